What follows belongs to an exercise in optimizing a design on an open flow for small area; a production flow would make more cautious choices.
The RTL was checked by simulation tests, not by an equivalence proof against the original design.
Runs are listed by start time; runs that overlapped did not see each other's results, and the first one shown may already differ from the original design.
The series may have gaps, and a smaller design here may also do less where the tests do not look.
The flow treats the clock pin as an ideal source, which a real chip does not have.

## flow/run.sh

```bash
#!/bin/bash
# synth_recipe.tcl (not shown) runs the flow's synth.tcl, then flattens the netlist and writes it again
# the make line also repeats each setting of config.mk as NAME=value (left out here)
make -C /OpenROAD-flow-scripts/flow DESIGN_CONFIG=/design/flow/config.mk WORK_HOME=/design/flow/orfs CLKGATE_MAP_FILE= SYNTH_SCRIPT=/design/flow/synth_recipe.tcl finish
```

## flow/config.mk

```make
export PLATFORM = sky130hd
export DESIGN_NAME = cpu
export DESIGN_NICKNAME = cpu
export VERILOG_FILES = /design/flow/design.v
export SDC_FILE = /design/flow/constraint.sdc
export NUM_CORES = 4
export LEC_CHECK = 0
export CAP_MARGIN = 20
export CORE_MARGIN = 2
export CORE_UTILIZATION = 40
export SLEW_MARGIN = 20
```

## flow/constraint.sdc

```tcl
create_clock -name core_clock -period 9.5 [get_ports {clk}]
set_input_delay 1.9000 -clock core_clock [delete_from_list [all_inputs] [get_ports {clk}]]
set_output_delay 1.9000 -clock core_clock [all_outputs]
set_load 0.01 [all_outputs]
```

## flow/design.v

```verilog
package cpu_pkg;
    typedef enum logic [6:0] {
        OPC_LOAD   = 7'b0000011,
        OPC_STORE  = 7'b0100011,
        OPC_OP_IMM = 7'b0010011,
        OPC_OP     = 7'b0110011,
        OPC_BRANCH = 7'b1100011,
        OPC_LUI    = 7'b0110111,
        OPC_AUIPC  = 7'b0010111,
        OPC_JAL    = 7'b1101111,
        OPC_JALR   = 7'b1100111
    } opcode_e;
    typedef enum logic [3:0] {
        ALU_ADD, ALU_SUB, ALU_SLL, ALU_SLT, ALU_SLTU, ALU_XOR,
        ALU_SRL, ALU_SRA, ALU_OR, ALU_AND, ALU_PASS_B
    } alu_op_e;
    typedef enum logic [3:0] {
        KIND_ALU, KIND_LOAD, KIND_STORE, KIND_BRANCH, KIND_JAL,
        KIND_JALR, KIND_LUI, KIND_AUIPC, KIND_NOP
    } kind_e;
    typedef struct packed {
        logic [6:0]                 funct7;
        logic [5-1:0] rs2;
        logic [5-1:0] rs1;
        logic [2:0]                 funct3;
        logic [5-1:0] rd;
        opcode_e                    opcode;
    } r_view_t;
    typedef struct packed {
        logic [6:0]                 imm_hi;  
        logic [5-1:0] rs2;
        logic [5-1:0] rs1;
        logic [2:0]                 funct3;
        logic [4:0]                 imm_lo;  
        opcode_e                    opcode;
    } s_view_t;
    typedef union packed {
        r_view_t r;
        s_view_t s;
    } instr_t;
    typedef struct packed {
        kind_e                      kind;
        alu_op_e                    alu_op;
        logic                       use_imm;
        logic [2:0]                 funct3;   
        logic [5-1:0] rs1;
        logic [5-1:0] rs2;
        logic [5-1:0] rd;
        logic [32-1:0]       imm;      
    } decoded_t;
endpackage
`timescale 1ns/1ps
import cpu_pkg::*;
module instr_decoder (
    input  cpu_pkg::instr_t   instr,
    output cpu_pkg::decoded_t dec
);
    logic [32-1:0] imm_i;
    logic [32-1:0] imm_s;
    logic [32-1:0] imm_b;
    logic [32-1:0] imm_u;
    logic [32-1:0] imm_j;
    logic                 alt;
    logic                 ok_f7;
    function automatic logic [3:0] arith_op(input logic [2:0] f3, input logic sub, input logic sra);
        case (f3)
            3'b000:  arith_op = sub ? ALU_SUB : ALU_ADD;
            3'b001:  arith_op = ALU_SLL;
            3'b010:  arith_op = ALU_SLT;
            3'b011:  arith_op = ALU_SLTU;
            3'b100:  arith_op = ALU_XOR;
            3'b101:  arith_op = sra ? ALU_SRA : ALU_SRL;
            3'b110:  arith_op = ALU_OR;
            default: arith_op = ALU_AND;
        endcase
    endfunction
    assign imm_i = {{20{instr.r.funct7[6]}}, instr.r.funct7, instr.r.rs2};
    assign imm_s = {{20{instr.s.imm_hi[6]}}, instr.s.imm_hi, instr.s.imm_lo};
    assign imm_b = {{20{instr.s.imm_hi[6]}}, instr.s.imm_lo[0], instr.s.imm_hi[5:0],
                    instr.s.imm_lo[4:1], 1'b0};
    assign imm_u = {instr.r.funct7, instr.r.rs2, instr.r.rs1, instr.r.funct3, 12'b0};
    assign imm_j = {{12{instr.r.funct7[6]}}, instr.r.rs1, instr.r.funct3, instr.r.rs2[0],
                    instr.r.funct7[5:0], instr.r.rs2[4:1], 1'b0};
    assign alt   = instr.r.funct7[5];   
    assign ok_f7 = (instr.r.funct7 == 7'b0000000) ||
                   (instr.r.funct7 == 7'b0100000 &&
                    (instr.r.funct3 == 3'b000 || instr.r.funct3 == 3'b101));
    always_comb begin
        dec        = '0;
        dec.kind   = KIND_NOP;
        dec.funct3 = instr.r.funct3;
        dec.rs1    = instr.r.rs1;
        dec.rs2    = instr.r.rs2;
        dec.rd     = instr.r.rd;
        case (instr.r.opcode)
            OPC_OP: begin
                if (ok_f7) begin
                    dec.kind   = KIND_ALU;
                    dec.alu_op = cpu_pkg::alu_op_e'(arith_op(instr.r.funct3, alt, alt));
                end
            end
            OPC_OP_IMM: begin
                if (instr.r.funct3[1:0] != 2'b01 || ok_f7) begin   
                    dec.kind    = KIND_ALU;
                    dec.use_imm = 1'b1;
                    dec.imm     = imm_i;
                    dec.alu_op  = cpu_pkg::alu_op_e'(arith_op(instr.r.funct3, 1'b0, alt));
                end
            end
            OPC_LOAD: begin
                if (instr.r.funct3 == 3'b010) begin   
                    dec.kind    = KIND_LOAD;
                    dec.use_imm = 1'b1;
                    dec.imm     = imm_i;
                end
            end
            OPC_STORE: begin
                if (instr.s.funct3 == 3'b010) begin   
                    dec.kind    = KIND_STORE;
                    dec.use_imm = 1'b1;
                    dec.imm     = imm_s;
                end
            end
            OPC_BRANCH: begin
                if (instr.r.funct3[2:1] != 2'b01) begin
                    dec.kind = KIND_BRANCH;
                    dec.imm  = imm_b;
                end
            end
            OPC_LUI: begin
                dec.kind    = KIND_LUI;
                dec.use_imm = 1'b1;
                dec.imm     = imm_u;
                dec.alu_op  = ALU_PASS_B;
            end
            OPC_AUIPC: begin
                dec.kind    = KIND_AUIPC;
                dec.use_imm = 1'b1;
                dec.imm     = imm_u;
            end
            OPC_JAL: begin
                dec.kind    = KIND_JAL;
                dec.use_imm = 1'b1;
                dec.imm     = imm_j;
            end
            OPC_JALR: begin
                if (instr.r.funct3 == 3'b000) begin
                    dec.kind    = KIND_JALR;
                    dec.use_imm = 1'b1;
                    dec.imm     = imm_i;
                end
            end
            default: ;   
        endcase
    end
endmodule
`timescale 1ns/1ps
module register_file (
    input  logic                       clk,
    input  logic                       reset,
    input  logic [5-1:0] raddr1,
    input  logic [5-1:0] raddr2,
    output logic [32-1:0]       rdata1,
    output logic [32-1:0]       rdata2,
    input  logic                       we,
    input  logic [5-1:0] waddr,
    input  logic [32-1:0]       wdata
);
    logic [32-1:0] regs [32];
    always_ff @(posedge clk) begin
        if (reset) begin
            for (int i = 0; i < 32; i++) begin
                regs[i] <= '0;
            end
        end else if (we && waddr != '0) begin   
            regs[waddr] <= wdata;
        end
    end
    assign rdata1 = (raddr1 == '0) ? '0 : regs[raddr1];
    assign rdata2 = (raddr2 == '0) ? '0 : regs[raddr2];
endmodule
`timescale 1ns/1ps
import cpu_pkg::*;
module alu (
    input  cpu_pkg::alu_op_e              op,
    input  logic [2:0]           funct3,
    input  logic [32-1:0] a,
    input  logic [32-1:0] b,
    output logic [32-1:0] result,
    output logic                 taken
);
    logic [4:0] shamt;
    logic       lt_signed;
    logic       lt_unsigned;
    assign shamt       = b[4:0];
    assign lt_signed   = $signed(a) < $signed(b);
    assign lt_unsigned = a < b;
    always_comb begin
        case (op)
            ALU_SUB:    result = a - b;
            ALU_SLL:    result = a << shamt;
            ALU_SLT:    result = {{(32-1){1'b0}}, lt_signed};
            ALU_SLTU:   result = {{(32-1){1'b0}}, lt_unsigned};
            ALU_XOR:    result = a ^ b;
            ALU_SRL:    result = a >> shamt;
            ALU_SRA:    result = $signed(a) >>> shamt;
            ALU_OR:     result = a | b;
            ALU_AND:    result = a & b;
            ALU_PASS_B: result = b;
            default:    result = a + b;   
        endcase
    end
    always_comb begin
        case (funct3)
            3'b000:  taken = (a == b);      
            3'b001:  taken = (a != b);      
            3'b100:  taken = lt_signed;     
            3'b101:  taken = !lt_signed;    
            3'b110:  taken = lt_unsigned;   
            3'b111:  taken = !lt_unsigned;  
            default: taken = 1'b0;
        endcase
    end
endmodule
`timescale 1ns/1ps
import cpu_pkg::*;
module cpu_control (
    input  logic                       clk,
    input  logic                       reset,
    input  cpu_pkg::decoded_t                   dec,
    input  logic [32-1:0]       rdata1,
    input  logic [32-1:0]       rdata2,
    input  logic [32-1:0]       alu_result,
    input  logic                       taken,
    input  logic [32-1:0]       drdata,
    output cpu_pkg::alu_op_e                    alu_op,
    output logic [2:0]                 alu_funct3,
    output logic [32-1:0]       alu_a,
    output logic [32-1:0]       alu_b,
    output logic [5-1:0] rs1,
    output logic [5-1:0] rs2,
    output logic                       rf_we,
    output logic [5-1:0] rf_waddr,
    output logic [32-1:0]       rf_wdata,
    output logic [32-1:0]       iaddr,
    output logic [32-1:0]       daddr,
    output logic [32-1:0]       dwdata,
    output logic [3:0]                 dwe
);
    typedef enum logic [1:0] {PH_DECODE, PH_EXECUTE, PH_MEMORY, PH_WRITEBACK} phase_e;
    phase_e               phase;
    cpu_pkg::decoded_t             dec_q;
    logic [32-1:0] load_q;
    logic [32-1:0] pc_plus4;
    logic [32-1:0] next_pc;
    always_ff @(posedge clk) begin
        if (reset) begin
            phase <= PH_DECODE;
            iaddr <= 32'h0000_0000;
            dwe   <= '0;
        end else begin
            case (phase)
                PH_DECODE: phase <= PH_EXECUTE;
                PH_EXECUTE: begin
                    phase <= PH_MEMORY;
                    if (dec_q.kind == KIND_STORE) begin
                        dwe <= '1;   
                    end
                end
                PH_MEMORY: begin
                    phase <= PH_WRITEBACK;
                    dwe   <= '0;
                end
                default: begin
                    phase <= PH_DECODE;
                    iaddr <= next_pc;
                end
            endcase
        end
    end
    always_ff @(posedge clk) begin
        case (phase)
            PH_DECODE: dec_q <= dec;
            PH_EXECUTE: begin
                if (dec_q.kind == KIND_STORE) begin
                    dwdata <= rdata2;
                end
            end
            PH_MEMORY: begin
                if (dec_q.kind == KIND_LOAD) begin
                    load_q <= drdata;
                end
            end
            default: ;
        endcase
    end
    always_ff @(posedge clk) begin
        if (reset) begin
            daddr <= '0;
        end else if (phase == PH_EXECUTE && (dec_q.kind == KIND_LOAD || dec_q.kind == KIND_STORE)) begin
            daddr <= alu_result;
        end
    end
    assign rs1        = dec_q.rs1;
    assign rs2        = dec_q.rs2;
    assign alu_op     = dec_q.alu_op;
    assign alu_funct3 = dec_q.funct3;
    assign alu_a      = (dec_q.kind == KIND_JAL || dec_q.kind == KIND_AUIPC) ? iaddr : rdata1;
    assign alu_b      = dec_q.use_imm ? dec_q.imm : rdata2;
    assign pc_plus4   = iaddr + 4;
    assign rf_waddr = dec_q.rd;
    assign rf_we    = (phase == PH_WRITEBACK) &&
                      (dec_q.kind == KIND_ALU || dec_q.kind == KIND_LOAD ||
                       dec_q.kind == KIND_JAL || dec_q.kind == KIND_JALR ||
                       dec_q.kind == KIND_LUI || dec_q.kind == KIND_AUIPC);
    always_comb begin
        case (dec_q.kind)
            KIND_LOAD:           rf_wdata = load_q;
            KIND_JAL, KIND_JALR: rf_wdata = pc_plus4;   
            default:             rf_wdata = alu_result;   
        endcase
    end
    always_comb begin
        case (dec_q.kind)
            KIND_BRANCH: next_pc = taken ? iaddr + dec_q.imm : pc_plus4;
            KIND_JAL:    next_pc = alu_result;   
            KIND_JALR:   next_pc = {alu_result[32-1:1], 1'b0};
            default:     next_pc = pc_plus4;
        endcase
    end
endmodule
`timescale 1ns/1ps
import cpu_pkg::*;
module cpu (
    input  logic                 clk,
    input  logic                 reset,
    output logic [32-1:0] iaddr,
    input  logic [32-1:0] idata,
    output logic [32-1:0] daddr,
    input  logic [32-1:0] drdata,
    output logic [32-1:0] dwdata,
    output logic [3:0]           dwe
);
    cpu_pkg::decoded_t                   dec;
    logic [5-1:0] rs1;
    logic [5-1:0] rs2;
    logic [32-1:0]       rdata1;
    logic [32-1:0]       rdata2;
    logic                       rf_we;
    logic [5-1:0] rf_waddr;
    logic [32-1:0]       rf_wdata;
    cpu_pkg::alu_op_e                    alu_op;
    logic [2:0]                 alu_funct3;
    logic [32-1:0]       alu_a;
    logic [32-1:0]       alu_b;
    logic [32-1:0]       alu_result;
    logic                       taken;
    instr_decoder u_decoder (
        .instr (idata),
        .dec   (dec)
    );
    register_file u_regfile (
        .clk    (clk),
        .reset  (reset),
        .raddr1 (rs1),
        .raddr2 (rs2),
        .rdata1 (rdata1),
        .rdata2 (rdata2),
        .we     (rf_we),
        .waddr  (rf_waddr),
        .wdata  (rf_wdata)
    );
    alu u_alu (
        .op     (alu_op),
        .funct3 (alu_funct3),
        .a      (alu_a),
        .b      (alu_b),
        .result (alu_result),
        .taken  (taken)
    );
    cpu_control u_control (
        .clk        (clk),
        .reset      (reset),
        .dec        (dec),
        .rdata1     (rdata1),
        .rdata2     (rdata2),
        .alu_result (alu_result),
        .taken      (taken),
        .drdata     (drdata),
        .alu_op     (alu_op),
        .alu_funct3 (alu_funct3),
        .alu_a      (alu_a),
        .alu_b      (alu_b),
        .rs1        (rs1),
        .rs2        (rs2),
        .rf_we      (rf_we),
        .rf_waddr   (rf_waddr),
        .rf_wdata   (rf_wdata),
        .iaddr      (iaddr),
        .daddr      (daddr),
        .dwdata     (dwdata),
        .dwe        (dwe)
    );
endmodule
```

==> results of run 1 <==
[critical path, cell delays in order (launching register included)]
cell	delay [ps]
dfxtp_4	640
buf_12	350
mux4_2	550
nor2b_1	140
a2111oi_0	870
o41a_2	660
ha_1	450
nor2b_1	180
o21ai_0	350
a21oi_1	210
nor4_1	600
o21ai_0	250
xor2_1	200
a221oi_1	630
o211ai_1	190
o22ai_1	280
a41oi_1	250
a222oi_1	720
buf_4	500
nor2_1	80
[worst paths after layout]
check / from / to / slack, ps
max: register / u_regfile.regs[5][10] / 1000
min: u_control.daddr[13] / u_control.daddr[13] / 460
max reg2reg: register / u_regfile.regs[5][10] / 1000
min reg2reg: u_control.daddr[13] / u_control.daddr[13] / 460
[final cells by class]
class / count / area, um^2
flip-flops and latches: 1224 / 36010
clock buffers: 180 / 3770
inverters: 123 / 464.2
repair buffers: 434 / 3872
well taps: 2370 / 2965
clock inverters: 77 / 800.8
fillers: 16360 / 98290
diodes: 5 / 12.51
multi-input cells: 4252 / 34560
[placed cells by master (no fill, tap or decap), types with 66 or more instances in the layout]
master / count
a211oi_1: 115
a21oi_1: 255
a22oi_1: 80
buf_4: 253
clkbuf_16: 145
clkdlybuf4s50_1: 164
dfxtp_1: 68
edfxtp_1: 1147
ha_1: 132
inv_1: 113
mux2i_1: 233
mux4_2: 504
nand2_1: 254
nand3_1: 66
nor2_1: 1258
nor2b_1: 71
nor3_1: 139
o21ai_0: 140
[through the flow]
step           util [%]  cells  hold WS, ps  worst slack [ps]  instance area, um^2
6_report          45.62   8665        456.0             995.6                82450
5_1_grt           45.61   8660        473.1             734.6                82440
4_1_cts           45.60   8659        458.3              1150                82420
3_5_place_dp      43.07   8402        447.6              1216                77850
3_3_place_gp      43.06   8402        443.4              1306                77840
2_1_floorplan         -   6162        466.7              2705                72860
[state kept, by name (all words and copies together) (netlist names), named ones only]
register,flops
u_control.daddr,32
u_control.dec_q,59
u_control.dwdata,32
u_control.dwe,1
u_control.iaddr,32
u_control.load_q,32
u_control.phase,2
u_regfile.regs,1024
[layer usage]
layer	share of wire [%]	vias up
li1	-	23430
met5	0.043	-
met1	36	29690
met3	12	936
met2	45	4484
met4	7.5	22
[cells by family after synthesis]
group	synth area share [%]
multiplexers	19.74
other	0.005155
AND/OR/NAND/NOR	12.16
flip-flops	49.47
XOR/XNOR	1.156
AO/OA/AOI/OAI	10.84
adder cells (fa/ha/maj)	2.388
buffers and inverters	4.235
==> flow_summary.json, run 1 <==
{
  "die_area_mm2": 0.1853,
  "hpwlAfterDp_um": 220300,
  "drtIter0Drc": 9243,
  "grt_pass1_wl_um": 446900,
  "ant_nets": 0,
  "min_period_over_period_pct": 89.52,
  "wire_per_inst_um": 37.54,
  "place_congestion": 1.012,
  "finalSetupViolCount": 0,
  "cts_num_sinks": 1224,
  "syn_area_mm2": 0.07274,
  "clock-skew-final_ps": 56.14,
  "die_y_um": 430.4,
  "crit_arrival_ps": 9010,
  "synth_area_per_cell_um2": 11.86,
  "fmax_mhz": 117.6,
  "drc": 0,
  "cts_tree": "built",
  "htree_levels": 4,
  "ys_ff_latch": 1224,
  "busiest_layer": "met2",
  "synth_common_cells": "nor2_1 (1,265), edfxtp_1 (1,147), mux4_2 (504)",
  "worst-r2r-cell-count": 19,
  "status": "complete, no violations",
  "drv_cap": 0,
  "start_kind": "register",
  "worst_slew_pin_slew_ps": 1252,
  "seq_area_frac_synth_pct": 49.47,
  "finalHoldViolations": 0,
  "yosysTopAreaCell": "edfxtp_1",
  "async_reset_ff_share_pct": 0,
  "tns_ps": 0,
  "dr.pass1.iters": 7,
  "ios": 166,
  "synth_cells": 6131,
  "rsz0062_at_grt": "no",
  "postCtsSetupRepairBufs": 0,
  "max_slew_margin_pct": 15.92,
  "drive_above_1_share_pct": 19.38,
  "initial_core_util_pct": 40.24,
  "period_minus_slack_ps": 8504,
  "syn_to_final_growth_pct": 13.35,
  "endpoint_kind": "register",
  "whs_path_depth": 2,
  "drv_slew": 0,
  "ctsResizeCount": 0,
  "die_w_um": 430.4,
  "grt_pass1_vias": 56210,
  "yosysTopAreaCellShare_pct": 47.35,
  "use_met3_pct": 8.908,
  "critPathKind": "reg -> reg",
  "coreArea_mm2": 0.1807,
  "io_buffers": 165,
  "met2_usage_pct": 53.07,
  "crit_fanout": 37,
  "clockBufferDepth": 3,
  "overflow": 0,
  "clk_latency_ps": 830,
  "met1_usage_pct": 43.29,
  "cts-root-buf": "clkbuf_16",
  "antenna_found_initial": 12,
  "synth_flop_cell": "edfxtp_1",
  "grt_max_degree": 89,
  "synth_cell_types": 94,
  "required_ps": 10000,
  "grt_usage_pct": 34.44,
  "ys.warnings.count": 4,
  "placementRows": 156,
  "synth.area.top_cells": "edfxtp_1 (47%), mux4_2 (16%), nor2_1 (6.5%)",
  "drt_wl_total_um": 325300,
  "yosysMostFrequentCell": "nor2_1",
  "hold_buffers": 0,
  "clk_pin_slew_ps": 80,
  "hp-class": "reg -> reg",
  "drt-vias-per-instance": 6.759,
  "cts_made_buffers": 139,
  "synth_edf_count": 1147,
  "layout.nets": 6377,
  "vias": 58570
}
Power of run 1 is not shown: the default activity estimate is doubtful for this run.
==> inputs of run 2 (changes only) <==
==> flow/design.v (replaced) <==
`timescale 1ns/1ps
module register_file (
    input  logic       clk,
    input  logic       clr,       
    input  logic [4:0] raddr1,
    input  logic [4:0] raddr2,
    output logic [3:0] rdata1,
    output logic [3:0] rdata2,
    input  logic       we,
    input  logic [4:0] waddr,
    input  logic [3:0] wdata
);
    logic [127:0] heads;
    assign heads[3:0] = 4'b0;
    genvar r;
    generate
        for (r = 1; r < 32; r++) begin : g_reg
            logic [31:0] q;
            logic        wr;
            assign wr = clr | (we && waddr == r);
            always_ff @(posedge clk) begin
                q <= {wr ? (wdata & {4{~clr}}) : q[3:0], q[31:4]};
            end
            assign heads[4*r +: 4] = q[3:0];
        end
    endgenerate
    assign rdata1 = heads[{raddr1, 2'b00} +: 4];
    assign rdata2 = heads[{raddr2, 2'b00} +: 4];
endmodule
`timescale 1ns/1ps
module cpu (
    input  logic                 clk,
    input  logic                 reset,
    output logic [32-1:0] iaddr,
    input  logic [32-1:0] idata,
    output logic [32-1:0] daddr,
    input  logic [32-1:0] drdata,
    output logic [32-1:0] dwdata,
    output logic [3:0]           dwe
);
    logic [3:0]  cnt;         
    logic        clr;         
    logic [2:0]  ph;
    logic        r2;
    logic        ph0;
    logic        ph7;
    assign ph  = cnt[2:0];
    assign r2  = cnt[3];
    assign ph0 = (ph == 3'd0);
    assign ph7 = (ph == 3'd7);
    always_ff @(posedge clk) begin
        if (reset) begin
            cnt <= 4'd0;
            clr <= 1'b1;
        end else begin
            cnt <= {cnt[3] ^ (&cnt[2:0] & ~clr), cnt[2:0] + 3'd1};
            if (ph7) clr <= 1'b0;
        end
    end
    logic [6:0] opc;
    logic [2:0] f3;
    logic [6:0] f7;
    logic       ok_f7;
    logic       is_op, is_opimm, is_alu, is_load, is_store, is_branch;
    logic       is_lui, is_auipc, is_jal, is_jalr;
    logic       is_shift, is_slt, is_sub, is_logic;
    logic       right;
    assign opc = idata[6:0];
    assign f3  = idata[14:12];
    assign f7  = idata[31:25];
    assign ok_f7     = (f7 == 7'b0000000) ||
                       (f7 == 7'b0100000 && (f3 == 3'b000 || f3 == 3'b101));
    assign is_op     = (opc == 7'b0110011) && ok_f7;
    assign is_opimm  = (opc == 7'b0010011) && (f3[1:0] != 2'b01 || ok_f7);
    assign is_alu    = is_op | is_opimm;
    assign is_load   = (opc == 7'b0000011) && (f3 == 3'b010);
    assign is_store  = (opc == 7'b0100011) && (f3 == 3'b010);
    assign is_branch = (opc == 7'b1100011) && (f3[2:1] != 2'b01);
    assign is_lui    = (opc == 7'b0110111);
    assign is_auipc  = (opc == 7'b0010111);
    assign is_jal    = (opc == 7'b1101111);
    assign is_jalr   = (opc == 7'b1100111) && (f3 == 3'b000);
    assign is_shift  = is_alu && (f3[1:0] == 2'b01);
    assign is_slt    = is_alu && (f3[2:1] == 2'b01);
    assign is_sub    = is_op && (f3 == 3'b000) && f7[5];
    assign is_logic  = is_alu && f3[2] && (f3[1:0] != 2'b01);
    assign right     = f3[2];
    logic [31:0] imm;
    always_comb begin
        if (is_lui | is_auipc)
            imm = {idata[31:12], 12'b0};
        else if (is_jal)
            imm = {{12{idata[31]}}, idata[19:12], idata[20], idata[30:21], 1'b0};
        else if (is_branch)
            imm = {{20{idata[31]}}, idata[7], idata[30:25], idata[11:8], 1'b0};
        else if (is_store)
            imm = {{20{idata[31]}}, idata[31:25], idata[11:7]};
        else
            imm = {{20{idata[31]}}, idata[31:20]};
    end
    logic [31:1] pc;
    logic [31:0] d;           
    logic [31:0] t;           
    logic        carry;
    logic        flag;        
    logic [4:0]  shamt;
    logic [3:0]  a;           
    logic [3:0]  b;           
    logic [3:0]  p;           
    logic [3:0]  im;          
    logic [3:0]  four;
    logic [31:0] pc32;
    assign pc32 = {pc, 1'b0};
    assign p    = pc32[{ph, 2'b00} +: 4];
    assign im   = imm[{ph, 2'b00} +: 4];
    assign four = ph0 ? 4'b0100 : 4'b0000;
    logic       rf_we;
    logic [3:0] rf_wd;
    register_file u_regfile (
        .clk    (clk),
        .clr    (clr),
        .raddr1 (idata[19:15]),
        .raddr2 (idata[24:20]),
        .rdata1 (a),
        .rdata2 (b),
        .we     (rf_we),
        .waddr  (idata[11:7]),
        .wdata  (rf_wd)
    );
    logic [3:0] x;
    logic [3:0] y;
    logic       inv;
    logic       cin;
    logic [4:0] sum;
    always_comb begin
        if (r2)
            x = p;
        else if (is_auipc | is_jal)
            x = p;
        else if (is_lui)
            x = 4'b0;
        else
            x = a;
    end
    always_comb begin
        if (r2)
            y = (is_jal | (is_branch & flag)) ? im : four;
        else if (is_op | is_branch)
            y = b;
        else if (is_jal)
            y = four;
        else
            y = im;
    end
    assign inv = ~r2 & (is_sub | is_slt | is_branch);
    assign cin = ph0 ? inv : carry;
    assign sum = {1'b0, x} + {1'b0, y ^ {4{inv}}} + {4'b0, cin};
    always_ff @(posedge clk) begin
        carry <= sum[4];
    end
    logic z;
    logic lt;
    logic cond;
    assign z    = (sum[3:0] == 4'b0) & (ph0 | flag);
    assign lt   = ~sum[4] ^ ((is_branch ? ~f3[1] : ~f3[0]) & (a[3] ^ y[3]));
    assign cond = is_branch ? ((f3[2] ? lt : z) ^ f3[0]) : lt;
    always_ff @(posedge clk) begin
        if (~r2) flag <= ph7 ? cond : z;
    end
    always_ff @(posedge clk) begin
        if (~r2 & ph0) shamt[3:0] <= y[3:0];
        if (~r2 & (ph == 3'd1)) shamt[4] <= y[0];
    end
    logic [3:0]  t_in;
    logic [3:0]  fill;
    logic        t_load;
    assign fill   = {4{f7[5] & t[31]}};
    assign t_load = r2 & ph0 & is_load;
    always_comb begin
        if (~r2)
            t_in = is_store ? b : (right ? a : 4'b0);
        else
            t_in = right ? fill : a;
    end
    always_ff @(posedge clk) begin
        if (t_load)
            t <= {drdata[3:0], drdata[31:4]};
        else
            t <= {t_in, t[31:4]};
    end
    logic [35:0] s;
    logic [2:0]  idx;
    logic [2:0]  off;
    logic [7:0]  win;
    logic [3:0]  sh_out;
    assign s   = {t_in, t};
    assign idx = right ? shamt[4:2] : ~shamt[4:2];
    assign off = right ? {1'b0, shamt[1:0]} : (3'd4 - {1'b0, shamt[1:0]});
    assign win = s[{idx, 2'b00} +: 8];
    assign sh_out = win[off +: 4];
    logic [3:0] lg;
    always_comb begin
        case (f3[1:0])
            2'b00:   lg = a ^ y;
            2'b10:   lg = a | y;
            default: lg = a & y;
        endcase
    end
    assign rf_we = r2 ? (is_slt | is_shift | is_load | is_jalr)
                      : ((is_alu & ~is_shift & ~is_slt) | is_lui | is_auipc | is_jal);
    always_comb begin
        if (~r2)
            rf_wd = is_logic ? lg : sum[3:0];
        else if (is_slt)
            rf_wd = {3'b0, flag & ph0};
        else if (is_shift)
            rf_wd = sh_out;
        else if (is_load)
            rf_wd = ph0 ? drdata[3:0] : t[3:0];
        else
            rf_wd = sum[3:0];
    end
    logic [3:0]  d_in;
    logic [31:0] d_next;
    always_comb begin
        if (clr)
            d_in = 4'b0;
        else if (r2 & is_jalr)
            d_in = d[3:0];
        else
            d_in = sum[3:0];
    end
    assign d_next = {d_in, d[31:4]};
    always_ff @(posedge clk) begin
        d <= d_next;
        if (ph7 & (r2 | clr)) pc <= d_next[31:1];
    end
    assign iaddr  = {pc, 1'b0};
    assign daddr  = d;
    assign dwdata = t;
    assign dwe    = {4{is_store & r2 & ph0}};
endmodule
==> flow_summary.json, run 2 <==
{
  "status": "complete, no violations",
  "hold_buffers": 0,
  "io_buffers": 164,
  "drt_wl_total_um": 85470,
  "drtIter0Drc": 1682,
  "slowest_delay_ps": 800,
  "synth_cells": 2465,
  "clock-skew-final_ps": 39.20,
  "diodes": 0,
  "critPathKind": "in -> reg",
  "synth_flop_cell": "dfxtp_1",
  "max_slew_margin_pct": 20.29,
  "clockBufferDepth": 3,
  "final_cells": 3795,
  "syn_area_mm2": 0.03229,
  "crit_arrival_ps": 7760,
  "cts-root-buf": "clkbuf_16",
  "grt_usage_pct": 20.40,
  "placementRows": 104,
  "place_congestion": 0.9173,
  "die_area_mm2": 0.08301,
  "drv_slew": 0,
  "n_fill_cell": 6869,
  "finalSetupViolCount": 0,
  "hpwlAfterDp_um": 58060,
  "period_minus_slack_ps": 7259,
  "largest_register": "u_regfile.g.q",
  "met3WireLength_um": 5450,
  "met2WireLength_um": 38370,
  "cts_num_sinks": 1099,
  "utilization_pct": 48.28,
  "cts_tree": "built",
  "grt_pass1_wl_um": 126000,
  "htree_levels": 3,
  "drive_above_1_share_pct": 14.66,
  "drt-vias-per-instance": 5.201,
  "ctsResizeCount": 0,
  "cts_made_buffers": 104,
  "start_kind": "primary input",
  "required_ps": 10010,
  "yosysMostFrequentCell": "dfxtp_1",
  "layout_common_cells": "dfxtp_1 (1,061), clkdlybuf4s50_1 (162), clkbuf_16 (106)",
  "wire_per_inst_um": 22.52,
  "layout.nets": 2729,
  "async_reset_ff_share_pct": 0,
  "critPathSlowestCell": "nor2b_1",
  "vias": 19740,
  "fmax_mhz": 137.8,
  "hp-class": "reg -> reg",
  "ant_nets": 0,
  "clk_pin_slew_ps": 60,
  "rsz0062_at_grt": "no",
  "ys_ff_latch": 1099,
  "die_w_um": 288.1,
  "path_cells": "clkdlybuf4s50_1 > buf_4 > nor2b_1 > a21oi_1 > nand3_1 > o311a_1 > o22ai_1 > o21bai_1 > xnor2_1 > mux2_2 > ha_1 > a21oi_1 > o21ai_0 > xor2_1 > o21a_1 > o21ai_0 > o2111ai_1 > o31ai_4 > buf_4 > o21ai_0",
  "die_y_um": 288.1,
  "dp_cells": 3594,
  "final_common_cell": "dfxtp_1",
  "synth_common_cells": "dfxtp_1 (1,062), o21ai_0 (103), mux2i_1 (96)",
  "dr.pass1.iters": 5,
  "crit_fanout": 31,
  "antenna_found_initial": 7,
  "syn_to_final_growth_pct": 20.04,
  "maxUsedRoutingLayer": "met5",
  "grt_pass1_vias": 19580,
  "overflow": 0,
  "initial_core_util_pct": 40.22,
  "reg.largest.list": "u_regfile.g.q: 992 flops, d: 32 flops, t: 32 flops",
  "synth_area_per_cell_um2": 13.10,
  "synth.area.top_cells": "dfxtp_1 (66%), mux4_2 (3.5%), edfxtp_1 (3.4%)",
  "seq_area_frac_synth_pct": 69.28,
  "synth_edf_count": 37,
  "worst_slew_pin_slew_ps": 1190,
  "coreArea_mm2": 0.08029,
  "wl_met1_um": 38800,
  "largest_register_ffs": 992,
  "drv_cap": 0,
  "synth_cell_types": 96,
  "cpMostUsedCell": "o21ai_0",
  "postCtsSetupRepairBufs": 0,
  "ios": 166,
  "endpoint_kind": "register",
  "grt_max_degree": 83,
  "yosysTopAreaCellShare_pct": 65.84,
  "finalHoldViolations": 0,
  "clk_latency_ps": 670,
  "min_period_over_period_pct": 76.41,
  "yosysTopAreaCell": "dfxtp_1",
  "ys.warnings.count": 2,
  "tns_ps": 0,
  "drc": 0
}
==> run 2: cell count changes in the layout (fill, tap and decap cells not counted), sizes merged, moves of 117 or more <==
cell	before	now
nor2	1265	70
edfxtp	1147	37
dfxtp	77	1062
mux4	504	51
buf	270	44
nand2	286	79
a21oi	259	92
mux2i	234	96
ha	134	17
==> run 2: path summary, 6_finish.rpt <==
| path | from | end | slack (ps) | depth (start not counted) |
|---|---|---|---|---|
| worst max register to register | u_regfile.g_reg[27].q[1] | u_regfile.g_reg[12].q[29] | 4480 | 12 |
| worst min register to register | u_regfile.g_reg[21].q[22] | u_regfile.g_reg[21].q[18] | 300 | 0 |
| worst max-delay path | idata[21] | u_regfile.g_reg[31].q[31] | 2240 | 20 |
| worst min-delay path | u_regfile.g_reg[21].q[22] | u_regfile.g_reg[21].q[18] | 300 | 0 |
==> run 2: kinds of logic after synthesis <==
family,share of synthesized area (%)
flip-flops,69.28
AO/OA/AOI/OAI,10.27
AND/OR/NAND/NOR,7.901
multiplexers,8.753
buffers and inverters,2.697
adder cells (fa/ha/maj),0.7827
XOR/XNOR,0.2984
other,0.01161
==> run 2: metrics by stage <==
stage	setup WS [ps]	hold slack, ps	area [um^2]
finish	2241	303.8	38760
detailed placement	1632	312.1	34920
global placement	1289	309.6	34920
floorplan	3310	309.6	32290
CTS	2299	309.8	38720
global route	1908	316.8	38760
==> run 2: metal layers <==
metal | vias to the layer above | global-route usage, %
li1 | 9110 | -
met1 | 9697 | 27.90
met2 | 745 | 32.18
met3 | 174 | 3.803
met4 | 10 | 7.694
met5 | - | 0.2273
==> run 2: cell type report <==
type,count,area [um^2],share of cell area (%)
clock inverters,68,904.6,2.334
repair buffers,206,1954,5.042
well taps,1060,1326,3.422
multi-input cells,1182,9120,23.53
clock buffers,129,2889,7.453
inverters,51,191.4,0.4939
flip-flops and latches,1099,22380,57.73
==> run 2: critical path, delay by kind of cell <==
| family | cells | cell delay (ps) |
|---|---|---|
| buffers and inverters | 3 | 1570 |
| multiplexers | 1 | 290 |
| XOR/XNOR | 2 | 380 |
| adder cells (fa/ha/maj) | 1 | 330 |
| AO/OA/AOI/OAI | 11 | 2220 |
| AND/OR/NAND/NOR | 2 | 1020 |
Power of run 2 is not shown: the default activity estimate is doubtful for this run.
==> inputs of run 3 (changes only) <==
--- a/flow/config.mk
+++ b/flow/config.mk
@@ -7,5 +7,8 @@
 export LEC_CHECK = 0
 export CAP_MARGIN = 20
 export CORE_MARGIN = 2
-export CORE_UTILIZATION = 40
+export CORE_UTILIZATION = 60
+export CTS_BUF_LIST = sky130_fd_sc_hd__clkbuf_4 sky130_fd_sc_hd__clkbuf_8
+export CTS_CLUSTER_SIZE = 20
+export PLACE_DENSITY = 0.75
 export SLEW_MARGIN = 20
==> flow_summary.json, run 3 <==
{
  "ctsResizeCount": 0,
  "crit_fanout": 31,
  "n_fill_cell": 3639,
  "grt_max_degree": 72,
  "worst_slew_pin_slew_ps": 1104,
  "drive_above_1_share_pct": 16.63,
  "die_area_mm2": 0.05569,
  "largest_register": "u_regfile.g.q",
  "ys.warnings.count": 2,
  "crit_arrival_ps": 8110,
  "rsz0062_at_grt": "no",
  "die_y_um": 236.0,
  "hpwlAfterDp_um": 55180,
  "ant_nets": 0,
  "max_slew_margin_pct": 26.24,
  "grt_usage_pct": 29.39,
  "layout.nets": 2771,
  "cts_num_sinks": 1099,
  "drv_slew": 0,
  "synth.area.top_cells": "dfxtp_1 (66%), mux4_2 (3.5%), edfxtp_1 (3.4%)",
  "synth_flop_cell": "dfxtp_1",
  "slowest_delay_ps": 950,
  "drt_wl_total_um": 81860,
  "fmax_mhz": 133.7,
  "io_buffers": 164,
  "synth_area_per_cell_um2": 13.10,
  "synth_cell_types": 96,
  "coreArea_mm2": 0.05350,
  "hold_buffers": 0,
  "drv_cap": 0,
  "tns_ps": 0,
  "finalSetupViolCount": 0,
  "final_common_cell": "dfxtp_1",
  "hp-class": "reg -> reg",
  "drc": 0,
  "layout_common_cells": "dfxtp_1 (1,061), clkbuf_8 (194), clkdlybuf4s50_1 (162)",
  "drt-vias-per-instance": 5.752,
  "met2_usage_pct": 45.70,
  "clockBufferDepth": 3,
  "clk_pin_slew_ps": 70,
  "syn_to_final_growth_pct": 16.75,
  "htree_levels": 4,
  "finalHoldViolations": 0,
  "endpoint_kind": "register",
  "wire_per_inst_um": 23.44,
  "worst-r2r-cell-count": 16,
  "reg.largest.list": "u_regfile.g.q: 992 flops, d: 32 flops, t: 32 flops",
  "async_reset_ff_share_pct": 0,
  "postCtsSetupRepairBufs": 0,
  "layout_setup_ws_ps": 2021,
  "clk_latency_ps": 800,
  "use_met3_pct": 6.273,
  "die_w_um": 236.0,
  "vias": 20090,
  "critPathKind": "in -> reg",
  "grt_pass1_vias": 20320,
  "busiest_layer": "met2",
  "whs_ps": 309.9,
  "yosysMostFrequentCell": "dfxtp_1",
  "dr.pass1.iters": 7,
  "synth_edf_count": 37,
  "status": "complete, no violations",
  "synth_cells": 2465,
  "place_ws_ps": 1259,
  "critPathSlowestCell": "nor2b_1",
  "required_ps": 10130,
  "cpMostUsedCell": "o21ai_0",
  "met1_usage_pct": 39.34,
  "place_congestion": 0.9118,
  "ios": 166,
  "synth_common_cells": "dfxtp_1 (1,062), o21ai_0 (103), mux2i_1 (96)",
  "ys_ff_latch": 1099,
  "cts_made_buffers": 156,
  "antenna_found_initial": 1,
  "cts_tree": "built",
  "diodes": 0,
  "start_kind": "primary input",
  "initial_core_util_pct": 60.36,
  "period_minus_slack_ps": 7479,
  "clock-skew-final_ps": 33.66,
  "seq_area_frac_synth_pct": 69.28,
  "overflow": 0,
  "min_period_over_period_pct": 78.73,
  "placementRows": 85,
  "largest_register_ffs": 992,
  "yosysTopAreaCell": "dfxtp_1",
  "cts-root-buf": "clkbuf_8",
  "yosysTopAreaCellShare_pct": 65.84,
  "drtIter0Drc": 1827,
  "whs_path_depth": 0,
  "grt_pass1_wl_um": 123200,
  "path_cells": "clkdlybuf4s50_1 > nor2b_1 > a21oi_1 > and3_1 > nor4_2 > o21ai_0 > o311ai_0 > ha_1 > nand2_1 > o21ai_0 > xor2_1 > o21a_1 > o21ai_0 > o2111ai_1 > o31ai_4 > buf_4 > o21ai_1",
  "syn_area_mm2": 0.03229
}
==> run 3: final timing paths <==
| kind | startpoint | end | slack, ps |
|---|---|---|---|
| setup / recovery | idata[21] | u_regfile.g_reg[21].q[31] | 2020 |
| hold / removal | u_regfile.g_reg[1].q[7] | u_regfile.g_reg[1].q[3] | 310 |
| setup reg to reg | u_regfile.g_reg[13].q[1] | u_regfile.g_reg[21].q[31] | 4160 |
| hold reg to reg | u_regfile.g_reg[1].q[7] | u_regfile.g_reg[1].q[3] | 310 |
==> run 3: final cells by class <==
class / instances / area, um^2 / share of cell area (%)
flip-flops and latches: 1099 / 22380 / 59.35
well taps: 696 / 870.8 / 2.310
repair buffers: 196 / 1887 / 5.005
clock buffers: 233 / 2963 / 7.860
clock inverters: 35 / 316.6 / 0.8397
inverters: 51 / 191.4 / 0.5078
multi-input cells: 1182 / 9094 / 24.12
==> run 3: metrics by stage <==
stage	util [%]	area [um^2]	std cells
3_5_place_dp	64.29	34390	3221
6_report	70.47	37700	3492
2_1_floorplan	-	32290	2465
3_3_place_gp	64.29	34390	3221
5_1_grt	70.47	37700	3492
4_1_cts	70.42	37670	3489
==> run 3: routing by layer <==
| layer | share of wire (%) | up-vias |
|---|---|---|
| li1 | - | 9180 |
| met1 | 44 | 9846 |
| met2 | 46 | 869 |
| met3 | 6.5 | 189 |
| met4 | 3.9 | 2 |
| met5 | 0.011 | - |
==> run 3: worst max-delay path: cells and delay by family <==
family | cells | cell delay (ps)
AOI/OAI and AO/OA | 9 | 2200
and+or+nand+nor | 4 | 1990
buffers and inverters | 2 | 1420
adders and majority gates | 1 | 350
xor gates and xnor gates | 1 | 210
==> run 3: logic make-up (layout without fill, tap and decap cells) <==
logic type                 count (synthesis)  count (layout)  synth area share (%)
buffers and inverters                    184             515                 2.697
muxes                                    210             210                 8.753
adders and majority gates                 19              19                0.7827
and+or+nand+nor                          444             444                 7.901
other                                      1               1               0.01161
AOI/OAI and AO/OA                        497             497                 10.27
DFF                                     1099            1099                 69.28
xor gates and xnor gates                  11              11                0.2984
Power of run 3 is not shown: the default activity estimate is doubtful for this run.
==> inputs of run 4 (changes only) <==
--- a/flow/config.mk
+++ b/flow/config.mk
@@ -8,7 +8,7 @@
 export CAP_MARGIN = 20
 export CORE_MARGIN = 2
 export CORE_UTILIZATION = 60
-export CTS_BUF_LIST = sky130_fd_sc_hd__clkbuf_4 sky130_fd_sc_hd__clkbuf_8
+export CTS_BUF_LIST = sky130_fd_sc_hd__clkbuf_8
+export CTS_CLUSTER_DIAMETER = 40
 export CTS_CLUSTER_SIZE = 20
-export PLACE_DENSITY = 0.75
 export SLEW_MARGIN = 20
==> flow_summary.json, run 4 <==
{
  "status": "complete, no violations",
  "crit_arrival_ps": 8000,
  "initial_core_util_pct": 60.36,
  "synthAdderAreaFrac_pct": 0.7827,
  "syn_to_final_growth_pct": 14.15,
  "die_area_mm2": 0.05569,
  "yosysMostFrequentCell": "dfxtp_1",
  "synth.area.top_cells": "dfxtp_1 (66%), mux4_2 (3.5%), edfxtp_1 (3.4%)",
  "min_period_over_period_pct": 77.91,
  "largest_register_ffs": 992,
  "period_minus_slack_ps": 7401,
  "yosysTopAreaCellShare_pct": 65.84,
  "ctsResizeCount": 0,
  "synth_common_cells": "dfxtp_1 (1,062), o21ai_0 (103), mux2i_1 (96)",
  "drive_above_1_share_pct": 14.45,
  "utilization_pct": 68.90,
  "die_y_um": 236.0,
  "rr_startpoint": "u_regfile.g_reg[13].q[1]",
  "muxShareOfSynthArea_pct": 8.753,
  "synth_cells": 2465,
  "reg.largest.list": "u_regfile.g.q: 992 flops, d: 32 flops, t: 32 flops",
  "cts_tree": "built",
  "synth_cell_types": 96,
  "ys.warnings.count": 2,
  "die_w_um": 236.0,
  "ys_ff_latch": 1099,
  "ios": 166,
  "regArea_mm2": 0.02238,
  "grt_usage_pct": 29.03,
  "synth_edf_count": 37,
  "layout.nets": 2722,
  "final_common_cell": "dfxtp_1",
  "critPathKind": "in -> reg",
  "max_slew_margin_pct": 15.32,
  "finalHoldViolations": 0,
  "cp-startpoint": "idata[21]",
  "vias": 19630,
  "synth_flop_cell": "dfxtp_1",
  "synth_compound_area_share_pct": 10.27,
  "cts_num_sinks": 1099,
  "start_kind": "primary input",
  "drc": 0,
  "place_congestion": 0.9214,
  "drt_wl_total_um": 80860,
  "hold_buffers": 0,
  "place_ws_ps": 1507,
  "coreArea_mm2": 0.05350,
  "r2r_end": "u_regfile.g_reg[29].q[30]",
  "drv_cap": 0,
  "overflow": 0,
  "async_reset_ff_share_pct": 0,
  "worst-r2r-cell-count": 11,
  "antenna_found_initial": 5,
  "final_cells": 3424,
  "io_buffers": 164,
  "r2r_slack_ps": 4270,
  "worst_slew_pin_slew_ps": 1265,
  "fmax_mhz": 135.1,
  "synth_comb_area_leader": "compound AO/OA/AOI/OAI gates",
  "crit_fanout": 31,
  "endpoint_kind": "register",
  "placementRows": 85,
  "yosys.area_share.xor_xnor_pct": 0.2984,
  "drt-vias-per-instance": 5.733,
  "ant_nets": 0,
  "dp_cells": 3228,
  "layout_common_cells": "dfxtp_1 (1,061), clkdlybuf4s50_1 (162), clkbuf_8 (106)",
  "clockBufferDepth": 3,
  "grt_max_degree": 72,
  "grt_pass1_wl_um": 121300,
  "multi_input_area_mm2": 0.009111,
  "synth_simple_gate_area_share_pct": 7.901,
  "clk_pin_slew_ps": 100,
  "cts_made_buffers": 103,
  "largest_register": "u_regfile.g.q",
  "postCtsSetupRepairBufs": 0,
  "clock-skew-final_ps": 73.04,
  "n_fill_cell": 3760,
  "seq_area_frac_synth_pct": 69.28,
  "drtIter0Drc": 1608,
  "syn_area_mm2": 0.03229,
  "crit_end": "u_regfile.g_reg[29].q[30]",
  "htree_levels": 3,
  "tns_ps": 0,
  "yosysTopAreaCell": "dfxtp_1",
  "dr.pass1.iters": 5,
  "drv_slew": 0,
  "cts-root-buf": "clkbuf_8",
  "layout_setup_ws_ps": 2099,
  "finalSetupViolCount": 0,
  "wire_per_inst_um": 23.62,
  "hp-class": "reg -> reg",
  "hpwlAfterDp_um": 56180,
  "rsz0062_at_grt": "no",
  "clk_latency_ps": 750,
  "grt_pass1_vias": 19390,
  "required_ps": 10100,
  "synth_area_per_cell_um2": 13.10
}
[run 4: cell counts after synthesis]
No cell type changed its count.
[run 4: stage by stage]
step | hold WS [ps] | cell area (um^2)
2_1_floorplan | 309.6 | 32290
3_3_place_gp | 309.5 | 34460
3_5_place_dp | 312.1 | 34460
4_1_cts | 302.2 | 36850
5_1_grt | 291.1 | 36860
6_report | 293.4 | 36860
[run 4: kinds of logic after synthesis]
| family | after synthesis |
|---|---|
| and+or+nand+nor | 444 |
| other | 1 |
| adders and majority gates | 19 |
| DFF | 1099 |
| muxes | 210 |
| AOI/OAI and AO/OA | 497 |
| buffers and inverters | 184 |
| xor gates and xnor gates | 11 |
[run 4: worst max-delay path, stage by stage]
cell	delay, ps
clkdlybuf4s50_1	730
buf_4	250
nor2b_1	890
a21oi_1	130
and3_1	300
nor4_2	620
o21ai_0	240
o311ai_0	840
fa_1	400
xor2_1	290
o21ai_0	120
a211o_2	720
o31ai_1	540
[run 4: layer usage]
layer | vias to the layer above | global-route usage [%] | routed length, um
li1 | 9087 | - | -
met1 | 9614 | 39.65 | 35760
met2 | 752 | 46.37 | 37620
met3 | 172 | 5.325 | 4763
met4 | 6 | 11.00 | 2672
met5 | - | 0 | 40
[run 4: area by class of cell]
| class | count | share of cell area [%] |
|---|---|---|
| inverters | 51 | 0.5194 |
| flip-flops and latches | 1099 | 60.71 |
| repair buffers | 200 | 5.201 |
| diodes | 2 | 0.01358 |
| clock inverters | 88 | 2.519 |
| multi-input cells | 1182 | 24.72 |
| well taps | 696 | 2.363 |
| clock buffers | 106 | 3.958 |
[run 4: worst min path at each step]
stage / start / to / depth (start not counted)
after floorplan: u_regfile.g_reg[10].q[4] / u_regfile.g_reg[10].q[0] / 0
after global placement: u_regfile.g_reg[5].q[16] / u_regfile.g_reg[5].q[12] / 0
after detailed placement: u_regfile.g_reg[14].q[24] / u_regfile.g_reg[14].q[20] / 0
after CTS: u_regfile.g_reg[19].q[21] / u_regfile.g_reg[19].q[17] / 0
after global routing: u_regfile.g_reg[19].q[21] / u_regfile.g_reg[19].q[17] / 0
final: u_regfile.g_reg[19].q[21] / u_regfile.g_reg[19].q[17] / 0
Power of run 4 is not shown: the default activity estimate is doubtful for this run.
==> inputs of run 5 (changes only) <==
==> flow/flow/run.sh (new file) <==
#!/bin/bash
# Standard ORFS layout, with the smallest buffer on the ports and no CTS dummy loads.
set -euo pipefail
export BUFFER_PORTS_ARGS="-buffer_cell sky130_fd_sc_hd__buf_1"
export CTS_ARGS="-sink_clustering_enable -repair_clock_nets -dont_use_dummy_load -buf_list sky130_fd_sc_hd__clkbuf_16 -sink_clustering_size 30 -sink_clustering_max_diameter 60"
bash standard.sh > standard_flow.log 2>&1
==> flow/standard.sh (new file) <==
#!/bin/bash
# synth_recipe.tcl (not shown) runs the flow's synth.tcl, then flattens the netlist and writes it again
# the make line also repeats each setting of config.mk as NAME=value (left out here)
make -C /OpenROAD-flow-scripts/flow DESIGN_CONFIG=/design/flow/config.mk WORK_HOME=/design/flow/orfs CLKGATE_MAP_FILE= SYNTH_SCRIPT=/design/flow/synth_recipe.tcl "${@:-finish}"
--- a/flow/config.mk
+++ b/flow/config.mk
@@ -8,7 +8,4 @@
 export CAP_MARGIN = 20
 export CORE_MARGIN = 2
 export CORE_UTILIZATION = 60
-export CTS_BUF_LIST = sky130_fd_sc_hd__clkbuf_8
-export CTS_CLUSTER_DIAMETER = 40
-export CTS_CLUSTER_SIZE = 20
 export SLEW_MARGIN = 20
removed: flow/run.sh
==> flow_summary.json, run 5 <==
{
  "coreArea_mm2": 0.05350,
  "cts_num_sinks": 1099,
  "min-delay-start": "u_regfile.g_reg[1].q[14]",
  "final_common_cell": "dfxtp_1",
  "rr_startpoint": "u_regfile.g_reg[13].q[1]",
  "ys_ff_latch": 1099,
  "critPathKind": "in -> reg",
  "synth_cells": 2465,
  "drtIter0Drc": 1735,
  "drt-vias-per-instance": 5.862,
  "vias": 19230,
  "clockBufferDepth": 3,
  "hold_buffers": 0,
  "crit_fanout": 20,
  "whs_path_depth": 0,
  "seq_area_frac_synth_pct": 69.28,
  "yosysTopAreaCellShare_pct": 65.84,
  "drc": 0,
  "synth_area_per_cell_um2": 13.10,
  "hp-class": "reg -> reg",
  "ant_nets": 0,
  "drive_above_1_share_pct": 9.834,
  "synth_common_cells": "dfxtp_1 (1,062), o21ai_0 (103), mux2i_1 (96)",
  "period_minus_slack_ps": 7266,
  "n_fill_cell": 3995,
  "largest_register": "u_regfile.g.q",
  "dr.pass1.iters": 6,
  "finalHoldViolations": 0,
  "layout_common_cells": "dfxtp_1 (1,061), buf_1 (162), o21ai_0 (103)",
  "die_y_um": 236.0,
  "multi_input_area_mm2": 0.009112,
  "grt_usage_pct": 28.44,
  "drv_cap": 0,
  "die_area_mm2": 0.05569,
  "largest_register_ffs": 992,
  "cts_made_buffers": 52,
  "crit_arrival_ps": 7740,
  "cts-root-buf": "clkbuf_16",
  "clock-skew-final_ps": 107.2,
  "reg.largest.list": "u_regfile.g.q: 992 flops, d: 32 flops, t: 32 flops",
  "antenna_found_initial": 4,
  "ys.warnings.count": 2,
  "cts_tree": "built",
  "status": "complete, no violations",
  "required_ps": 9970,
  "min_to": "u_regfile.g_reg[1].q[10]",
  "yosysTopAreaCell": "dfxtp_1",
  "syn_area_mm2": 0.03229,
  "fmax_mhz": 137.6,
  "final_cells": 3280,
  "postCtsSetupRepairBufs": 0,
  "layout.nets": 2670,
  "worst-r2r-cell-count": 16,
  "whs_ps": 262.5,
  "worst_slew_pin_slew_ps": 1121,
  "tns_ps": 0,
  "grt_max_degree": 78,
  "ctsResizeCount": 0,
  "drv_slew": 0,
  "grt_pass1_wl_um": 118500,
  "start_kind": "primary input",
  "clk_latency_ps": 650,
  "max_slew_margin_pct": 24.96,
  "synth_cell_types": 96,
  "clk_pin_slew_ps": 100,
  "synth_edf_count": 37,
  "min_period_over_period_pct": 76.48,
  "ios": 166,
  "overflow": 0,
  "grt_pass1_vias": 18710,
  "hpwlAfterDp_um": 56330,
  "regArea_mm2": 0.02238,
  "r2r_slack_ps": 4000,
  "die_w_um": 236.0,
  "finalSetupViolCount": 0,
  "htree_levels": 2,
  "wire_per_inst_um": 24.43,
  "endpoint_kind": "register",
  "rsz0062_at_grt": "no",
  "initial_core_util_pct": 60.36,
  "synth_flop_cell": "dfxtp_1",
  "r2r_end": "u_regfile.g_reg[23].q[31]",
  "io_buffers": 164,
  "yosysMostFrequentCell": "dfxtp_1",
  "drt_wl_total_um": 80120,
  "synth.area.top_cells": "dfxtp_1 (66%), mux4_2 (3.5%), edfxtp_1 (3.4%)",
  "syn_to_final_growth_pct": 7.618,
  "dp_cells": 3227,
  "async_reset_ff_share_pct": 0,
  "placementRows": 85,
  "place_congestion": 0.9100
}
## run 5: cell types whose count changed in the layout (fill, tap and decap cells not counted), moves of 9 or more
cell             before  now
buf_1                 0  162
clkbuf_16             0   52
clkbuf_8            106    0
clkdlybuf4s50_1     162    0
clkinv_2              9    0
clkinv_4             11    0
clkinv_8             11    0
clkinvlp_4           13    0
inv_6                20    0
inv_8                10    0
## run 5: kinds of logic after synthesis
kind of cell             Yosys count  synth area share (%)
buffers and inverters            184                 2.697
multiplexers                     210                 8.753
XOR/XNOR                          11                0.2984
AND/OR/NAND/NOR                  444                 7.901
flip-flops                      1099                 69.28
other                              1               0.01161
AO/OA/AOI/OAI                    497                 10.27
adder cells (fa/ha/maj)           19                0.7827
## run 5: cell type report
class | count | area share [%]
Multi-Input combinational cell | 1182 | 26.22
Inverter | 51 | 0.5509
Clock buffer | 52 | 3.745
Tap cell | 696 | 2.506
Timing Repair Buffer | 199 | 2.578
Sequential cell | 1099 | 64.39
Antenna cell | 1 | 0.007201
## run 5: layer usage
layer	track usage (%)	routed length, um
met5	0	23
met4	9.631	2772
met3	4.506	5018
met2	45.00	36190
met1	40.18	36120
## run 5: critical path, cell delays in order
cell and delay, ps:
buf_1 580, nor2b_1 270, nor3_1 700, a41oi_1 320, o21ai_0 600, inv_1 190, o311ai_0 690, ha_1 350
nand2_1 50, o21ai_0 80, xor2_1 200, o21a_1 130, o21ai_0 270, o2111ai_1 230, o31ai_4 760, buf_12 270
o21ai_1 90
## run 5: metrics by stage
step,worst slack [ps],area (um^2),util (%)
after CTS,2376,34750,64.95
after global placement,1864,33450,62.52
after floorplan,3310,32290,-
after global routing,1797,34750,64.95
final,2234,34750,64.96
after detailed placement,1707,33450,62.52
## run 5: how the worst max path moves through the flow
stage	to	cells after the start	slack (ps)	startpoint
finish	u_regfile.g_reg[23].q[31]	17	2230	idata[14]
global route	u_regfile.g_reg[23].q[31]	17	1800	idata[14]
CTS	u_regfile.g_reg[23].q[31]	17	2380	idata[14]
detailed placement	u_regfile.g_reg[23].q[31]	17	1710	idata[14]
global placement	u_regfile.g_reg[31].q[31]	17	1860	idata[14]
floorplan	u_regfile.g_reg[13].q[30]	20	3310	idata[6]
Power of run 5 is not shown: the default activity estimate is doubtful for this run.
==> inputs of run 6 (changes only) <==
--- a/flow/design.v
+++ b/flow/design.v
@@ -1,3 +1,22 @@
+`timescale 1ns/1ps
+module nibble_sel (
+    input  logic [31:0] v,
+    input  logic [2:0]  ph,
+    output logic [3:0]  o
+);
+    always_comb begin
+        case (ph)
+            3'd0:    o = v[3:0];
+            3'd1:    o = v[7:4];
+            3'd2:    o = v[11:8];
+            3'd3:    o = v[15:12];
+            3'd4:    o = v[19:16];
+            3'd5:    o = v[23:20];
+            3'd6:    o = v[27:24];
+            default: o = v[31:28];
+        endcase
+    end
+endmodule
 `timescale 1ns/1ps
 module register_file (
     input  logic       clk,
@@ -26,6 +45,47 @@
     endgenerate
     assign rdata1 = heads[{raddr1, 2'b00} +: 4];
     assign rdata2 = heads[{raddr2, 2'b00} +: 4];
+endmodule
+`timescale 1ns/1ps
+module shifter (
+    input  logic [31:0] s,        
+    input  logic [4:0]  shamt,
+    input  logic        right,
+    output logic [3:0]  o
+);
+    logic [2:0] sel;
+    assign sel = right ? shamt[4:2] : ~shamt[4:2];
+    always_comb begin
+        case (sel)
+            3'd0:    o = s[3:0];
+            3'd1:    o = s[7:4];
+            3'd2:    o = s[11:8];
+            3'd3:    o = s[15:12];
+            3'd4:    o = s[19:16];
+            3'd5:    o = s[23:20];
+            3'd6:    o = s[27:24];
+            default: o = s[31:28];
+        endcase
+    end
+endmodule
+module funnel (
+    input  logic [7:0] w,         
+    input  logic [1:0] r,
+    input  logic       right,
+    output logic [3:0] o
+);
+    always_comb begin
+        case ({right, r})
+            3'b100:  o = w[3:0];
+            3'b101:  o = w[4:1];
+            3'b110:  o = w[5:2];
+            3'b111:  o = w[6:3];
+            3'b000:  o = w[7:4];
+            3'b001:  o = w[6:3];
+            3'b010:  o = w[5:2];
+            default: o = w[4:1];
+        endcase
+    end
 endmodule
 `timescale 1ns/1ps
 module cpu (
@@ -111,8 +171,8 @@
     logic [3:0]  four;
     logic [31:0] pc32;
     assign pc32 = {pc, 1'b0};
-    assign p    = pc32[{ph, 2'b00} +: 4];
-    assign im   = imm[{ph, 2'b00} +: 4];
+    nibble_sel u_psel (.v(pc32), .ph(ph), .o(p));
+    nibble_sel u_isel (.v(imm),  .ph(ph), .o(im));
     assign four = ph0 ? 4'b0100 : 4'b0000;
     logic       rf_we;
     logic [3:0] rf_wd;
@@ -171,33 +231,38 @@
         if (~r2 & ph0) shamt[3:0] <= y[3:0];
         if (~r2 & (ph == 3'd1)) shamt[4] <= y[0];
     end
+    logic [3:0]  src;         
+    logic [3:0]  prv;         
+    logic [3:0]  fill;
+    logic [3:0]  fun;
     logic [3:0]  t_in;
-    logic [3:0]  fill;
     logic        t_load;
-    assign fill   = {4{f7[5] & t[31]}};
+    assign fill   = {4{f7[5] & prv[3]}};
+    assign src    = r2 ? (right ? fill : a) : (right ? a : 4'b0);
     assign t_load = r2 & ph0 & is_load;
-    always_comb begin
-        if (~r2)
-            t_in = is_store ? b : (right ? a : 4'b0);
-        else
-            t_in = right ? fill : a;
-    end
+    always_ff @(posedge clk) begin
+        prv <= src;
+    end
+    funnel u_funnel (
+        .w     ({src, prv}),
+        .r     (shamt[1:0]),
+        .right (right),
+        .o     (fun)
+    );
+    assign t_in = (~r2 & is_store) ? b : fun;
     always_ff @(posedge clk) begin
         if (t_load)
             t <= {drdata[3:0], drdata[31:4]};
         else
             t <= {t_in, t[31:4]};
     end
-    logic [35:0] s;
-    logic [2:0]  idx;
-    logic [2:0]  off;
-    logic [7:0]  win;
-    logic [3:0]  sh_out;
-    assign s   = {t_in, t};
-    assign idx = right ? shamt[4:2] : ~shamt[4:2];
-    assign off = right ? {1'b0, shamt[1:0]} : (3'd4 - {1'b0, shamt[1:0]});
-    assign win = s[{idx, 2'b00} +: 8];
-    assign sh_out = win[off +: 4];
+    logic [3:0] sh_out;
+    shifter u_shifter (
+        .s     ({t_in, t[31:4]}),
+        .shamt (shamt),
+        .right (right),
+        .o     (sh_out)
+    );
     logic [3:0] lg;
     always_comb begin
         case (f3[1:0])
==> flow/flow/run.sh (replaced) <==
#!/bin/bash
# Standard ORFS layout with three changes:
#  - the combinational logic of the standard synthesis is re-mapped for area
#    (registers untouched), see resynth.ys
#  - the smallest buffer on the ports
#  - no CTS dummy loads
set -euo pipefail
HERE=$(pwd)
R=$HERE/orfs/results/${FLOW_PLATFORM}/cpu/base
LIB=$FLOW_HOME/platforms/${FLOW_PLATFORM}/lib/sky130_fd_sc_hd__tt_025C_1v80.lib
export BUFFER_PORTS_ARGS="-buffer_cell sky130_fd_sc_hd__buf_1"
export CTS_ARGS="-sink_clustering_enable -repair_clock_nets -dont_use_dummy_load -buf_list sky130_fd_sc_hd__clkbuf_16 -sink_clustering_size 30 -sink_clustering_max_diameter 60"

bash standard.sh synth > log_standard_synth.log 2>&1
cp "$R/1_2_yosys.v" "$HERE/std_synth.v"
sed -e "s#@LIB@#$LIB#g" -e "s#@IN@#$HERE/std_synth.v#" -e "s#@OUT@#$HERE/resynth.v#" \
    -e "s#@TOP@#$FLOW_TOP#g" -e "s#@SCRIPT@#$HERE/flow/resynth.abc#" -e "s#@STAT@#$HERE/resynth_stat.txt#" \
    flow/resynth.ys > resynth_run.ys
yosys -s resynth_run.ys > log_resynth.log 2>&1
cp "$HERE/resynth.v" "$R/1_2_yosys.v"
rm -f "$R/1_synth.odb" "$R/1_synth.sdc"
bash standard.sh > log_standard_finish.log 2>&1
==> flow/flow/resynth.abc (new file) <==
strash
&get -n
&deepsyn -T 60
&nf -R 1000
&put
topo
==> flow/flow/resynth.ys (new file) <==
# Re-map the combinational logic of the standard synthesis for area.
# Registers stay as they are: same instances, names and cell types.
read_liberty -ignore_miss_func @LIB@
read_verilog @IN@
hierarchy -top @TOP@
setattr -mod -set keep_hierarchy 1 sky130_fd_sc_hd__df* sky130_fd_sc_hd__edf* sky130_fd_sc_hd__sdf* sky130_fd_sc_hd__dl* sky130_fd_sc_hd__conb_1
flatten
delete t:$scopeinfo
blackbox sky130_fd_sc_hd__df* sky130_fd_sc_hd__edf* sky130_fd_sc_hd__sdf* sky130_fd_sc_hd__dl* sky130_fd_sc_hd__conb_1
opt_clean -purge
select @TOP@
abc -liberty @LIB@ -dont_use *probe* -dont_use *lpflow* -script @SCRIPT@
select -clear
opt_clean -purge
hilomap -singleton -hicell sky130_fd_sc_hd__conb_1 HI -locell sky130_fd_sc_hd__conb_1 LO
insbuf -buf sky130_fd_sc_hd__buf_4 A X
check -mapped
tee -o @STAT@ stat -liberty @LIB@
write_verilog -noattr -nohex -nodec @OUT@
--- a/flow/config.mk
+++ b/flow/config.mk
@@ -5,7 +5,8 @@
 export SDC_FILE = /design/flow/constraint.sdc
 export NUM_CORES = 4
 export LEC_CHECK = 0
+export ABC_AREA = 1
 export CAP_MARGIN = 20
 export CORE_MARGIN = 2
-export CORE_UTILIZATION = 60
+export CORE_UTILIZATION = 50
 export SLEW_MARGIN = 20
==> flow_summary.json, run 6 <==
{
  "largest_register_ffs": 992,
  "crit_fanout": 8,
  "placementRows": 87,
  "drc": 0,
  "drv_cap": 0,
  "die_w_um": 241.8,
  "cts_tree": "built",
  "htree_levels": 2,
  "final_common_cell": "dfxtp_1",
  "wire_per_inst_um": 21.22,
  "hold_buffers": 0,
  "cts_made_buffers": 50,
  "final_cells": 3055,
  "initial_core_util_pct": 50.32,
  "finalSetupViolCount": 0,
  "grt_pass1_wl_um": 96330,
  "min_period_over_period_pct": 72.50,
  "diodes": 0,
  "max_slew_margin_pct": 25.09,
  "grt_usage_pct": 21.74,
  "clockBufferDepth": 3,
  "endpoint_kind": "register",
  "die_y_um": 241.8,
  "syn_area_mm2": 0.02827,
  "synth_cells": 2135,
  "postCtsSetupRepairBufs": 0,
  "ys.warnings.count": 5,
  "grt_max_degree": 41,
  "whs_path_depth": 0,
  "worst_slew_pin_slew_ps": 1119,
  "rr_startpoint": "cnt[2]",
  "ios": 166,
  "regArea_mm2": 0.02245,
  "die_area_mm2": 0.05845,
  "grt_pass1_vias": 15450,
  "ant_nets": 0,
  "antenna_found_initial": 0,
  "postLayoutCellArea_mm2": 0.03076,
  "drive_above_1_share_pct": 3.654,
  "layout.nets": 2367,
  "r2r_slack_ps": 4090,
  "hpwlAfterDp_um": 44990,
  "drt-vias-per-instance": 5.297,
  "rsz0062_at_grt": "no",
  "drt_wl_total_um": 64830,
  "clock-skew-final_ps": 66.31,
  "placed_area_mm2": 0.02950,
  "multi_input_area_mm2": 0.005295,
  "reg.largest.list": "u_regfile.g.q: 992 flops, d: 32 flops, t: 32 flops",
  "layout_common_cells": "dfxtp_1 (1,066), nand2_1 (267), buf_1 (164)",
  "critPathKind": "in -> reg",
  "fmax_mhz": 145.2,
  "r2r_end": "flag",
  "dp_cells": 3005,
  "vias": 16180,
  "coreArea_mm2": 0.05617,
  "hp-class": "reg -> reg",
  "drtIter0Drc": 1902,
  "cts-root-buf": "clkbuf_16",
  "io_buffers": 164,
  "syn_to_final_growth_pct": 8.817,
  "required_ps": 9830,
  "largest_register": "u_regfile.g.q",
  "dr.pass1.iters": 10,
  "finalHoldViolations": 0,
  "crit_arrival_ps": 7220,
  "n_fill_cell": 4789,
  "cts_num_sinks": 1103,
  "clk_pin_slew_ps": 100,
  "tns_ps": 0,
  "worst-r2r-cell-count": 15,
  "synth_area_per_cell_um2": 13.24,
  "status": "complete, no violations",
  "ctsResizeCount": 0,
  "min-delay-start": "u_regfile.g_reg[18].q[10]",
  "drv_slew": 0,
  "start_kind": "primary input",
  "min_to": "u_regfile.g_reg[18].q[6]",
  "period_minus_slack_ps": 6887,
  "overflow": 0,
  "clk_latency_ps": 640,
  "place_congestion": 0.9178
}
-- run 6: metrics by stage --
| stage | hold WS, ps | util (%) | setup WS, ps |
|---|---|---|---|
| 2_1_floorplan | 309.6 | - | 1907 |
| 3_3_place_gp | 309.5 | 52.52 | 2129 |
| 3_5_place_dp | 312.1 | 52.52 | 2113 |
| 4_1_cts | 263.4 | 54.75 | 2730 |
| 5_1_grt | 258.9 | 54.76 | 1968 |
| 6_report | 268.4 | 54.76 | 2613 |
-- run 6: area by class of cell --
class	instances	area share [%]
timing repair buffer	185	2.514
inverter	11	0.1342
multi-input combinational	950	17.22
clock buffer	50	4.068
tap	756	3.075
sequential	1103	72.99
-- run 6: layer usage --
metal / routed length (um) / vias to the layer above / track usage, %
li1: - / 7614 / -
met1: 29540 / 7742 / 30.89
met2: 28940 / 684 / 34.14
met3: 4410 / 143 / 3.596
met4: 1947 / 0 / 6.935
met5: 0 / - / 0
-- run 6: how the worst max path moves through the flow --
stage / from / end / slack, ps / cells past startpoint
2_1_floorplan: idata[25] / u_regfile.g_reg[10].q[30] / 1910 / 15
3_3_place_gp: idata[13] / flag / 2130 / 19
3_5_place_dp: idata[13] / flag / 2110 / 19
4_1_cts: idata[13] / flag / 2730 / 19
5_1_grt: idata[5] / flag / 1970 / 20
6_report: idata[13] / flag / 2610 / 19
-- run 6: worst max-delay path: stages --
cell and delay [ps]:
buf_1 340, clkinv_1 270, nor2_1 210, nand4_1 140, or3b_1 470, and2_0 250, nor2_1 200, a222oi_1 90
and2_0 200, a21boi_0 130, o32ai_1 770, xor2_1 200, maj3_1 440, maj3_1 410, xor2_1 250, nor4b_1 490
nor2_1 80, nor4b_1 270, nor3_1 100
Power of run 6 is not shown: the default activity estimate is doubtful for this run.
==> inputs of run 7 (changes only) <==
--- a/flow/flow/run.sh
+++ b/flow/flow/run.sh
@@ -9,7 +9,7 @@
 R=$HERE/orfs/results/${FLOW_PLATFORM}/cpu/base
 LIB=$FLOW_HOME/platforms/${FLOW_PLATFORM}/lib/sky130_fd_sc_hd__tt_025C_1v80.lib
 export BUFFER_PORTS_ARGS="-buffer_cell sky130_fd_sc_hd__buf_1"
-export CTS_ARGS="-sink_clustering_enable -repair_clock_nets -dont_use_dummy_load -buf_list sky130_fd_sc_hd__clkbuf_16 -sink_clustering_size 30 -sink_clustering_max_diameter 60"
+export CTS_ARGS="-sink_clustering_enable -repair_clock_nets -dont_use_dummy_load -buf_list sky130_fd_sc_hd__clkbuf_8 -sink_clustering_size 20 -sink_clustering_max_diameter 50"
 
 bash standard.sh synth > log_standard_synth.log 2>&1
 cp "$R/1_2_yosys.v" "$HERE/std_synth.v"
==> flow_summary.json, run 7 <==
{
  "min_to": "u_regfile.g_reg[10].q[21]",
  "drive_above_1_share_pct": 4.854,
  "postCtsSetupRepairBufs": 0,
  "grt_pass1_wl_um": 96920,
  "cts-root-buf": "clkbuf_8",
  "drt_wl_total_um": 65230,
  "drt-vias-per-instance": 5.320,
  "ios": 166,
  "start_kind": "primary input",
  "whs_ps": 260.7,
  "ctsResizeCount": 0,
  "grt_pass1_vias": 15770,
  "largest_register": "u_regfile.g.q",
  "synth_area_per_cell_um2": 13.24,
  "place_congestion": 0.9178,
  "clock-skew-final_ps": 110.3,
  "fmax_mhz": 145.6,
  "layout.nets": 2396,
  "clk_pin_slew_ps": 110,
  "vias": 16410,
  "cts_num_sinks": 1103,
  "max_slew_margin_pct": 24.83,
  "io_buffers": 164,
  "synth_cells": 2135,
  "min_period_over_period_pct": 72.28,
  "initial_core_util_pct": 50.32,
  "finalHoldViolations": 0,
  "worst_slew_pin_slew_ps": 1123,
  "min-delay-start": "u_regfile.g_reg[10].q[25]",
  "ant_nets": 0,
  "crit_fanout": 8,
  "final_common_cell": "dfxtp_1",
  "drtIter0Drc": 1836,
  "dr.pass1.iters": 11,
  "worst-r2r-cell-count": 18,
  "drv_cap": 0,
  "crit_arrival_ps": 7220,
  "layout_common_cells": "dfxtp_1 (1,066), nand2_1 (267), buf_1 (164)",
  "drv_slew": 0,
  "tns_ps": 0,
  "reg.largest.list": "u_regfile.g.q: 992 flops, d: 32 flops, t: 32 flops",
  "required_ps": 9860,
  "grt_max_degree": 41,
  "antenna_found_initial": 1,
  "drc": 0,
  "r2r_slack_ps": 4020,
  "placementRows": 87,
  "endpoint_kind": "register",
  "die_area_mm2": 0.05845,
  "r2r_end": "flag",
  "critPathKind": "in -> reg",
  "hold_buffers": 0,
  "whs_path_depth": 0,
  "rr_startpoint": "cnt[2]",
  "die_w_um": 241.8,
  "grt_usage_pct": 21.94,
  "period_minus_slack_ps": 6866,
  "largest_register_ffs": 992,
  "status": "complete, no violations",
  "rsz0062_at_grt": "no",
  "coreArea_mm2": 0.05617,
  "die_y_um": 241.8,
  "ys.warnings.count": 5,
  "syn_to_final_growth_pct": 8.246,
  "clockBufferDepth": 3,
  "hp-class": "reg -> reg",
  "cts_tree": "built",
  "cts_made_buffers": 79,
  "hpwlAfterDp_um": 44990,
  "overflow": 0,
  "syn_area_mm2": 0.02827,
  "htree_levels": 3,
  "finalSetupViolCount": 0,
  "wire_per_inst_um": 21.14,
  "clk_latency_ps": 700
}
run 7: through the flow:
step / util [%] / cell area (um^2) / setup slack, ps / cells
2_1_floorplan: - / 28270 / 1907 / 2135
3_3_place_gp: 52.52 / 29500 / 2129 / 3005
3_5_place_dp: 52.52 / 29500 / 2113 / 3005
4_1_cts: 54.46 / 30590 / 2808 / 3084
5_1_grt: 54.47 / 30600 / 2025 / 3085
6_report: 54.47 / 30600 / 2634 / 3085
run 7: worst max path at each step:
stage	startpoint	end	slack, ps
floorplan	idata[25]	u_regfile.g_reg[10].q[30]	1910
global placement	idata[13]	flag	2130
detailed placement	idata[13]	flag	2110
CTS	idata[13]	flag	2810
global route	idata[5]	flag	2020
finish	idata[13]	flag	2630
run 7: routing by layer:
layer | GRT usage (%) | share of wire, % | vias to the layer above
met5 | 0 | 0 | -
met4 | 8.079 | 3.0 | 0
met3 | 3.918 | 6.9 | 157
met2 | 34.17 | 45 | 729
met1 | 30.79 | 46 | 7874
li1 | - | - | 7653
run 7: cell type report:
| type | instances | area (um^2) |
|---|---|---|
| clock buffer | 79 | 1087 |
| tap | 756 | 945.9 |
| timing repair buffer | 185 | 773.2 |
| sequential | 1103 | 22450 |
| antenna | 1 | 2.502 |
| fill | 4817 | 25570 |
| multi-input combinational | 950 | 5295 |
| inverter | 11 | 41.29 |
run 7: critical path, stage by stage:
cell	delay [ps]
buf_1	330
clkinv_1	270
nor2_1	220
nand4_1	140
or3b_1	470
and2_0	250
nor2_1	210
a222oi_1	90
and2_0	200
a21boi_0	130
o32ai_1	770
xor2_1	200
maj3_1	440
maj3_1	410
xor2_1	250
nor4b_1	500
nor2_1	80
nor4b_1	270
nor3_1	100
Power of run 7 is not shown: the default activity estimate is doubtful for this run.
==> inputs of run 8 (changes only) <==
--- a/flow/flow/run.sh
+++ b/flow/flow/run.sh
@@ -9,7 +9,7 @@
 R=$HERE/orfs/results/${FLOW_PLATFORM}/cpu/base
 LIB=$FLOW_HOME/platforms/${FLOW_PLATFORM}/lib/sky130_fd_sc_hd__tt_025C_1v80.lib
 export BUFFER_PORTS_ARGS="-buffer_cell sky130_fd_sc_hd__buf_1"
-export CTS_ARGS="-sink_clustering_enable -repair_clock_nets -dont_use_dummy_load -buf_list sky130_fd_sc_hd__clkbuf_8 -sink_clustering_size 20 -sink_clustering_max_diameter 50"
+export CTS_ARGS="-sink_clustering_enable -repair_clock_nets -dont_use_dummy_load -buf_list sky130_fd_sc_hd__clkbuf_4 -sink_clustering_size 12 -sink_clustering_max_diameter 40"
 
 bash standard.sh synth > log_standard_synth.log 2>&1
 cp "$R/1_2_yosys.v" "$HERE/std_synth.v"
==> flow_summary.json, run 8 <==
{
  "fmax_mhz": 150.0,
  "crit_family": "simple AND/OR/NAND/NOR gates",
  "antenna_found_initial": 2,
  "clk_pin_slew_ps": 120,
  "crit_arrival_ps": 7260,
  "cts-root-buf": "clkbuf_4",
  "layout_common_cells": "dfxtp_1 (1,066), nand2_1 (267), buf_1 (164)",
  "hold_buffers": 0,
  "die_y_um": 241.8,
  "regArea_mm2": 0.02245,
  "crit_buf_inv": 2,
  "die_w_um": 241.8,
  "grt_usage_pct": 22.14,
  "drv_cap": 0,
  "grt_pass1_vias": 16000,
  "r2r_slack_ps": 4050,
  "multi_input_area_mm2": 0.005295,
  "critPathKind": "in -> reg",
  "drive_above_1_share_pct": 6.224,
  "grt_pass1_wl_um": 97780,
  "reg.largest.list": "u_regfile.g.q: 992 flops, d: 32 flops, t: 32 flops",
  "synth_cells": 2135,
  "endpoint_kind": "register",
  "critPathSlowestCell": "nor2_1",
  "drc": 0,
  "finalSetupViolCount": 0,
  "ys.warnings.count": 5,
  "largest_register": "u_regfile.g.q",
  "status": "complete, no violations",
  "ios": 166,
  "coreArea_mm2": 0.05617,
  "drtIter0Drc": 1861,
  "worst_slew_pin_slew_ps": 1174,
  "clock-skew-final_ps": 152.5,
  "drt-vias-per-instance": 5.320,
  "finalHoldViolations": 0,
  "final_common_cell": "dfxtp_1",
  "synth_area_per_cell_um2": 13.24,
  "cts_made_buffers": 113,
  "place_congestion": 0.9178,
  "cts_tree": "built",
  "drv_slew": 0,
  "min_period_over_period_pct": 70.16,
  "drt_wl_total_um": 65170,
  "rsz0062_at_grt": "no",
  "postCtsSetupRepairBufs": 0,
  "htree_levels": 3,
  "tns_ps": 0,
  "wire_per_inst_um": 20.87,
  "clk_latency_ps": 960,
  "syn_area_mm2": 0.02827,
  "dr.pass1.iters": 8,
  "clockBufferDepth": 3,
  "required_ps": 10090,
  "die_area_mm2": 0.05845,
  "path_cells": "buf_1 > nor2_1 > a222oi_1 > a22oi_1 > a32oi_1 > o22ai_1 > clkinv_1 > maj3_1 > nor2_1 > a21oi_1 > maj3_1 > maj3_1 > xor2_1 > nor4b_1 > nor2_1 > nor4b_1 > nor3_1",
  "period_minus_slack_ps": 6665,
  "slowest_delay_ps": 990,
  "hp-class": "reg -> reg",
  "cts_num_sinks": 1103,
  "max_slew_margin_pct": 21.43,
  "hpwlAfterDp_um": 44990,
  "crit_fanout": 15,
  "grt_max_degree": 41,
  "placementRows": 87,
  "overflow": 0,
  "initial_core_util_pct": 50.32,
  "vias": 16610,
  "start_kind": "primary input",
  "largest_register_ffs": 992,
  "io_buffers": 164,
  "ctsResizeCount": 0,
  "n_fill_cell": 4851,
  "ant_nets": 0,
  "layout.nets": 2430,
  "syn_to_final_growth_pct": 7.428
}
run 8: metrics by stage:
stage | instances | util, % | instance area [um^2] | hold WS [ps] | setup slack (ps)
6_report | 3122 | 54.06 | 30370 | 233.1 | 2835
5_1_grt | 3121 | 54.06 | 30360 | 241.3 | 2291
3_3_place_gp | 3005 | 52.52 | 29500 | 309.5 | 2129
4_1_cts | 3118 | 54.03 | 30350 | 238.0 | 3079
2_1_floorplan | 2135 | - | 28270 | 309.6 | 1907
3_5_place_dp | 3005 | 52.52 | 29500 | 312.1 | 2113
run 8: worst paths after layout:
path,start,to,cells after the start
hold reg to reg,u_regfile.g_reg[22].q[13],u_regfile.g_reg[22].q[9],0
hold / removal,u_regfile.g_reg[22].q[13],u_regfile.g_reg[22].q[9],0
setup / recovery,idata[20],flag,17
setup reg to reg,cnt[2],flag,18
run 8: per-layer routing:
| metal | global-route usage [%] | routed length [um] | vias up |
|---|---|---|---|
| li1 | - | - | 7774 |
| met1 | 30.75 | 29470 | 7917 |
| met2 | 34.13 | 28920 | 738 |
| met3 | 4.761 | 4602 | 179 |
| met4 | 8.370 | 2181 | 0 |
| met5 | 0 | 0 | - |
run 8: cell type report:
type                            count  share of cell area [%]
Sequential cell                  1103                   73.94
Multi-Input combinational cell    950                   17.44
Tap cell                          756                   3.115
Clock buffer                      113                   2.794
Timing Repair Buffer              185                   2.546
Inverter                           11                  0.1360
Antenna cell                        4                 0.03296
Power of run 8 is not shown: the default activity estimate is doubtful for this run.
==> inputs of run 9 (changes only) <==
--- a/flow/flow/run.sh
+++ b/flow/flow/run.sh
@@ -9,7 +9,7 @@
 R=$HERE/orfs/results/${FLOW_PLATFORM}/cpu/base
 LIB=$FLOW_HOME/platforms/${FLOW_PLATFORM}/lib/sky130_fd_sc_hd__tt_025C_1v80.lib
 export BUFFER_PORTS_ARGS="-buffer_cell sky130_fd_sc_hd__buf_1"
-export CTS_ARGS="-sink_clustering_enable -repair_clock_nets -dont_use_dummy_load -buf_list sky130_fd_sc_hd__clkbuf_4 -sink_clustering_size 12 -sink_clustering_max_diameter 40"
+export CTS_ARGS="-sink_clustering_enable -repair_clock_nets -dont_use_dummy_load -buf_list sky130_fd_sc_hd__clkbuf_4 -sink_clustering_size 10 -sink_clustering_max_diameter 35"
 
 bash standard.sh synth > log_standard_synth.log 2>&1
 cp "$R/1_2_yosys.v" "$HERE/std_synth.v"
==> flow_summary.json, run 9 <==
{
  "met2WireLength_um": 29200,
  "hp-class": "reg -> reg",
  "slowest_delay_ps": 760,
  "whs_path_depth": 0,
  "wire_per_inst_um": 20.78,
  "postCtsSetupRepairBufs": 0,
  "finalSetupViolCount": 0,
  "place_congestion": 0.9178,
  "clock-skew-final_ps": 124.8,
  "grt_usage_pct": 22.45,
  "drv_cap": 0,
  "period_minus_slack_ps": 6503,
  "min_period_over_period_pct": 68.45,
  "grt_pass1_vias": 16370,
  "drc": 0,
  "synth_area_per_cell_um2": 13.24,
  "die_y_um": 241.8,
  "finalHoldViolations": 0,
  "hpwlAfterDp_um": 44990,
  "htree_levels": 4,
  "path_cells": "buf_1 > clkinv_1 > nor2_1 > nand4_1 > or3b_1 > and2_0 > nor2_1 > a222oi_1 > and2_0 > a21boi_0 > o32ai_1 > xor2_1 > maj3_1 > maj3_1 > xor2_1 > nor4b_1 > nor2_1 > nor4b_1 > nor3_1",
  "max_slew_margin_pct": 25.07,
  "rr_startpoint": "cnt[2]",
  "tns_ps": 0,
  "syn_to_final_growth_pct": 8.269,
  "ys.warnings.count": 5,
  "grt_max_degree": 41,
  "largest_register_ffs": 992,
  "grt_pass1_wl_um": 98350,
  "largest_register": "u_regfile.g.q",
  "syn_area_mm2": 0.02827,
  "antenna_found_initial": 2,
  "crit_family": "simple AND/OR/NAND/NOR gates",
  "endpoint_kind": "register",
  "min_to": "u_regfile.g_reg[25].q[11]",
  "final_common_cell": "dfxtp_1",
  "r2r_end": "flag",
  "met3WireLength_um": 5395,
  "drt_wl_total_um": 65510,
  "fmax_mhz": 153.8,
  "start_kind": "primary input",
  "overflow": 0,
  "worst_slew_pin_slew_ps": 1121,
  "regArea_mm2": 0.02245,
  "drv_slew": 0,
  "hold_buffers": 0,
  "layout.nets": 2462,
  "critPathKind": "in -> reg",
  "n_fill_cell": 4843,
  "dr.pass1.iters": 10,
  "placementRows": 87,
  "synth_cells": 2135,
  "crit_buf_inv": 2,
  "multi_input_area_mm2": 0.005295,
  "die_w_um": 241.8,
  "rsz0062_at_grt": "no",
  "io_buffers": 164,
  "maxUsedRoutingLayer": "met4",
  "crit_fanout": 8,
  "cpMostUsedCell": "nor2_1",
  "min-delay-start": "u_regfile.g_reg[25].q[15]",
  "clockBufferDepth": 3,
  "cts_num_sinks": 1103,
  "clk_pin_slew_ps": 90,
  "vias": 16780,
  "cts-root-buf": "clkbuf_4",
  "clk_latency_ps": 990,
  "drive_above_1_share_pct": 7.477,
  "status": "complete, no violations",
  "ios": 166,
  "crit_arrival_ps": 7190,
  "r2r_slack_ps": 4070,
  "ant_nets": 0,
  "cts_tree": "built",
  "drtIter0Drc": 1773,
  "worst-r2r-cell-count": 18,
  "wl_met1_um": 28790,
  "reg.largest.list": "u_regfile.g.q: 992 flops, d: 32 flops, t: 32 flops",
  "die_area_mm2": 0.05845,
  "required_ps": 10190,
  "coreArea_mm2": 0.05617,
  "layout_common_cells": "dfxtp_1 (1,066), nand2_1 (267), buf_1 (164)",
  "drt-vias-per-instance": 5.322,
  "initial_core_util_pct": 50.32,
  "critPathSlowestCell": "o32ai_1",
  "cts_made_buffers": 145,
  "ctsResizeCount": 0
}
-- run 9: layer usage --
layer	GRT usage, %	up-vias
met3	5.827	162
li1	-	7849
met4	9.168	0
met1	30.48	7973
met5	0	-
met2	34.36	797
-- run 9: how the worst max path moves through the flow --
stage               depth (start not counted)  startpoint  slack, ps                   endpoint
CTS                                        19   idata[13]       3180                       flag
global placement                           19   idata[13]       2130                       flag
detailed placement                         19   idata[13]       2110                       flag
finish                                     19   idata[13]       3000                       flag
floorplan                                  15   idata[25]       1910  u_regfile.g_reg[10].q[30]
global route                               20    idata[5]       2410                       flag
-- run 9: cell type report --
class / instances / area share [%]
repair buffers: 185 / 2.527
inverters: 11 / 0.1349
flip-flops and latches: 1103 / 73.36
well taps: 756 / 3.091
diodes: 3 / 0.02453
clock buffers: 145 / 3.557
multi-input cells: 950 / 17.30
-- run 9: metrics by stage --
step | cell area [um^2] | util (%) | worst slack (ps) | std cells | hold WS [ps]
floorplan | 28270 | - | 1907 | 2135 | 309.6
global placement | 29500 | 52.52 | 2129 | 3005 | 309.5
detailed placement | 29500 | 52.52 | 2113 | 3005 | 312.1
CTS | 30590 | 54.46 | 3185 | 3150 | 271.9
global route | 30600 | 54.48 | 2408 | 3152 | 270.7
finish | 30600 | 54.48 | 2997 | 3153 | 270.3
Power of run 9 is not shown: the default activity estimate is doubtful for this run.
==> inputs of run 10 (changes only) <==
--- a/flow/flow/run.sh
+++ b/flow/flow/run.sh
@@ -9,7 +9,7 @@
 R=$HERE/orfs/results/${FLOW_PLATFORM}/cpu/base
 LIB=$FLOW_HOME/platforms/${FLOW_PLATFORM}/lib/sky130_fd_sc_hd__tt_025C_1v80.lib
 export BUFFER_PORTS_ARGS="-buffer_cell sky130_fd_sc_hd__buf_1"
-export CTS_ARGS="-sink_clustering_enable -repair_clock_nets -dont_use_dummy_load -buf_list sky130_fd_sc_hd__clkbuf_4 -sink_clustering_size 10 -sink_clustering_max_diameter 35"
+export CTS_ARGS="-sink_clustering_enable -repair_clock_nets -dont_use_dummy_load -buf_list {sky130_fd_sc_hd__clkbuf_4 sky130_fd_sc_hd__clkbuf_8} -sink_clustering_size 12 -sink_clustering_max_diameter 40"
 
 bash standard.sh synth > log_standard_synth.log 2>&1
 cp "$R/1_2_yosys.v" "$HERE/std_synth.v"
==> flow_summary.json, run 10 <==
{
  "placementRows": 87,
  "drt-vias-per-instance": 5.331,
  "synth_area_per_cell_um2": 13.24,
  "drv_cap": 0,
  "min_period_over_period_pct": 71.49,
  "status": "complete, no violations",
  "grt_max_degree": 41,
  "initial_core_util_pct": 50.32,
  "drtIter0Drc": 1839,
  "required_ps": 9910,
  "clock-skew-final_ps": 91.58,
  "cts_made_buffers": 113,
  "ios": 166,
  "wire_per_inst_um": 21.00,
  "die_w_um": 241.8,
  "endpoint_kind": "register",
  "reg.largest.list": "u_regfile.g.q: 992 flops, d: 32 flops, t: 32 flops",
  "period_minus_slack_ps": 6791,
  "fmax_mhz": 147.3,
  "rsz0062_at_grt": "no",
  "clk_latency_ps": 740,
  "n_fill_cell": 4781,
  "layout.nets": 2430,
  "ant_nets": 0,
  "die_y_um": 241.8,
  "wl_met1_um": 29510,
  "coreArea_mm2": 0.05617,
  "hpwlAfterDp_um": 44990,
  "start_kind": "primary input",
  "synth_cells": 2135,
  "grt_usage_pct": 22.13,
  "tns_ps": 0,
  "cts-root-buf": "clkbuf_8",
  "critPathKind": "in -> reg",
  "met3WireLength_um": 4821,
  "grt_pass1_vias": 16070,
  "syn_area_mm2": 0.02827,
  "largest_register_ffs": 992,
  "drt_wl_total_um": 65500,
  "largest_register": "u_regfile.g.q",
  "antenna_found_initial": 1,
  "whs_path_depth": 0,
  "dr.pass1.iters": 10,
  "ctsResizeCount": 0,
  "max_slew_margin_pct": 24.11,
  "ys.warnings.count": 5,
  "grt_pass1_wl_um": 97900,
  "cts_tree": "built",
  "drc": 0,
  "drive_above_1_share_pct": 6.224,
  "crit_fanout": 15,
  "worst_slew_pin_slew_ps": 1134,
  "layout_common_cells": "dfxtp_1 (1,066), nand2_1 (267), buf_1 (164)",
  "vias": 16630,
  "met2WireLength_um": 28900,
  "syn_to_final_growth_pct": 9.902,
  "worst-r2r-cell-count": 18,
  "overflow": 0,
  "hp-class": "reg -> reg",
  "final_common_cell": "dfxtp_1",
  "io_buffers": 164,
  "maxUsedRoutingLayer": "met4",
  "hold_buffers": 0,
  "clockBufferDepth": 3,
  "place_congestion": 0.9178,
  "cts_num_sinks": 1103,
  "crit_arrival_ps": 7200,
  "die_area_mm2": 0.05845,
  "clk_pin_slew_ps": 80,
  "drv_slew": 0,
  "finalSetupViolCount": 0,
  "postCtsSetupRepairBufs": 0,
  "finalHoldViolations": 0,
  "htree_levels": 3
}
[run 10: cell types whose count changed in the layout (fill, tap and decap cells not counted), sizes merged]
cell	change
diode	-2
clkbuf	-32
[run 10: metrics by stage]
| stage | setup slack (ps) | instances | hold WS [ps] | area, um^2 | utilization (%) |
|---|---|---|---|---|---|
| floorplan | 1907 | 2135 | 309.6 | 28270 | - |
| global placement | 2129 | 3005 | 309.5 | 29500 | 52.52 |
| detailed placement | 2113 | 3005 | 312.1 | 29500 | 52.52 |
| CTS | 2839 | 3118 | 269.1 | 31060 | 55.29 |
| global route | 2073 | 3119 | 266.9 | 31060 | 55.31 |
| finish | 2709 | 3119 | 273.5 | 31060 | 55.31 |
[run 10: final timing paths]
check                                               start                   endpoint  slack [ps]
worst max-delay path                            idata[20]                       flag        2710
worst min-delay path            u_regfile.g_reg[21].q[29]  u_regfile.g_reg[21].q[25]         270
worst max register to register                     cnt[2]                       flag        4000
worst min register to register  u_regfile.g_reg[21].q[29]  u_regfile.g_reg[21].q[25]         270
[run 10: cell type report]
class | count | area (um^2) | area share (%)
Antenna cell | 1 | 2.502 | 0.008055
Clock buffer | 113 | 1555 | 5.006
Inverter | 11 | 41.29 | 0.1329
Multi-Input combinational cell | 950 | 5295 | 17.05
Sequential cell | 1103 | 22450 | 72.27
Tap cell | 756 | 945.9 | 3.045
Timing Repair Buffer | 185 | 773.2 | 2.489
[run 10: layer usage]
layer | track usage [%] | vias to the layer above
li1 | - | 7728
met1 | 30.78 | 7955
met2 | 34.14 | 759
met3 | 4.595 | 186
met4 | 8.460 | 0
met5 | 0 | -
[run 10: worst max-delay path: stages]
cell      delay, ps
buf_1           280
nor2_1          950
a222oi_1        210
a22oi_1         400
a32oi_1         230
o22ai_1         430
clkinv_1        230
maj3_1          380
nor2_1           90
a21oi_1          80
maj3_1          410
maj3_1          410
xor2_1          260
nor4b_1         490
nor2_1           80
nor4b_1         270
nor3_1          100
Power of run 10 is not shown: the default activity estimate is doubtful for this run.
==> inputs of run 11 (changes only) <==
--- a/flow/flow/run.sh
+++ b/flow/flow/run.sh
@@ -3,13 +3,16 @@
 #  - the combinational logic of the standard synthesis is re-mapped for area
 #    (registers untouched), see resynth.ys
 #  - the smallest buffer on the ports
-#  - no CTS dummy loads
+#  - a clock tree of small buffers without dummy loads; the leaf buffers of
+#    slow clock pins are upsized after CTS (post_cts.tcl)
 set -euo pipefail
 HERE=$(pwd)
 R=$HERE/orfs/results/${FLOW_PLATFORM}/cpu/base
 LIB=$FLOW_HOME/platforms/${FLOW_PLATFORM}/lib/sky130_fd_sc_hd__tt_025C_1v80.lib
 export BUFFER_PORTS_ARGS="-buffer_cell sky130_fd_sc_hd__buf_1"
-export CTS_ARGS="-sink_clustering_enable -repair_clock_nets -dont_use_dummy_load -buf_list {sky130_fd_sc_hd__clkbuf_4 sky130_fd_sc_hd__clkbuf_8} -sink_clustering_size 12 -sink_clustering_max_diameter 40"
+export CTS_ARGS="-sink_clustering_enable -repair_clock_nets -dont_use_dummy_load -buf_list sky130_fd_sc_hd__clkbuf_4 -sink_clustering_size 12 -sink_clustering_max_diameter 40"
+
+export POST_CTS_TCL="$HERE/flow/post_cts.tcl"
 
 bash standard.sh synth > log_standard_synth.log 2>&1
 cp "$R/1_2_yosys.v" "$HERE/std_synth.v"
==> flow/flow/post_cts.tcl (new file) <==
estimate_parasitics -placement
set fix {}
foreach pin [all_registers -clock_pins -edge_triggered] {
  set worst 0
  foreach edge {rise fall} {
    foreach a {min max} {
      set s [sta::time_ui_sta [get_property $pin slew_${a}_$edge]]
      set worst [expr {max($worst, $s * 1e12)}]
    }
  }
  if {$worst > 115} {
    foreach drv [get_pins -of_objects [get_nets -of_objects $pin] -filter "direction == output"] {
      dict set fix [get_full_name [get_cells -of_objects $drv]] 1
    }
  }
}
set bigger [dict create sky130_fd_sc_hd__clkbuf_2 sky130_fd_sc_hd__clkbuf_4 \
  sky130_fd_sc_hd__clkbuf_4 sky130_fd_sc_hd__clkbuf_8 sky130_fd_sc_hd__clkbuf_8 sky130_fd_sc_hd__clkbuf_16]
set n 0
foreach inst [dict keys $fix] {
  set cell [get_property [get_cells $inst] ref_name]
  if {[dict exists $bigger $cell]} {
    puts "clock slew fix: $inst $cell -> [dict get $bigger $cell]"
    replace_cell $inst [dict get $bigger $cell]
    incr n
  }
}
puts "clock slew fix: $n buffers upsized"
if {$n > 0} {
  detailed_placement
  check_placement -verbose
  estimate_parasitics -placement
}
==> flow/flow/resynth.ys (replaced) <==
# Re-map the combinational logic of the standard synthesis for area.
# Registers stay as they are: same instances, names and cell types.
# Wires named after pins of the flattened cells are hidden so that they merge.
read_liberty -ignore_miss_func @LIB@
read_verilog @IN@
hierarchy -top @TOP@
setattr -mod -set keep_hierarchy 1 sky130_fd_sc_hd__df* sky130_fd_sc_hd__edf* sky130_fd_sc_hd__sdf* sky130_fd_sc_hd__dl* sky130_fd_sc_hd__conb_1
flatten
rename -hide w:_*_.*
delete t:$scopeinfo
blackbox sky130_fd_sc_hd__df* sky130_fd_sc_hd__edf* sky130_fd_sc_hd__sdf* sky130_fd_sc_hd__dl* sky130_fd_sc_hd__conb_1
opt_clean -purge
select @TOP@
abc -liberty @LIB@ -dont_use *probe* -dont_use *lpflow* -script @SCRIPT@
select -clear
opt_clean -purge
hilomap -singleton -hicell sky130_fd_sc_hd__conb_1 HI -locell sky130_fd_sc_hd__conb_1 LO
insbuf -buf sky130_fd_sc_hd__buf_1 A X
check -mapped
tee -o @STAT@ stat -liberty @LIB@
write_verilog -noattr -nohex -nodec @OUT@
==> flow_summary.json, run 11 <==
{
  "grt_max_degree": 40,
  "grt_pass1_vias": 15960,
  "rr_startpoint": "cnt[0]",
  "overflow": 0,
  "syn_to_final_growth_pct": 9.735,
  "start_kind": "primary input",
  "endpoint_kind": "register",
  "final_common_cell": "dfxtp_1",
  "busiest_layer": "met2",
  "min_period_over_period_pct": 72.27,
  "hp-class": "reg -> reg",
  "met2_usage_pct": 36.18,
  "grt_usage_pct": 23.12,
  "drv_cap": 0,
  "die_w_um": 239.6,
  "ys.warnings.count": 5,
  "clk_latency_ps": 950,
  "worst_slew_pin_slew_ps": 1186,
  "syn_area_mm2": 0.02775,
  "max_slew_margin_pct": 20.59,
  "layout_common_cells": "dfxtp_1 (1,066), nand2_1 (267), buf_1 (164)",
  "grt_pass1_wl_um": 97810,
  "cp-startpoint": "idata[20]",
  "whs_ps": 220.4,
  "r2r_slack_ps": 3790,
  "crit_fanout": 26,
  "vias": 16630,
  "period_minus_slack_ps": 6865,
  "crit_end": "flag",
  "cts_num_sinks": 1103,
  "fmax_mhz": 145.7,
  "drc": 0,
  "required_ps": 10010,
  "ant_nets": 0,
  "die_y_um": 239.6,
  "drtIter0Drc": 2073,
  "largest_register": "u_regfile.g.q",
  "synth_area_per_cell_um2": 13.42,
  "drt-vias-per-instance": 5.349,
  "initial_core_util_pct": 50.46,
  "drt_wl_total_um": 66590,
  "crit_arrival_ps": 7380,
  "io_buffers": 164,
  "layout.nets": 2427,
  "clk_pin_slew_ps": 110,
  "drv_slew": 0,
  "largest_register_ffs": 992,
  "met1_usage_pct": 32.22,
  "drive_above_1_share_pct": 6.104,
  "rsz0062_at_grt": "no",
  "worst-r2r-cell-count": 15,
  "place_congestion": 0.9061,
  "clock-skew-final_ps": 177.8,
  "use_met3_pct": 4.253,
  "antenna_found_initial": 1,
  "finalHoldViolations": 0,
  "coreArea_mm2": 0.05499,
  "placementRows": 86,
  "ios": 166,
  "cts_tree": "built",
  "die_area_mm2": 0.05740,
  "dr.pass1.iters": 14,
  "reg.largest.list": "u_regfile.g.q: 992 flops, d: 32 flops, t: 32 flops",
  "n_fill_cell": 4673,
  "hpwlAfterDp_um": 46010,
  "synth_cells": 2068,
  "status": "complete, no violations",
  "r2r_end": "flag",
  "critPathKind": "in -> reg",
  "finalSetupViolCount": 0,
  "wire_per_inst_um": 21.43,
  "tns_ps": 0
}
run 11: critical path: stages:
cell      delay, ps
buf_1           510
nor2b_2        1060
a222oi_1        200
a22oi_1         280
a32oi_1         240
o22ai_1         440
clkinv_1        220
maj3_1          380
nor2_1           90
a21oi_1          70
maj3_1          410
maj3_1          410
xor2_1          260
nor4b_1         470
nor2_1           80
nor4b_1         240
nor3_1           90
run 11: area by class of cell:
type                    instances  area (um^2)  area share (%)
multi-input cells             950         5288           17.37
diodes                          1        2.502        0.008218
repair buffers                184        765.7           2.515
clock buffers                 111        964.7           3.168
flip-flops and latches       1103        22450           73.73
inverters                      11        41.29          0.1356
well taps                     748        935.9           3.074
run 11: worst min path at each step:
| stage | cells after the start | end | from | slack, ps |
|---|---|---|---|---|
| after floorplan | 0 | u_regfile.g_reg[10].q[0] | u_regfile.g_reg[10].q[4] | 310 |
| after global placement | 0 | u_regfile.g_reg[15].q[8] | u_regfile.g_reg[15].q[12] | 310 |
| after detailed placement | 0 | u_regfile.g_reg[10].q[17] | u_regfile.g_reg[10].q[21] | 310 |
| after global routing | 0 | u_regfile.g_reg[28].q[12] | u_regfile.g_reg[28].q[16] | 230 |
| final | 0 | u_regfile.g_reg[28].q[12] | u_regfile.g_reg[28].q[16] | 220 |
run 11: layer usage:
| layer | part of all wire, % | wire length, um |
|---|---|---|
| met5 | 0 | 0 |
| met4 | 2.7 | 1826 |
| met3 | 6.6 | 4405 |
| met2 | 45 | 29900 |
| met1 | 46 | 30460 |
run 11: per-stage QoR:
step	util, %	setup slack, ps	instance area (um^2)	std cells
5_1_grt	55.38	2277	30450	3108
3_5_place_dp	53.60	2011	29470	2996
6_report	55.38	2635	30450	3108
3_3_place_gp	53.60	2028	29470	2996
2_1_floorplan	-	1907	27750	2068
Power of run 11 is not shown: the default activity estimate is doubtful for this run.
==> inputs of run 12 (changes only) <==
--- a/flow/flow/run.sh
+++ b/flow/flow/run.sh
@@ -3,16 +3,13 @@
 #  - the combinational logic of the standard synthesis is re-mapped for area
 #    (registers untouched), see resynth.ys
 #  - the smallest buffer on the ports
-#  - a clock tree of small buffers without dummy loads; the leaf buffers of
-#    slow clock pins are upsized after CTS (post_cts.tcl)
+#  - no CTS dummy loads
 set -euo pipefail
 HERE=$(pwd)
 R=$HERE/orfs/results/${FLOW_PLATFORM}/cpu/base
 LIB=$FLOW_HOME/platforms/${FLOW_PLATFORM}/lib/sky130_fd_sc_hd__tt_025C_1v80.lib
 export BUFFER_PORTS_ARGS="-buffer_cell sky130_fd_sc_hd__buf_1"
-export CTS_ARGS="-sink_clustering_enable -repair_clock_nets -dont_use_dummy_load -buf_list sky130_fd_sc_hd__clkbuf_4 -sink_clustering_size 12 -sink_clustering_max_diameter 40"
-
-export POST_CTS_TCL="$HERE/flow/post_cts.tcl"
+export CTS_ARGS="-sink_clustering_enable -repair_clock_nets -dont_use_dummy_load -buf_list sky130_fd_sc_hd__clkbuf_4 -sink_clustering_size 11 -sink_clustering_max_diameter 40"
 
 bash standard.sh synth > log_standard_synth.log 2>&1
 cp "$R/1_2_yosys.v" "$HERE/std_synth.v"
removed: flow/flow/post_cts.tcl
==> flow_summary.json, run 12 <==
{
  "synth_area_per_cell_um2": 13.42,
  "syn_area_mm2": 0.02775,
  "drive_above_1_share_pct": 6.382,
  "fmax_mhz": 148.0,
  "largest_register": "u_regfile.g.q",
  "cts-root-buf": "clkbuf_4",
  "tns_ps": 0,
  "worst_slew_pin_slew_ps": 1173,
  "initial_core_util_pct": 50.46,
  "final_cells": 3118,
  "drtIter0Drc": 2038,
  "period_minus_slack_ps": 6758,
  "largest_register_ffs": 992,
  "place_ws_ps": 2011,
  "drv_cap": 0,
  "die_w_um": 239.6,
  "crit_arrival_ps": 7300,
  "synth_cells": 2068,
  "finalSetupViolCount": 0,
  "critPathKind": "in -> reg",
  "grt_usage_pct": 23.14,
  "wire_per_inst_um": 21.31,
  "layout.nets": 2434,
  "ant_nets": 0,
  "hold_buffers": 0,
  "drt_wl_total_um": 66440,
  "reg.largest.list": "u_regfile.g.q: 992 flops, d: 32 flops, t: 32 flops",
  "io_buffers": 164,
  "min_period_over_period_pct": 71.14,
  "drc": 0,
  "die_area_mm2": 0.05740,
  "grt_pass1_wl_um": 98020,
  "cts_num_sinks": 1103,
  "grt_max_degree": 40,
  "ctsResizeCount": 0,
  "required_ps": 10040,
  "finalHoldViolations": 0,
  "cts_made_buffers": 118,
  "layout_common_cells": "dfxtp_1 (1,066), nand2_1 (267), buf_1 (164)",
  "cts_tree": "built",
  "rsz0062_at_grt": "no",
  "die_y_um": 239.6,
  "clk_pin_slew_ps": 100,
  "layout_setup_ws_ps": 2742,
  "n_fill_cell": 4694,
  "grt_pass1_vias": 16020,
  "coreArea_mm2": 0.05499,
  "hp-class": "reg -> reg",
  "max_slew_margin_pct": 21.44,
  "place_congestion": 0.9061,
  "clockBufferDepth": 3,
  "crit_fanout": 26,
  "hpwlAfterDp_um": 46010,
  "placementRows": 86,
  "endpoint_kind": "register",
  "drt-vias-per-instance": 5.337,
  "whs_ps": 266.0,
  "antenna_found_initial": 2,
  "start_kind": "primary input",
  "final_common_cell": "dfxtp_1",
  "ios": 166,
  "status": "complete, no violations",
  "clock-skew-final_ps": 133.2,
  "ys.warnings.count": 5,
  "postCtsSetupRepairBufs": 0,
  "clk_latency_ps": 920,
  "vias": 16640,
  "dr.pass1.iters": 9,
  "htree_levels": 3,
  "overflow": 0,
  "dp_cells": 2996,
  "syn_to_final_growth_pct": 9.478,
  "drv_slew": 0
}
==> run 12: final timing paths <==
kind	startpoint	end	slack [ps]	depth (start not counted)
worst max-delay path	idata[20]	flag	2740	17
worst min-delay path	u_regfile.g_reg[1].q[11]	u_regfile.g_reg[1].q[7]	270	0
worst max register to register	cnt[0]	flag	3860	15
worst min register to register	u_regfile.g_reg[1].q[11]	u_regfile.g_reg[1].q[7]	270	0
==> run 12: metrics by stage <==
stage / utilization, % / area (um^2)
after CTS: 55.21 / 30360
after detailed placement: 53.60 / 29470
after global placement: 53.60 / 29470
after floorplan: - / 27750
final: 55.25 / 30380
after global routing: 55.25 / 30380
==> run 12: critical path: stages <==
cell and delay, ps:
buf_1 480, nor2b_2 1050, a222oi_1 200, a22oi_1 270
a32oi_1 240, o22ai_1 420, clkinv_1 220, maj3_1 380
nor2_1 90, a21oi_1 70, maj3_1 410, maj3_1 410
xor2_1 270, nor4b_1 470, nor2_1 80, nor4b_1 240
nor3_1 90
==> run 12: per-layer routing <==
metal	GRT usage, %	vias up	share of wire [%]	wire [um]
li1	-	7803	-	-
met1	32.42	7985	45	30200
met2	36.01	714	45	29790
met3	4.656	138	7.1	4691
met4	7.652	0	2.7	1768
met5	0	-	0	0
==> run 12: layout make-up <==
type	count	area [um^2]	area share, %
Inverter	11	41.29	0.1359
Tap cell	748	935.9	3.081
Sequential cell	1103	22450	73.91
Clock buffer	118	885.9	2.916
Timing Repair Buffer	184	765.7	2.521
Multi-Input combinational cell	950	5288	17.41
Antenna cell	4	10.01	0.03295
Power of run 12 is not shown: the default activity estimate is doubtful for this run.
==> inputs of run 13 (changes only) <==
--- a/flow/flow/run.sh
+++ b/flow/flow/run.sh
@@ -3,13 +3,16 @@
 #  - the combinational logic of the standard synthesis is re-mapped for area
 #    (registers untouched), see resynth.ys
 #  - the smallest buffer on the ports
-#  - no CTS dummy loads
+#  - a clock tree of small buffers without dummy loads; the leaf buffers of
+#    slow clock pins are upsized after CTS (post_cts.tcl)
 set -euo pipefail
 HERE=$(pwd)
 R=$HERE/orfs/results/${FLOW_PLATFORM}/cpu/base
 LIB=$FLOW_HOME/platforms/${FLOW_PLATFORM}/lib/sky130_fd_sc_hd__tt_025C_1v80.lib
 export BUFFER_PORTS_ARGS="-buffer_cell sky130_fd_sc_hd__buf_1"
-export CTS_ARGS="-sink_clustering_enable -repair_clock_nets -dont_use_dummy_load -buf_list sky130_fd_sc_hd__clkbuf_4 -sink_clustering_size 11 -sink_clustering_max_diameter 40"
+export CTS_ARGS="-sink_clustering_enable -repair_clock_nets -dont_use_dummy_load -buf_list sky130_fd_sc_hd__clkbuf_4 -sink_clustering_size 12 -sink_clustering_max_diameter 40"
+
+export POST_CTS_TCL="$HERE/flow/post_cts.tcl"
 
 bash standard.sh synth > log_standard_synth.log 2>&1
 cp "$R/1_2_yosys.v" "$HERE/std_synth.v"
==> flow/flow/post_cts.tcl (new file) <==
estimate_parasitics -placement
set fix {}
foreach pin [all_registers -clock_pins -edge_triggered] {
  set worst 0
  foreach edge {rise fall} {
    foreach a {min max} {
      set s [sta::time_ui_sta [get_property $pin slew_${a}_$edge]]
      set worst [expr {max($worst, $s * 1e12)}]
    }
  }
  if {$worst > 121} {
    foreach drv [get_pins -of_objects [get_nets -of_objects $pin] -filter "direction == output"] {
      dict set fix [get_full_name [get_cells -of_objects $drv]] 1
    }
  }
}
set bigger [dict create sky130_fd_sc_hd__clkbuf_2 sky130_fd_sc_hd__clkbuf_4 \
  sky130_fd_sc_hd__clkbuf_4 sky130_fd_sc_hd__clkbuf_8 sky130_fd_sc_hd__clkbuf_8 sky130_fd_sc_hd__clkbuf_16]
set n 0
foreach inst [dict keys $fix] {
  set cell [get_property [get_cells $inst] ref_name]
  if {[dict exists $bigger $cell]} {
    puts "clock slew fix: $inst $cell -> [dict get $bigger $cell]"
    replace_cell $inst [dict get $bigger $cell]
    incr n
  }
}
puts "clock slew fix: $n buffers upsized"
if {$n > 0} {
  detailed_placement
  check_placement -verbose
  estimate_parasitics -placement
}
==> flow_summary.json, run 13 <==
{
  "grt_pass1_vias": 15940,
  "r2r_end": "flag",
  "ios": 166,
  "crit_end": "flag",
  "place_ws_ps": 2011,
  "start_kind": "primary input",
  "r2r_slack_ps": 3710,
  "rsz0062_at_grt": "no",
  "grt_pass1_wl_um": 97850,
  "fmax_mhz": 146.0,
  "reg.largest.list": "u_regfile.g.q: 992 flops, d: 32 flops, t: 32 flops",
  "final_common_cell": "dfxtp_1",
  "hpwlAfterDp_um": 46010,
  "period_minus_slack_ps": 6850,
  "dr.pass1.iters": 11,
  "endpoint_kind": "register",
  "synth_area_per_cell_um2": 13.42,
  "layout.nets": 2427,
  "drc": 0,
  "overflow": 0,
  "wire_per_inst_um": 21.45,
  "utilization_pct": 55.16,
  "hp-class": "reg -> reg",
  "postLayoutCellArea_mm2": 0.03033,
  "min_period_over_period_pct": 72.10,
  "layout_common_cells": "dfxtp_1 (1,066), nand2_1 (267), buf_1 (164)",
  "met2WireLength_um": 29690,
  "drv_cap": 0,
  "layout_setup_ws_ps": 2650,
  "die_y_um": 239.6,
  "syn_area_mm2": 0.02775,
  "largest_register_ffs": 992,
  "crit_arrival_ps": 7360,
  "rr_startpoint": "cnt[0]",
  "coreArea_mm2": 0.05499,
  "drtIter0Drc": 1947,
  "drv_slew": 0,
  "placementRows": 86,
  "cp-startpoint": "idata[13]",
  "met3WireLength_um": 4814,
  "drive_above_1_share_pct": 6.104,
  "die_area_mm2": 0.05740,
  "die_w_um": 239.6,
  "crit_fanout": 8,
  "place_congestion": 0.9061,
  "grt_max_degree": 40,
  "worst_slew_pin_slew_ps": 1191,
  "cts_tree": "built",
  "ys.warnings.count": 5,
  "clock-skew-final_ps": 164.6,
  "finalHoldViolations": 0,
  "maxUsedRoutingLayer": "met4",
  "n_fill_cell": 4703,
  "placed_area_mm2": 0.02947,
  "antenna_found_initial": 1,
  "clk_pin_slew_ps": 110,
  "initial_core_util_pct": 50.46,
  "clk_latency_ps": 940,
  "drt-vias-per-instance": 5.357,
  "required_ps": 10010,
  "tns_ps": 0,
  "wl_met1_um": 30260,
  "synth_cells": 2068,
  "cts_num_sinks": 1103,
  "vias": 16650,
  "max_slew_margin_pct": 20.24,
  "grt_usage_pct": 23.13,
  "critPathKind": "in -> reg",
  "drt_wl_total_um": 66670,
  "io_buffers": 164,
  "ant_nets": 0,
  "status": "complete, no violations",
  "finalSetupViolCount": 0,
  "syn_to_final_growth_pct": 9.307,
  "worst-r2r-cell-count": 15,
  "largest_register": "u_regfile.g.q"
}
## run 13: cell count changes in the layout (fill, tap and decap cells not counted), sizes merged
| cell | previous run | this run |
|---|---|---|
| clkbuf | 118 | 111 |
| diode | 4 | 1 |
## run 13: layout make-up
class | instances | area [um^2] | share of cell area (%)
sequential | 1103 | 22450 | 74.02
multi-input combinational | 950 | 5288 | 17.43
tap | 748 | 935.9 | 3.086
clock buffer | 111 | 845.8 | 2.789
timing repair buffer | 184 | 765.7 | 2.525
inverter | 11 | 41.29 | 0.1361
antenna | 1 | 2.502 | 0.008250
## run 13: worst min path at each step
| stage | start | endpoint | slack (ps) | cells after the start |
|---|---|---|---|---|
| floorplan | u_regfile.g_reg[10].q[4] | u_regfile.g_reg[10].q[0] | 310 | 0 |
| global route | u_regfile.g_reg[29].q[5] | u_regfile.g_reg[29].q[1] | 210 | 0 |
| finish | u_regfile.g_reg[31].q[11] | u_regfile.g_reg[31].q[7] | 210 | 0 |
| global placement | u_regfile.g_reg[15].q[12] | u_regfile.g_reg[15].q[8] | 310 | 0 |
| detailed placement | u_regfile.g_reg[10].q[21] | u_regfile.g_reg[10].q[17] | 310 | 0 |
## run 13: per-layer routing
metal,GRT usage [%],vias to the layer above
li1,-,7770
met1,32.21,8006
met2,36.17,732
met3,4.391,141
met4,8.201,0
met5,0,-
## run 13: worst max-delay path: stages
cell	delay [ps]
buf_1	370
clkinv_1	340
nor2_1	240
nand4_1	130
or3b_1	460
and2_0	250
nor2_1	210
a222oi_1	100
and2_0	190
a21boi_0	120
o32ai_1	830
xor2_1	210
maj3_1	450
maj3_1	410
xor2_1	260
nor4b_1	460
nor2_1	80
nor4b_1	240
nor3_1	90
## run 13: through the flow
stage          hold WS, ps  instances
3_3_place_gp         309.5       2996
3_5_place_dp         312.1       2996
6_report             205.1       3108
5_1_grt              214.6       3108
2_1_floorplan        309.6       2068
Power of run 13 is not shown: the default activity estimate is doubtful for this run.
==> inputs of run 14 (changes only) <==
--- a/flow/flow/run.sh
+++ b/flow/flow/run.sh
@@ -3,16 +3,13 @@
 #  - the combinational logic of the standard synthesis is re-mapped for area
 #    (registers untouched), see resynth.ys
 #  - the smallest buffer on the ports
-#  - a clock tree of small buffers without dummy loads; the leaf buffers of
-#    slow clock pins are upsized after CTS (post_cts.tcl)
+#  - no CTS dummy loads
 set -euo pipefail
 HERE=$(pwd)
 R=$HERE/orfs/results/${FLOW_PLATFORM}/cpu/base
 LIB=$FLOW_HOME/platforms/${FLOW_PLATFORM}/lib/sky130_fd_sc_hd__tt_025C_1v80.lib
 export BUFFER_PORTS_ARGS="-buffer_cell sky130_fd_sc_hd__buf_1"
-export CTS_ARGS="-sink_clustering_enable -repair_clock_nets -dont_use_dummy_load -buf_list sky130_fd_sc_hd__clkbuf_4 -sink_clustering_size 12 -sink_clustering_max_diameter 40"
-
-export POST_CTS_TCL="$HERE/flow/post_cts.tcl"
+export CTS_ARGS="-sink_clustering_enable -repair_clock_nets -dont_use_dummy_load -buf_list sky130_fd_sc_hd__clkbuf_4 -sink_clustering_size 11 -sink_clustering_max_diameter 40"
 
 bash standard.sh synth > log_standard_synth.log 2>&1
 cp "$R/1_2_yosys.v" "$HERE/std_synth.v"
--- a/flow/config.mk
+++ b/flow/config.mk
@@ -8,5 +8,5 @@
 export ABC_AREA = 1
 export CAP_MARGIN = 20
 export CORE_MARGIN = 2
-export CORE_UTILIZATION = 50
+export CORE_UTILIZATION = 55
 export SLEW_MARGIN = 20
removed: flow/flow/post_cts.tcl
==> flow_summary.json, run 14 <==
{
  "largest_register_ffs": 992,
  "wire_per_inst_um": 22.12,
  "worst_slew_pin_slew_ps": 1097,
  "slowest_delay_ps": 720,
  "status": "complete, no violations",
  "crit_fanout": 8,
  "syn_to_final_growth_pct": 9.136,
  "initial_core_util_pct": 55.53,
  "min_period_over_period_pct": 70.77,
  "reg.largest.list": "u_regfile.g.q: 992 flops, d: 32 flops, t: 32 flops",
  "ios": 166,
  "die_area_mm2": 0.05226,
  "ctsResizeCount": 0,
  "io_buffers": 164,
  "grt_max_degree": 41,
  "endpoint_kind": "register",
  "layout_common_cells": "dfxtp_1 (1,066), nand2_1 (267), buf_1 (164)",
  "max_slew_margin_pct": 26.86,
  "largest_register": "u_regfile.g.q",
  "ant_nets": 0,
  "finalSetupViolCount": 0,
  "cpMostUsedCell": "nor2_1",
  "die_y_um": 228.6,
  "postCtsSetupRepairBufs": 0,
  "rsz0062_at_grt": "no",
  "finalHoldViolations": 0,
  "fmax_mhz": 148.7,
  "cts_tree": "built",
  "syn_area_mm2": 0.02775,
  "grt_pass1_vias": 16430,
  "die_w_um": 228.6,
  "start_kind": "primary input",
  "grt_usage_pct": 25.83,
  "dr.pass1.iters": 12,
  "overflow": 0,
  "ys.warnings.count": 5,
  "layout.nets": 2434,
  "placementRows": 82,
  "cts-root-buf": "clkbuf_4",
  "critPathSlowestCell": "o32ai_1",
  "clockBufferDepth": 3,
  "drtIter0Drc": 1801,
  "clk_pin_slew_ps": 110,
  "tns_ps": 0,
  "drt_wl_total_um": 67280,
  "crit_arrival_ps": 7280,
  "required_ps": 10060,
  "vias": 16660,
  "cts_made_buffers": 119,
  "crit_buf_inv": 2,
  "coreArea_mm2": 0.04997,
  "htree_levels": 3,
  "hpwlAfterDp_um": 45990,
  "cts_num_sinks": 1103,
  "clock-skew-final_ps": 143.8,
  "drv_slew": 0,
  "path_cells": "buf_1 > clkinv_1 > nor2_1 > nand4_1 > or3b_1 > and2_0 > nor2_1 > a222oi_1 > and2_0 > a21boi_0 > o32ai_1 > xor2_1 > maj3_1 > maj3_1 > xor2_1 > nor4b_1 > nor2_1 > nor4b_1 > nor3_1",
  "drc": 0,
  "crit_family": "simple AND/OR/NAND/NOR gates",
  "grt_pass1_wl_um": 100800,
  "drt-vias-per-instance": 5.478,
  "drive_above_1_share_pct": 6.340,
  "period_minus_slack_ps": 6723,
  "place_congestion": 0.9143,
  "critPathKind": "in -> reg",
  "drv_cap": 0,
  "final_common_cell": "dfxtp_1",
  "hp-class": "reg -> reg",
  "antenna_found_initial": 3,
  "clk_latency_ps": 920,
  "synth_cells": 2068,
  "hold_buffers": 0,
  "synth_area_per_cell_um2": 13.42
}
run 14: worst paths after layout:
check	from	to	cells after the start	slack [ps]
max	idata[13]	flag	19	2780
min	u_regfile.g_reg[22].q[28]	u_regfile.g_reg[22].q[24]	0	210
max reg2reg	cnt[0]	flag	15	3780
min reg2reg	u_regfile.g_reg[22].q[28]	u_regfile.g_reg[22].q[24]	0	210
run 14: stage by stage:
step	hold slack [ps]	setup slack (ps)	std cells	utilization [%]	instance area (um^2)
2_1_floorplan	309.6	1907	2068	-	27750
3_3_place_gp	309.5	2014	2919	58.79	29380
3_5_place_dp	312.1	2009	2919	58.79	29380
4_1_cts	191.7	2914	3038	60.58	30270
5_1_grt	186.6	2327	3041	60.61	30280
6_report	210.7	2777	3041	60.61	30280
run 14: final cells by class:
type                       count  area (um^2)
tap                          672        840.8
sequential                  1103        22450
timing repair buffer         183        758.2
clock buffer                 119        893.4
inverter                      11        41.29
fill                        4076        19680
multi-input combinational    950         5290
antenna                        3        7.507
run 14: metal layers:
layer | GRT usage, % | share of wire [%]
met1 | 34.58 | 43
met2 | 41.03 | 45
met4 | 10.11 | 3.7
met3 | 5.838 | 8.3
met5 | 0 | 0.012
Power of run 14 is not shown: the default activity estimate is doubtful for this run.

==> re-timing with driven ports <==
The results above use ideal ports. As a check the final layouts listed here were re-extracted and re-timed, cells and wires unchanged.
Step 1 assumes that a clkbuf_16 drives the clock port and a buf_2 every other input.
Step 2 also shifts input and output timing later by t, the mid clock arrival at the registers, as if the neighbouring blocks saw the same clock.
Slacks: ideal / step 1 / step 2; pairs: ideal / step 1.
run	t (ns)	setup slack, ns	pins driven straight from the clock port
run 1	0.898	0.996 / 0.996 / 0.996	1
run 2	0.721	2.241 / 2.274 / 1.553	1
run 3	0.832	2.021 / 2.052 / 1.220	1
run 4	0.772	2.099 / 2.133 / 1.361	1
run 5	0.655	2.234 / 2.262 / 1.607	1
run 6	0.665	2.613 / 2.623 / 1.957	1
run 7	0.697	2.634 / 2.636 / 1.939	1
run 8	0.942	2.835 / 2.871 / 1.930	1
run 9	0.982	2.997 / 3.003 / 2.021	1
run 10	0.756	2.709 / 2.737 / 1.982	1
run 11	0.911	2.635 / 2.655 / 1.744	1
run 12	0.916	2.742 / 2.769 / 1.853	1
run 13	0.904	2.650 / 2.655 / 1.751	1
run 14	0.906	2.777 / 2.775 / 1.868	1
After both steps every run listed still meets setup and hold. The setup slack of run 9, which loses most, moves by +0.006 ns with the drivers and by -0.976 ns with both steps.
